This design comes from an exercise in tuning for small area on the open sky130 flow, not from production work.
RTL that was checked went through simulation tests only; none was proved equivalent to the original.
Runs are listed by start time; runs that overlapped did not see each other's results, and the first one shown may already differ from the original design.
The series may have gaps, and a smaller design here may also do less where the tests do not look.
Only the layout flow was run in run 1; the RTL was not checked for function there.
Power is estimated from default activity; no workload was simulated.

==> flow/design.v <==
module wr_rx_streamer_deframer #(
  parameter int unsigned FIFO_DEPTH = 64,
  parameter logic [15:0] MAGIC      = 16'h5752
) (
  input  logic        clk_sys,
  input  logic        rst,
  input  logic [15:0] snk_data,
  input  logic        snk_valid,
  input  logic        snk_sof,
  input  logic        snk_eof,
  input  logic        snk_error,
  output logic        snk_stall,
  output logic [31:0] rx_data,
  output logic        rx_valid,
  input  logic        rx_dreq,
  output logic        rx_first,
  output logic        rx_last,
  output logic        rx_lost,
  output logic        rx_error,
  output logic [31:0] cnt_frames,
  output logic [15:0] cnt_bad,
  output logic [15:0] cnt_lost
);
  localparam int unsigned AW = $clog2(FIFO_DEPTH);
  localparam logic [AW:0] StallLevel = (AW + 1)'(FIFO_DEPTH - 2);
  typedef enum logic [2:0] {StIdle, StHdrSeq, StPayHi, StPayLo, StDiscard} state_e;
  state_e        state_q, state_d;
  logic [35:0]   mem_q [FIFO_DEPTH];
  logic [AW-1:0] wr_ptr_q, rd_ptr_q;
  logic [AW:0]   count_q;
  logic [15:0]   hi_q, hi_d, expected_q, expected_d;
  logic [31:0]   pend_q, pend_d;
  logic          pend_valid_q, pend_valid_d;
  logic          lost_pend_q, lost_pend_d;
  logic          first_frame_q, first_frame_d;
  logic          started_q, started_d;
  logic          accept, pop, eval_magic, frame_inc, lost_inc;
  logic [1:0]    n_push, bad_inc;
  logic [31:0]   s0_data, s1_data;
  logic          s0_last, s0_err;
  logic [35:0]   s0_entry, s1_entry, head;
  logic [16:0]   bad_sum;
  assign rx_valid  = (count_q != '0);
  assign snk_stall = (count_q >= StallLevel);
  assign accept    = snk_valid && !snk_stall;
  assign pop       = rx_valid && rx_dreq;
  always_comb begin
    state_d       = state_q;
    hi_d          = hi_q;
    expected_d    = expected_q;
    pend_d        = pend_q;
    pend_valid_d  = pend_valid_q;
    lost_pend_d   = lost_pend_q;
    first_frame_d = first_frame_q;
    eval_magic    = 1'b0;
    frame_inc     = 1'b0;
    lost_inc      = 1'b0;
    bad_inc       = 2'd0;
    n_push        = 2'd0;
    s0_data       = pend_q;
    s0_last       = 1'b0;
    s0_err        = 1'b0;
    s1_data       = {hi_q, snk_data};
    if (accept) begin
      unique case (state_q)
        StIdle:    eval_magic = snk_sof;
        StDiscard: if (snk_eof) state_d = StIdle;
        default: begin
          if (snk_error || snk_sof) begin
            if (pend_valid_q) begin
              s0_last = 1'b1;
              s0_err  = 1'b1;
              n_push  = 2'd1;
            end
            pend_valid_d = 1'b0;
            bad_inc      = 2'd1;
            if (snk_error) state_d = snk_eof ? StIdle : StDiscard;
            else           eval_magic = 1'b1;
          end else if (state_q == StHdrSeq) begin
            if (!first_frame_q && snk_data != expected_q) begin
              lost_pend_d = 1'b1;
              lost_inc    = 1'b1;
            end
            expected_d    = snk_data + 16'd1;
            first_frame_d = 1'b0;
            if (snk_eof) begin
              frame_inc = 1'b1;
              state_d   = StIdle;
            end else begin
              state_d = StPayHi;
            end
          end else if (state_q == StPayHi) begin
            hi_d = snk_data;
            if (snk_eof) begin
              if (pend_valid_q) begin
                s0_last = 1'b1;
                s0_err  = 1'b1;
                n_push  = 2'd1;
              end
              pend_valid_d = 1'b0;
              bad_inc      = 2'd1;
              state_d      = StIdle;
            end else begin
              state_d = StPayLo;
            end
          end else begin
            if (pend_valid_q) n_push = 2'd1;
            if (snk_eof) begin
              if (pend_valid_q) begin
                n_push = 2'd2;
              end else begin
                s0_data = {hi_q, snk_data};
                s0_last = 1'b1;
                n_push  = 2'd1;
              end
              pend_valid_d = 1'b0;
              frame_inc    = 1'b1;
              state_d      = StIdle;
            end else begin
              pend_d       = {hi_q, snk_data};
              pend_valid_d = 1'b1;
              state_d      = StPayHi;
            end
          end
        end
      endcase
    end
    started_d = started_q | (n_push != 2'd0);
    if (n_push != 2'd0 && !started_q) lost_pend_d = 1'b0;
    if (eval_magic) begin
      if (snk_data == MAGIC && !snk_eof) begin
        state_d   = StHdrSeq;
        started_d = 1'b0;
      end else begin
        bad_inc = bad_inc + 2'd1;
        state_d = snk_eof ? StIdle : StDiscard;
      end
    end
  end
  assign s0_entry = {s0_err, lost_pend_q & ~started_q, s0_last, ~started_q, s0_data};
  assign s1_entry = {1'b0, 1'b0, 1'b1, 1'b0, s1_data};
  assign bad_sum  = {1'b0, cnt_bad} + 17'(bad_inc);
  always_ff @(posedge clk_sys) begin
    if (rst) begin
      state_q       <= StIdle;
      wr_ptr_q      <= '0;
      rd_ptr_q      <= '0;
      count_q       <= '0;
      hi_q          <= '0;
      expected_q    <= '0;
      pend_q        <= '0;
      pend_valid_q  <= 1'b0;
      lost_pend_q   <= 1'b0;
      first_frame_q <= 1'b1;
      started_q     <= 1'b0;
      cnt_frames    <= '0;
      cnt_bad       <= '0;
      cnt_lost      <= '0;
    end else begin
      state_q       <= state_d;
      wr_ptr_q      <= wr_ptr_q + AW'(n_push);
      rd_ptr_q      <= rd_ptr_q + AW'(pop);
      count_q       <= count_q + (AW + 1)'(n_push) - (AW + 1)'(pop);
      hi_q          <= hi_d;
      expected_q    <= expected_d;
      pend_q        <= pend_d;
      pend_valid_q  <= pend_valid_d;
      lost_pend_q   <= lost_pend_d;
      first_frame_q <= first_frame_d;
      started_q     <= started_d;
      cnt_frames    <= cnt_frames + 32'(frame_inc);
      cnt_bad       <= bad_sum[16] ? 16'hFFFF : bad_sum[15:0];
      if (lost_inc && cnt_lost != 16'hFFFF) cnt_lost <= cnt_lost + 16'd1;
    end
  end
  always_ff @(posedge clk_sys) begin
    if (n_push != 2'd0) mem_q[wr_ptr_q] <= s0_entry;
    if (n_push == 2'd2) mem_q[wr_ptr_q + AW'(1)] <= s1_entry;
  end
  assign head = rx_valid ? mem_q[rd_ptr_q] : '0;
  assign {rx_error, rx_lost, rx_last, rx_first, rx_data} = head;
endmodule
==> flow/run.sh <==
#!/bin/bash
# synth_recipe.tcl (not shown) runs the flow's synth.tcl, then flattens the netlist and writes it again
# the make line also repeats each setting of config.mk as NAME=value (left out here)
make -C /OpenROAD-flow-scripts/flow DESIGN_CONFIG=/design/flow/config.mk WORK_HOME=/design/flow/orfs CLKGATE_MAP_FILE= SYNTH_SCRIPT=/design/flow/synth_recipe.tcl finish
==> flow/config.mk <==
export PLATFORM = sky130hd
export DESIGN_NAME = wr_rx_streamer_deframer
export DESIGN_NICKNAME = wr_rx_streamer_deframer
export VERILOG_FILES = /design/flow/design.v
export SDC_FILE = /design/flow/constraint.sdc
export NUM_CORES = 4
export LEC_CHECK = 0
export CAP_MARGIN = 20
export CORE_MARGIN = 2
export CORE_UTILIZATION = 30
export SLEW_MARGIN = 20
==> flow/constraint.sdc <==
create_clock -name core_clock -period 10.0 [get_ports {clk_sys}]
set_input_delay 2.0000 -clock core_clock [delete_from_list [all_inputs] [get_ports {clk_sys}]]
set_output_delay 2.0000 -clock core_clock [all_outputs]
set_load 0.01 [all_outputs]
==> impl_metrics.py, run 1 <==
metrics = {
    "clocking": {
        "root_buffer": "clkbuf_16",
        "clock_path_buffers": 4,
        "clk_pin_slew_ns": 0.06,
        "htree_levels": 5,
        "tritoncts": "done",
        "cts_setup_buffers": 0,
        "cts_buffers": 277,
        "cts_resized": 0,
        "clk_latency_ns": 0.91,
        "hold_buffers": 0,
        "cts_sinks": 2458,
    },
    "min_path": {
        "hp-class": "flop to flop",
    },
    "grt": {
        "grt.overflow.total": 0,
        "grt_pass1_vias": 85300,
        "antenna_found_initial": 35,
        "grt_start_max_net_pins": 99,
        "grt_pass1_wl_um": 669000,
        "grt_usage": 0.232,
    },
    "layout": {
        "layout_common_cells": "edfxtp_1, o2bb2ai_1, mux4_2",
        "layout_commonest_cell": "edfxtp_1",
        "multiInputGateArea_mm2": 0.0456,
        "area_delta_synth_final_pct": 13.8,
        "seq_area_mm2": 0.0698,
        "nets": 8433,
        "drive_gt1_frac": 0.184,
        "fillers": 38000,
    },
    "timing": {
        "tightest_slew_ns": 1.30,
        "slew_headroom": 0.133,
        "postLayoutSetupSlackWorst_ns": 2.31,
        "finalSetupViolCount": 0,
        "setup_tns_ns": 0,
        "hold-worst-slack_ns": 0.450,
        "drv_slew": 0,
        "min_period_ns": 7.69,
        "post-route-period-util": 0.769,
        "hold_viol": 0,
        "rsz0062_at_grt": "no",
        "fmax_mhz": 130,
        "fin_skew_ns": 0.0888,
    },
    "placed_design": {
        "place_congestion": 0.976,
        "dp_hpwl_um": 294000,
        "port_buffers": 124,
        "pre_cts_ws_ns": 3.25,
    },
    "route": {
        "detail-route-antenna-nets": 0,
        "wl_um": 483000,
        "route.detailed.drc": 0,
        "vias": 88100,
        "drt-initial-drc-count": 14400,
        "firstDrtPassIters": 7,
        "wl_per_cell_um": 34.9,
        "viasPerCell": 6.36,
    },
    "critical_path": {
        "worstPathArrival_ns": 5.69,
        "cp_max_fo": 44,
        "critical_path.startpoint_type": "flop",
        "r2r_slack_ns": 4.51,
        "end_kind": "output pin",
        "worst-setup-path-type": "flop to output pin",
        "cp.required_ns": 8.00,
    },
    "run": {
        "maxCapViolCount": 0,
    },
    "synthesis": {
        "syn_area_per_cell_um2": 13.6,
        "ys.flop_type": "edfxtp_1",
        "synthCells": 8769,
        "async_reset_ff_frac": 0,
        "synth_cell_type_count": 88,
        "synth-edff-count": 2048,
        "ys_ff_latch": 2458,
        "syn_area_mm2": 0.119,
        "yosysSeqAreaShare": 0.586,
        "syn_nets": 8824,
        "ys.warnings.count": 1,
    },
    "die": {
        "core_mm2": 0.395,
        "die-area_mm2": 0.402,
        "rows": 231,
        "io_pins": 125,
        "die_w_um": 634,
        "initial_core_util": 0.301,
        "fp.dieH_um": 634,
    },
    "run_status": {
        "status": "complete, no violations",
    },
    "power": {
        "peakVddDrop_mv": 0.144,
        "p_leak_nw": 36.5,
        "fin_total_pwr_w": 0.0240,
        "powerDensity_mw_per_mm2": 177,
    },
}
-- critical path, stage by stage, from the launching register on --
cell and delay [ns]:
dfxtp_4 0.95, buf_4 0.73, buf_4 0.56, mux4_2 0.42, mux2i_1 0.63, o21ai_1 0.50, a22o_1 0.45, clkdlybuf4s50_1 0.50
-- synthesized netlist by cell type, drive strengths merged (39+ instances only) --
cell type     n  share of area
nor2        372          0.012
o22ai       344          0.018
nand3        53         0.0023
nand2       477          0.015
o21ai       297          0.013
a21oi       177         0.0075
o221ai       68         0.0050
a211oi       75         0.0048
o32ai       121         0.0089
a22oi        95         0.0060
xnor2        47         0.0035
mux4        483          0.091
o211ai       74         0.0074
nor3         39         0.0019
mux2i       353          0.030
o2bb2ai    1486           0.11
clkbuf      786          0.025
buf         417          0.018
dfxtp       410          0.069
inv          68         0.0021
a211o        53         0.0039
edfxtp     2048           0.52
-- cell families (layout without fill, tap and decap cells) --
family                     after synthesis  count (layout)  share of synthesized area
and+or+nand+nor                       1125            1125                     0.0423
buffers and inverters                 1271            1089                     0.0450
other                                    0              13                          0
adders and majority gates               33              33                    0.00364
muxes                                  861             861                      0.123
DFF                                   2458            2458                      0.586
xor gates and xnor gates                84              84                    0.00618
AOI/OAI and AO/OA                     2937            2937                      0.194
-- state kept, by name, summed over array words and instances, names as in the netlist --
signal and flops:
pend_valid_q 1, wr_ptr_q 6, expected_q 16, cnt_lost 16, started_q 1, first_frame_q 1
mem_q 2304, pend_q 32, count_q 7, lost_pend_q 1, rd_ptr_q 6, cnt_frames 32
cnt_bad 16, hi_q 16, state_q 3
-- metal layers --
metal,vias up,global-route usage,share of wire
met5,-,0,0.00055
met4,36,0.140,0.072
met3,1385,0.0821,0.15
met2,6997,0.343,0.43
met1,44900,0.291,0.35
li1,34800,-,-
-- per-stage QoR --
stage	util	std cells	instance area (um2)
final	0.343	13800	135000
after global routing	0.343	13800	135000
after CTS	0.342	13800	135000
after detailed placement	0.320	13300	127000
after global placement	0.320	13300	126000
after floorplan	-	8769	119000
-- final cells by class --
type | instances | area share
clock inverters | 121 | 0.00836
multi-input cells | 5040 | 0.336
diodes | 13 | 0.000240
well taps | 5242 | 0.0484
clock buffers | 367 | 0.0553
repair buffers | 533 | 0.0342
flip-flops and latches | 2458 | 0.515
inverters | 68 | 0.00194
-- worst paths after layout --
| path | start | endpoint | cells after the start |
|---|---|---|---|
| max reg2reg | wr_ptr_q[2] | mem_q[2][10] | 8 |
| min reg2reg | mem_q[21][32] | mem_q[21][32] | 2 |
| min | mem_q[21][32] | mem_q[21][32] | 2 |
| max | rd_ptr_q[1] | rx_data[22] | 7 |
-- where the power goes --
part | internal, W | leakage [nW] | total, W | switching (W)
Sequential | 0.0110 | 19.3 | 0.0110 | 0.0000634
Clock | 0.00569 | 4.20 | 0.0100 | 0.00433
Combinational | 0.00105 | 12.9 | 0.00295 | 0.00190
Total | 0.0177 | 36.5 | 0.0240 | 0.00629
==> run 2, diff against run 1 <==
==> flow/design.v (replaced) <==
module wr_rx_streamer_deframer #(
  parameter int unsigned FIFO_DEPTH = 64,
  parameter logic [15:0] MAGIC      = 16'h5752
) (
  input  logic        clk_sys,
  input  logic        rst,
  input  logic [15:0] snk_data,
  input  logic        snk_valid,
  input  logic        snk_sof,
  input  logic        snk_eof,
  input  logic        snk_error,
  output logic        snk_stall,
  output logic [31:0] rx_data,
  output logic        rx_valid,
  input  logic        rx_dreq,
  output logic        rx_first,
  output logic        rx_last,
  output logic        rx_lost,
  output logic        rx_error,
  output logic [31:0] cnt_frames,
  output logic [15:0] cnt_bad,
  output logic [15:0] cnt_lost
);
  localparam int unsigned NS = FIFO_DEPTH - 1;
  localparam int unsigned AW = $clog2(NS);
  localparam int unsigned CW = $clog2(FIFO_DEPTH);
  localparam logic [CW-1:0] StallLevel = CW'(FIFO_DEPTH - 2);
  typedef enum logic [2:0] {StIdle, StHdrSeq, StPayHi, StPayLo, StDiscard} state_e;
  state_e        state_q, state_d;
  logic [AW-1:0] dp_q, rd_q;
  logic [CW-1:0] count_q;
  logic [15:0]   expected_q, expected_d;
  logic          pend_q, pend_d;
  logic          lost_pend_q, lost_pend_d;
  logic          first_frame_q, first_frame_d;
  logic          prev_last_q;
  logic          accept, pop, eval_magic, frame_inc, lost_inc;
  logic          hi_we, lo_we, ab_we;
  logic [1:0]    n_commit, bad_inc;
  logic [16:0]   bad_sum;
  logic [16*NS-1:0] mem_hi, mem_lo;
  logic [NS-1:0]    mem_last, mem_err, mem_lost;
  logic [NS-1:0]    wsel, rsel;
  assign rx_valid  = (count_q != '0);
  assign snk_stall = (count_q >= StallLevel);
  assign accept    = snk_valid && !snk_stall;
  assign pop       = rx_valid && rx_dreq;
  always_comb begin
    state_d       = state_q;
    expected_d    = expected_q;
    pend_d        = pend_q;
    lost_pend_d   = lost_pend_q;
    first_frame_d = first_frame_q;
    eval_magic    = 1'b0;
    frame_inc     = 1'b0;
    lost_inc      = 1'b0;
    bad_inc       = 2'd0;
    n_commit      = 2'd0;
    hi_we         = 1'b0;
    lo_we         = 1'b0;
    ab_we         = 1'b0;
    if (accept) begin
      unique case (state_q)
        StIdle:    eval_magic = snk_sof;
        StDiscard: if (snk_eof) state_d = StIdle;
        default: begin
          if (snk_error || snk_sof) begin
            ab_we    = pend_q;
            n_commit = {1'b0, pend_q};
            pend_d   = 1'b0;
            bad_inc  = 2'd1;
            if (snk_error) state_d = snk_eof ? StIdle : StDiscard;
            else           eval_magic = 1'b1;
          end else if (state_q == StHdrSeq) begin
            if (!first_frame_q && snk_data != expected_q) begin
              lost_pend_d = 1'b1;
              lost_inc    = 1'b1;
            end
            expected_d    = snk_data + 16'd1;
            first_frame_d = 1'b0;
            if (snk_eof) begin
              frame_inc = 1'b1;
              state_d   = StIdle;
            end else begin
              state_d = StPayHi;
            end
          end else if (state_q == StPayHi) begin
            hi_we = 1'b1;
            if (snk_eof) begin
              ab_we    = pend_q;
              n_commit = {1'b0, pend_q};
              pend_d   = 1'b0;
              bad_inc  = 2'd1;
              state_d  = StIdle;
            end else begin
              state_d = StPayLo;
            end
          end else begin
            lo_we = 1'b1;
            if (!pend_q) lost_pend_d = 1'b0;
            if (snk_eof) begin
              n_commit  = pend_q ? 2'd2 : 2'd1;
              pend_d    = 1'b0;
              frame_inc = 1'b1;
              state_d   = StIdle;
            end else begin
              n_commit = {1'b0, pend_q};
              pend_d   = 1'b1;
              state_d  = StPayHi;
            end
          end
        end
      endcase
    end
    if (eval_magic) begin
      if (snk_data == MAGIC && !snk_eof) begin
        state_d = StHdrSeq;
      end else begin
        bad_inc = bad_inc + 2'd1;
        state_d = snk_eof ? StIdle : StDiscard;
      end
    end
  end
  assign bad_sum = {1'b0, cnt_bad} + 17'(bad_inc);
  always_ff @(posedge clk_sys) begin
    if (rst) begin
      state_q       <= StIdle;
      dp_q          <= '0;
      rd_q          <= '0;
      count_q       <= '0;
      expected_q    <= '0;
      pend_q        <= 1'b0;
      lost_pend_q   <= 1'b0;
      first_frame_q <= 1'b1;
      prev_last_q   <= 1'b1;
      cnt_frames    <= '0;
      cnt_bad       <= '0;
      cnt_lost      <= '0;
    end else begin
      state_q       <= state_d;
      if (lo_we) dp_q <= (dp_q == AW'(NS - 1)) ? '0 : dp_q + AW'(1);
      if (pop) begin
        rd_q        <= (rd_q == AW'(NS - 1)) ? '0 : rd_q + AW'(1);
        prev_last_q <= rx_last;
      end
      count_q       <= count_q + CW'(n_commit) - CW'(pop);
      expected_q    <= expected_d;
      pend_q        <= pend_d;
      lost_pend_q   <= lost_pend_d;
      first_frame_q <= first_frame_d;
      cnt_frames    <= cnt_frames + 32'(frame_inc);
      cnt_bad       <= bad_sum[16] ? 16'hFFFF : bad_sum[15:0];
      if (lost_inc && cnt_lost != 16'hFFFF) cnt_lost <= cnt_lost + 16'd1;
    end
  end
  always_comb begin
    for (int i = 0; i < NS; i++) begin
      wsel[i] = (dp_q == AW'(i));
      rsel[i] = (rd_q == AW'(i));
    end
  end
  for (genvar i = 0; i < NS; i++) begin : g_slot
    localparam int unsigned NX = (i + 1) % NS;
    always_ff @(posedge clk_sys) begin
      if (hi_we && wsel[i]) mem_hi[16*i +: 16] <= snk_data;
      if (lo_we && wsel[i]) begin
        mem_lo[16*i +: 16] <= snk_data;
        mem_lost[i]        <= lost_pend_q & ~pend_q;
      end
      if ((lo_we && wsel[i]) || (ab_we && wsel[NX])) begin
        mem_last[i] <= ab_we | snk_eof;
        mem_err[i]  <= ab_we;
      end
    end
  end
  always_comb begin
    rx_data  = '0;
    rx_last  = 1'b0;
    rx_lost  = 1'b0;
    rx_error = 1'b0;
    for (int i = 0; i < NS; i++) begin
      rx_data  = rx_data | ({mem_hi[16*i +: 16], mem_lo[16*i +: 16]} & {32{rsel[i]}});
      rx_last  = rx_last | (mem_last[i] & rsel[i]);
      rx_lost  = rx_lost | (mem_lost[i] & rsel[i]);
      rx_error = rx_error | (mem_err[i] & rsel[i]);
    end
  end
  assign rx_first = prev_last_q;
endmodule
--- a/flow/config.mk
+++ b/flow/config.mk
@@ -8,4 +8,5 @@
 export CAP_MARGIN = 20
 export CORE_MARGIN = 2
-export CORE_UTILIZATION = 30
+export CORE_UTILIZATION = 65
+export CTS_BUF_LIST = sky130_fd_sc_hd__clkbuf_4 sky130_fd_sc_hd__clkbuf_8
 export SLEW_MARGIN = 20
==> run 2 against run 1 <==
Effect of this change:
- clock power down 22%
- register-to-register slack better by 1.4 ns
- total power down 20%
- clock skew is 0.030 ns lower
- still clean on timing, DRC and antenna
- clock-buffer cell count is 139 higher
- flip-flop and latch count shrank 148
- routed wire length down 29%
==> impl_metrics.py, run 2 <==
metrics = {
    "clocking": {
        "tritoncts": "done",
        "cts_buffers": 368,
        "clk_latency_ns": 1.07,
        "htree_levels": 5,
        "cts_resized": 0,
        "clock_path_buffers": 4,
        "cts_setup_buffers": 0,
        "root_buffer": "clkbuf_8",
        "cts_sinks": 2310,
        "clk_pin_slew_ns": 0.06,
        "hold_buffers": 0,
    },
    "placed_design": {
        "dp_hpwl_um": 195000,
        "port_buffers": 124,
        "dp_cells": 7002,
        "place_congestion": 0.969,
    },
    "critical_path": {
        "cpMostUsedCell": "nand3_1",
        "r2r_slack_ns": 5.92,
        "crit-reg2reg-capture": "count_q[4]",
        "critPathSlowestCell": "nor4_1",
        "cp_cell_sequence": "nand2b_2, nor2_4, buf_4, a22oi_1, nand3_1, nor4_1, nand3_1, clkdlybuf4s50_1",
        "cp.required_ns": 8.00,
        "cp_max_fo": 25,
        "r2r_cells": 18,
        "critical_path.startpoint_type": "flop",
        "end_kind": "output pin",
        "worst-setup-path-type": "flop to output pin",
        "cpPeakStageDelay_ns": 1.02,
        "r2r_start": "state_q[1]",
        "worstPathArrival_ns": 5.90,
    },
    "min_path": {
        "hold_end": "first_frame_q",
        "whs_path_depth": 1,
        "hp-class": "flop to flop",
        "hold_start": "first_frame_q",
    },
    "power": {
        "switching_power_w": 0.00432,
        "powerDensity_mw_per_mm2": 198,
        "p_leak_nw": 31.4,
        "seq_power_share": 0.549,
        "power.internal_w": 0.0150,
        "p_sw_frac": 0.224,
        "peakVddDrop_mv": 0.154,
        "clockPowerShare": 0.403,
        "power.share.combinational": 0.048,
    },
    "route": {
        "detail-route-antenna-nets": 0,
        "firstDrtPassIters": 9,
        "drt-initial-drc-count": 13800,
        "wl_um": 344000,
        "viasPerCell": 7.71,
        "wl_per_cell_um": 45.1,
        "route.detailed.drc": 0,
        "vias": 58900,
    },
    "synthesis": {
        "ys.flop_type": "edfxtp_1",
        "async_reset_ff_frac": 0,
        "synthCells": 5174,
        "ys.warnings.count": 1,
        "synth_commonest_cells": "edfxtp_1, a22oi_1, nor2_1",
        "yosysMostFrequentCell": "edfxtp_1",
        "synth_cell_type_count": 70,
        "yosysTopAreaCell": "edfxtp_1",
        "ys_ff_latch": 2310,
        "syn_area_mm2": 0.0858,
        "synth-edff-count": 2205,
        "synth_top_area_share": 0.771,
        "syn_nets": 5227,
        "yosysSeqAreaShare": 0.796,
        "synthTopCellsByArea": "edfxtp_1, a22oi_1, dfxtp_1",
        "syn_area_per_cell_um2": 16.6,
    },
    "grt": {
        "grt.overflow.total": 0,
        "grt_pass1_wl_um": 457000,
        "grt_start_max_net_pins": 98,
        "grt_usage": 0.510,
        "grt_pass1_vias": 54500,
        "antenna_found_initial": 19,
    },
    "layout": {
        "finalNonFillerCells": 7642,
        "reg_top3": "mem_hi: 1008 flops, mem_lo: 1008 flops",
        "area_delta_synth_final_pct": 13.8,
        "fillers": 8088,
        "seq_area_mm2": 0.0683,
        "layout_common_cells": "edfxtp_1, a22oi_1, clkbuf_8",
        "layout_commonest_cell": "edfxtp_1",
        "drive_gt1_frac": 0.175,
        "multiInputGateArea_mm2": 0.0172,
        "nets": 5671,
    },
    "timing": {
        "fmax_mhz": 127,
        "finalSetupViolCount": 0,
        "tightest_slew_ns": 1.30,
        "hold_viol": 0,
        "post-route-period-util": 0.790,
        "setup_tns_ns": 0,
        "min_period_ns": 7.90,
        "fin_skew_ns": 0.0584,
        "drv_slew": 0,
        "rsz0062_at_grt": "no",
        "slew_headroom": 0.136,
    },
    "die": {
        "initial_core_util": 0.654,
        "io_pins": 125,
        "die_w_um": 367,
        "core_mm2": 0.131,
        "fp.dieH_um": 367,
        "die-area_mm2": 0.135,
        "rows": 133,
    },
    "run_status": {
        "status": "complete, no violations",
    },
    "run": {
        "maxCapViolCount": 0,
    },
}
## run 2: worst max-delay path, delay by kind of cell (launching register included)
kind | cells | cell delay (ns)
buf+inv | 2 | 1.01
flops | 1 | 0.62
compound gates | 1 | 0.32
simple gates | 5 | 2.76
## run 2: metal layers
layer	wire (um)	global-route usage	up-vias
met3	71700	0.263	1339
met2	140000	0.695	6885
met4	23600	0.272	19
met5	231	0.00748	-
li1	-	-	22000
met1	108000	0.666	28700
## run 2: layout make-up
| class | instances | area share |
|---|---|---|
| sequential | 2310 | 0.699 |
| clock buffer | 506 | 0.0633 |
| antenna | 11 | 0.000282 |
| multi-input combinational | 2548 | 0.176 |
| timing repair buffer | 358 | 0.0304 |
| tap | 1755 | 0.0225 |
| clock inverter | 122 | 0.00699 |
| inverter | 32 | 0.00123 |
## run 2: worst max path at each step
stage,startpoint,slack [ns],endpoint
6_report,rd_q[3],2.10,rx_data[20]
5_1_grt,rd_q[3],2.28,rx_data[20]
4_1_cts,rd_q[2],2.36,rx_data[18]
3_5_place_dp,rd_q[2],3.46,rx_data[18]
3_3_place_gp,rd_q[3],3.51,rx_data[20]
2_1_floorplan,snk_error,5.09,count_q[4]
## run 2: cells by family after synthesis
kind of cell    share of synthesized area
flops                               0.796
mux                               0.00239
simple gates                       0.0692
compound gates                      0.106
fa+ha+maj                         0.00455
buf+inv                            0.0144
xor+xnor                          0.00786
## run 2: per-stage QoR
step                      hold slack [ns]  instance area (um2)  total power (W)   util  setup slack (ns)
after global routing                0.457                97700           0.0196  0.744              2.28
final                               0.445                97700           0.0193  0.744              2.10
after detailed placement            0.432                90800           0.0117  0.691              3.46
after global placement              0.425                90800           0.0117  0.691              3.51
after floorplan                     0.419                85800           0.0111      -              5.09
after CTS                           0.444                97700           0.0192  0.744              2.36
## run 2: power by group through the flow
| stage | logic (W) | registers, W | clock network [W] |
|---|---|---|---|
| after floorplan | 0.000336 | 0.0108 | 0 |
| after global placement | 0.000860 | 0.0108 | 0 |
| after detailed placement | 0.000873 | 0.0108 | 0 |
| after CTS | 0.000876 | 0.0106 | 0.00769 |
| after global routing | 0.000929 | 0.0106 | 0.00811 |
| final | 0.000918 | 0.0106 | 0.00778 |
==> run 3, diff against run 2 <==
--- a/flow/config.mk
+++ b/flow/config.mk
@@ -9,4 +9,6 @@
 export CORE_MARGIN = 2
 export CORE_UTILIZATION = 65
-export CTS_BUF_LIST = sky130_fd_sc_hd__clkbuf_4 sky130_fd_sc_hd__clkbuf_8
+export CTS_BUF_LIST = sky130_fd_sc_hd__clkbuf_16
+export CTS_CLUSTER_DIAMETER = 80
+export CTS_CLUSTER_SIZE = 30
 export SLEW_MARGIN = 20
==> run 3 against run 2 <==
Effect of this change:
- still clean on timing, DRC and antenna
- fmax grew 5.8%
- core utilization shrank 3.0 points
- hold slack gained 0.011 ns
- critical path type unchanged
==> impl_metrics.py, run 3 <==
metrics = {
    "timing": {
        "rsz0062_at_grt": "no",
        "finalSetupViolCount": 0,
        "hold-worst-slack_ns": 0.456,
        "setup_tns_ns": 0,
        "tightest_slew_ns": 1.38,
        "fin_skew_ns": 0.0383,
        "drv_slew": 0,
        "fmax_mhz": 134,
        "min_period_ns": 7.46,
        "post-route-period-util": 0.746,
        "hold_viol": 0,
        "slew_headroom": 0.0715,
    },
    "route": {
        "detail-route-antenna-nets": 0,
        "vias": 57100,
        "wl_um": 338000,
        "firstDrtPassIters": 7,
        "drt-initial-drc-count": 13700,
        "route.detailed.drc": 0,
        "viasPerCell": 7.98,
        "wl_per_cell_um": 47.3,
    },
    "placed_design": {
        "place_congestion": 0.969,
        "port_buffers": 124,
        "dpl-instance-area_mm2": 0.0908,
        "dp_hpwl_um": 195000,
        "dp_cells": 7002,
    },
    "synthesis": {
        "synth_comb_area_leader": "compound AO/OA/AOI/OAI gates",
        "ys_ff_latch": 2310,
        "yosysMostFrequentCell": "edfxtp_1",
        "synthTopCellsByArea": "edfxtp_1, a22oi_1, dfxtp_1",
        "yosysTopAreaCell": "edfxtp_1",
        "synthMuxAreaShare": 0.00239,
        "ys.warnings.count": 1,
        "syn_nets": 5227,
        "synth_xor_area_frac": 0.00786,
        "yosysSeqAreaShare": 0.796,
        "synth-edff-count": 2205,
        "ys.flop_type": "edfxtp_1",
        "synth_compound_area_frac": 0.106,
        "synthCells": 5174,
        "synth_commonest_cells": "edfxtp_1, a22oi_1, nor2_1",
        "syn_area_per_cell_um2": 16.6,
        "synth_fa_ha_area_frac": 0.00455,
        "synth_top_area_share": 0.771,
        "async_reset_ff_frac": 0,
        "synth_cell_type_count": 70,
        "yosys.area_share.simple": 0.0692,
        "syn_area_mm2": 0.0858,
    },
    "critical_path": {
        "endpoint": "rx_data[23]",
        "cp.required_ns": 8.00,
        "end_kind": "output pin",
        "r2r_slack_ns": 5.85,
        "worstPathArrival_ns": 5.46,
        "r2r_cells": 18,
        "crit_path_start": "rd_q[3]",
        "crit-reg2reg-capture": "count_q[4]",
        "r2r_start": "state_q[1]",
        "critical_path.startpoint_type": "flop",
        "cp_max_fo": 25,
        "worst-setup-path-type": "flop to output pin",
    },
    "layout": {
        "drive_gt1_frac": 0.114,
        "layout_common_cells": "edfxtp_1, a22oi_1, nand2_1",
        "finalNonFillerCells": 7159,
        "area_delta_synth_final_pct": 9.24,
        "nets": 5398,
        "layout_commonest_cell": "edfxtp_1",
        "final_area_mm2": 0.0938,
        "reg_top3": "mem_hi: 1008 flops, mem_lo: 1008 flops",
    },
    "die": {
        "initial_core_util": 0.654,
        "fp.dieH_um": 367,
        "die_w_um": 367,
        "rows": 133,
        "io_pins": 125,
        "core_mm2": 0.131,
        "die-area_mm2": 0.135,
    },
    "power": {
        "p_leak_nw": 29.2,
        "powerDensity_mw_per_mm2": 175,
        "peakVddDrop_mv": 0.199,
        "fin_total_pwr_w": 0.0164,
    },
    "clocking": {
        "cts_sinks": 2310,
        "cts_buffers": 95,
        "clk_pin_slew_ns": 0.11,
        "tritoncts": "done",
        "cts_setup_buffers": 0,
        "cts_resized": 0,
        "root_buffer": "clkbuf_16",
        "clock_path_buffers": 3,
        "hold_buffers": 0,
        "htree_levels": 3,
        "clk_latency_ns": 0.76,
    },
    "min_path": {
        "hp-class": "flop to flop",
    },
    "grt": {
        "grt_pass1_wl_um": 448000,
        "grt.overflow.total": 0,
        "grt_start_max_net_pins": 98,
        "grt_pass1_vias": 51700,
        "antenna_found_initial": 16,
        "grt_usage": 0.500,
    },
    "run": {
        "maxCapViolCount": 0,
    },
    "run_status": {
        "status": "complete, no violations",
    },
}
## run 3: per-stage QoR
step,utilization,setup slack (ns)
after floorplan,-,5.09
after global placement,0.691,3.51
after detailed placement,0.691,3.46
after CTS,0.714,2.62
after global routing,0.714,2.58
final,0.714,2.54
## run 3: cells by family after synthesis
| logic type | after synthesis |
|---|---|
| simple gates | 1204 |
| flops | 2310 |
| fa+ha+maj | 30 |
| buf+inv | 316 |
| mux | 19 |
| xor+xnor | 77 |
| compound gates | 1218 |
## run 3: worst min-delay path by stage
| stage | from | end | slack, ns | cells after the start |
|---|---|---|---|---|
| 6_report | first_frame_q | first_frame_q | 0.46 | 1 |
| 5_1_grt | first_frame_q | first_frame_q | 0.47 | 1 |
| 4_1_cts | first_frame_q | first_frame_q | 0.46 | 1 |
| 3_5_place_dp | first_frame_q | first_frame_q | 0.43 | 1 |
| 3_3_place_gp | first_frame_q | first_frame_q | 0.42 | 1 |
| 2_1_floorplan | first_frame_q | first_frame_q | 0.42 | 1 |
## run 3: power by group
part / internal, W / leakage [nW] / switching, W
sequential: 0.0106 / 20.7 / 0.0000127
clock: 0.00190 / 1.47 / 0.00300
combinational: 0.000266 / 7.06 / 0.000651
total: 0.0127 / 29.2 / 0.00366
## run 3: layout make-up
class	instances	area (um2)
Sequential cell	2310	68300
Fill cell	8478	37500
Multi-Input combinational cell	2548	17200
Timing Repair Buffer	358	2970
Clock buffer	99	2480
Tap cell	1755	2200
Clock inverter	44	433
Inverter	32	120
Antenna cell	13	32.5
## run 3: worst max-delay path, cell delays in order, from the launching register on
cell and delay (ns):
dfxtp_1 0.65, nand2b_2 0.90, nor2_4 0.33, buf_4 0.45, a22oi_1 0.29, nand4_1 0.12
nor3_1 0.96, nand4_1 0.29, clkdlybuf4s50_1 0.58
## run 3: routing by layer
layer  global-route usage  part of all wire
met1                0.670              0.32
met5                    0           0.00023
met2                0.687              0.41
met4                0.256             0.069
met3                0.236              0.20
==> run 4, diff against run 3 <==
--- a/flow/config.mk
+++ b/flow/config.mk
@@ -8,7 +8,4 @@
 export CAP_MARGIN = 20
 export CORE_MARGIN = 2
-export CORE_UTILIZATION = 65
-export CTS_BUF_LIST = sky130_fd_sc_hd__clkbuf_16
-export CTS_CLUSTER_DIAMETER = 80
-export CTS_CLUSTER_SIZE = 30
+export CORE_UTILIZATION = 30
 export SLEW_MARGIN = 20
==> run 4 against run 3 <==
Effect of this change:
- largest cell class unchanged
- still clean
- hold slack lost 0.0069 ns
- clock skew grew 0.11 ns
- core utilization shrank 36 points
- routed wire length grew 8.2%
==> impl_metrics.py, run 4 <==
metrics = {
    "die": {
        "rows": 196,
        "io_pins": 125,
        "die-area_mm2": 0.290,
        "die_w_um": 539,
        "fp.dieH_um": 539,
        "core_mm2": 0.285,
        "initial_core_util": 0.301,
    },
    "synthesis": {
        "yosysTopAreaCell": "edfxtp_1",
        "syn_nets": 5227,
        "yosysSeqAreaShare": 0.796,
        "synth_top_area_share": 0.771,
        "synthCells": 5174,
        "synth-edff-count": 2205,
        "synthTopCellsByArea": "edfxtp_1, a22oi_1, dfxtp_1",
        "ys_ff_latch": 2310,
        "synth_commonest_cells": "edfxtp_1, a22oi_1, nor2_1",
        "ys.warnings.count": 1,
        "async_reset_ff_frac": 0,
        "synth_cell_type_count": 70,
        "ys.flop_type": "edfxtp_1",
        "syn_area_mm2": 0.0858,
        "yosysMostFrequentCell": "edfxtp_1",
        "syn_area_per_cell_um2": 16.6,
    },
    "layout": {
        "final_area_mm2": 0.101,
        "layout_common_cells": "edfxtp_1, a22oi_1, nand2_1",
        "area_delta_synth_final_pct": 17.6,
        "drive_gt1_frac": 0.143,
        "nets": 5542,
        "layout_commonest_cell": "edfxtp_1",
        "reg_top3": "mem_hi: 1008 flops, mem_lo: 1008 flops",
    },
    "run": {
        "maxCapViolCount": 0,
    },
    "placed_design": {
        "place_congestion": 0.931,
        "dpl-instance-area_mm2": 0.0935,
        "port_buffers": 124,
        "dp_hpwl_um": 203000,
        "pre_cts_ws_ns": 3.32,
    },
    "grt": {
        "antenna_found_initial": 20,
        "grt.overflow.total": 0,
        "grt_usage": 0.243,
        "grt_pass1_vias": 53100,
        "grt_start_max_net_pins": 128,
        "grt_pass1_wl_um": 481000,
    },
    "min_path": {
        "hold_start": "first_frame_q",
        "whs_path_depth": 1,
        "hp-class": "flop to flop",
        "hold_end": "first_frame_q",
    },
    "critical_path": {
        "worst-setup-path-type": "flop to output pin",
        "r2r_start": "state_q[0]",
        "cp.required_ns": 8.00,
        "r2r_slack_ns": 5.73,
        "r2r_cells": 6,
        "cpPeakStageDelay_ns": 0.93,
        "cp_cell_sequence": "inv_1, ha_1, nand3b_1, nor2_4, buf_4, a22oi_1, nand4_1, or4_1, or3_1, clkdlybuf4s50_1",
        "critical_path.startpoint_type": "flop",
        "cp_max_fo": 19,
        "critPathSlowestCell": "nor2_4",
        "end_kind": "output pin",
        "crit-reg2reg-capture": "mem_lo[105]",
        "worstPathArrival_ns": 5.75,
    },
    "timing": {
        "finalSetupViolCount": 0,
        "drv_slew": 0,
        "post-route-period-util": 0.775,
        "slew_headroom": 0.139,
        "tightest_slew_ns": 1.28,
        "hold_viol": 0,
        "min_period_ns": 7.75,
        "fmax_mhz": 129,
        "rsz0062_at_grt": "no",
        "hold-worst-slack_ns": 0.449,
        "postLayoutSetupSlackWorst_ns": 2.25,
        "fin_skew_ns": 0.151,
        "setup_tns_ns": 0,
    },
    "power": {
        "power.share.combinational": 0.046,
        "peakVddDrop_mv": 0.211,
        "powerDensity_mw_per_mm2": 200,
        "power.internal_w": 0.0158,
        "switching_power_w": 0.00444,
        "clockPowerShare": 0.430,
        "p_leak_nw": 31.4,
        "seq_power_share": 0.524,
        "p_sw_frac": 0.219,
    },
    "clocking": {
        "cts_buffers": 229,
        "cts_resized": 0,
        "root_buffer": "clkbuf_16",
        "clk_latency_ns": 0.96,
        "cts_sinks": 2310,
        "hold_buffers": 0,
        "cts_setup_buffers": 0,
        "clk_pin_slew_ns": 0.06,
        "clock_path_buffers": 4,
        "htree_levels": 4,
        "tritoncts": "done",
    },
    "route": {
        "vias": 58200,
        "drt-initial-drc-count": 13000,
        "detail-route-antenna-nets": 0,
        "viasPerCell": 6.16,
        "firstDrtPassIters": 9,
        "route.detailed.drc": 0,
        "wl_um": 366000,
        "wl_per_cell_um": 38.8,
    },
    "run_status": {
        "status": "complete, no violations",
    },
}
-- run 4: worst max path at each step --
stage	startpoint	slack (ns)	endpoint
after global routing	rd_q[0]	2.26	rx_last
after detailed placement	rd_q[3]	3.32	rx_data[2]
final	rd_q[0]	2.25	rx_last
after global placement	rd_q[0]	3.02	rx_data[5]
after CTS	rd_q[3]	2.34	rx_data[2]
after floorplan	snk_error	5.09	count_q[4]
-- run 4: final cells by class --
class / count / area [um2]
fillers: 26700 / 184000
flip-flops and latches: 2310 / 68300
multi-input cells: 2548 / 17200
clock buffers: 273 / 5940
well taps: 3762 / 4710
repair buffers: 368 / 3150
clock inverters: 138 / 1450
inverters: 32 / 120
diodes: 15 / 37.5
-- run 4: worst max-delay path, delay by kind of cell, from the launching register on --
kind | cells | cell delay [ns]
compound gates | 1 | 0.18
fa+ha+maj | 1 | 0.67
buf+inv | 3 | 1.48
flops | 1 | 0.37
simple gates | 5 | 2.14
-- run 4: through the flow --
step                instances  utilization  power [W]
finish                   9446        0.354     0.0202
floorplan                5174            -     0.0111
CTS                      9429        0.354     0.0202
detailed placement       9018        0.328     0.0117
global route             9432        0.354     0.0206
global placement         9013        0.328     0.0117
-- run 4: per-layer routing --
| layer | up-vias | part of all wire | track usage |
|---|---|---|---|
| li1 | 21700 | - | - |
| met1 | 29500 | 0.34 | 0.315 |
| met2 | 5843 | 0.42 | 0.356 |
| met3 | 1171 | 0.17 | 0.0900 |
| met4 | 20 | 0.063 | 0.122 |
| met5 | - | 0.00037 | 0 |
-- run 4: logic make-up (layout without fill, tap and decap cells) --
logic type               Yosys count  in the layout  share of synthesized area
flip-flops                      2310           2310                      0.796
AO/OA/AOI/OAI                   1218           1218                      0.106
AND/OR/NAND/NOR                 1204           1204                     0.0692
buffers and inverters            316            811                     0.0144
XOR/XNOR                          77             77                    0.00786
adder cells (fa/ha/maj)           30             30                    0.00455
multiplexers                      19             19                    0.00239
other                              0             15                          0
-- run 4: power by group through the flow --
| stage | clock [W] | combinational, W | sequential [W] |
|---|---|---|---|
| after CTS | 0.00869 | 0.000901 | 0.0106 |
| after global placement | 0 | 0.000882 | 0.0108 |
| final | 0.00871 | 0.000925 | 0.0106 |
| after global routing | 0.00906 | 0.000959 | 0.0106 |
| after floorplan | 0 | 0.000336 | 0.0108 |
| after detailed placement | 0 | 0.000897 | 0.0108 |
==> run 5, diff against run 4 <==
--- a/flow/config.mk
+++ b/flow/config.mk
@@ -6,6 +6,9 @@
 export NUM_CORES = 4
 export LEC_CHECK = 0
-export CAP_MARGIN = 20
+export CAP_MARGIN = 5
 export CORE_MARGIN = 2
-export CORE_UTILIZATION = 30
-export SLEW_MARGIN = 20
+export CORE_UTILIZATION = 65
+export CTS_BUF_LIST = sky130_fd_sc_hd__clkbuf_16
+export CTS_CLUSTER_DIAMETER = 80
+export CTS_CLUSTER_SIZE = 24
+export SLEW_MARGIN = 5
==> run 5 against run 4 <==
Effect of this change:
- still clean on timing, DRC and antenna
- core utilization up 36 points
- global-route usage rose by 26 points
- routed wire length is 7.1% lower
- register-to-register slack better by 0.09 ns
- via count is 1.7% lower
- largest cell class unchanged
- largest power group unchanged
==> impl_metrics.py, run 5 <==
metrics = {
    "clocking": {
        "cts_setup_buffers": 0,
        "root_buffer": "clkbuf_16",
        "cts_resized": 0,
        "hold_buffers": 0,
        "clk_pin_slew_ns": 0.10,
        "clock_path_buffers": 3,
        "htree_levels": 3,
        "cts_buffers": 110,
        "cts_sinks": 2310,
        "clk_latency_ns": 0.79,
        "tritoncts": "done",
    },
    "route": {
        "wl_per_cell_um": 47.4,
        "viasPerCell": 7.97,
        "route.detailed.drc": 0,
        "firstDrtPassIters": 7,
        "drt-initial-drc-count": 14300,
        "detail-route-antenna-nets": 0,
        "wl_um": 340000,
        "vias": 57200,
    },
    "die": {
        "fp.dieH_um": 367,
        "core_mm2": 0.131,
        "rows": 133,
        "io_pins": 125,
        "die-area_mm2": 0.135,
        "die_w_um": 367,
        "initial_core_util": 0.654,
    },
    "layout": {
        "layout_commonest_cell": "edfxtp_1",
        "layout_common_cells": "edfxtp_1, a22oi_1, nand2_1",
        "area_delta_synth_final_pct": 9.62,
        "nets": 5412,
        "utilization": 0.717,
        "reg_top3": "mem_hi: 1008 flops, mem_lo: 1008 flops",
        "drive_gt1_frac": 0.114,
    },
    "timing": {
        "min_period_ns": 7.66,
        "postLayoutSetupSlackWorst_ns": 2.34,
        "finalSetupViolCount": 0,
        "hold-worst-slack_ns": 0.454,
        "hold_viol": 0,
        "fmax_mhz": 131,
        "post-route-period-util": 0.766,
        "tightest_slew_ns": 1.41,
        "slew_headroom": 0.0520,
        "fin_skew_ns": 0.0378,
        "setup_tns_ns": 0,
        "drv_slew": 0,
        "rsz0062_at_grt": "no",
    },
    "power": {
        "fin_total_pwr_w": 0.0167,
        "seq_power_share": 0.633,
        "powerDensity_mw_per_mm2": 178,
        "peakVddDrop_mv": 0.185,
        "p_leak_nw": 29.4,
        "clockPowerShare": 0.312,
        "power.share.combinational": 0.055,
        "switching_power_w": 0.00367,
        "p_sw_frac": 0.220,
        "power.internal_w": 0.0131,
    },
    "synthesis": {
        "syn_area_mm2": 0.0858,
        "syn_area_per_cell_um2": 16.6,
        "yosysSeqAreaShare": 0.796,
        "syn_nets": 5227,
        "ys.warnings.count": 1,
        "synth-edff-count": 2205,
        "yosysMostFrequentCell": "edfxtp_1",
        "async_reset_ff_frac": 0,
        "synthCells": 5174,
        "synth_commonest_cells": "edfxtp_1, a22oi_1, nor2_1",
        "synth_cell_type_count": 70,
        "synth_top_area_share": 0.771,
        "synthTopCellsByArea": "edfxtp_1, a22oi_1, dfxtp_1",
        "yosysTopAreaCell": "edfxtp_1",
        "ys_ff_latch": 2310,
        "ys.flop_type": "edfxtp_1",
    },
    "critical_path": {
        "worst-setup-path-type": "flop to output pin",
        "critical_path.startpoint_type": "flop",
        "cp_max_fo": 25,
        "end_kind": "output pin",
        "cpPeakStageDelay_ns": 1.07,
        "worstPathArrival_ns": 5.66,
        "cp.required_ns": 8.00,
        "cpMostUsedCell": "nand3_1",
        "r2r_slack_ns": 5.82,
        "cp_cell_sequence": "nand2b_2, nor2_4, buf_4, a22oi_1, nand3_1, nor4_1, nand3_1, clkdlybuf4s50_1",
        "critPathSlowestCell": "nor4_1",
    },
    "grt": {
        "grt_start_max_net_pins": 98,
        "grt_usage": 0.504,
        "grt_pass1_vias": 52100,
        "grt_pass1_wl_um": 451000,
        "antenna_found_initial": 24,
        "grt.overflow.total": 0,
    },
    "placed_design": {
        "port_buffers": 124,
        "pre_cts_ws_ns": 3.43,
        "place_congestion": 0.969,
        "dp_hpwl_um": 195000,
    },
    "min_path": {
        "hp-class": "flop to flop",
    },
    "run_status": {
        "status": "complete, no violations",
    },
    "run": {
        "maxCapViolCount": 0,
    },
}
-- run 5: critical path, delay by kind of cell, from the launching register on --
family                 cells  cell delay (ns)
buffers and inverters      2             1.07
AOI/OAI and AO/OA          1             0.30
and+or+nand+nor            5             2.78
DFF                        1             0.66
-- run 5: path summary, 6_finish.rpt --
path,from,endpoint,depth (start not counted)
setup / recovery,rd_q[3],rx_data[20],8
hold / removal,first_frame_q,first_frame_q,1
setup reg to reg,state_q[1],count_q[4],18
hold reg to reg,first_frame_q,first_frame_q,1
-- run 5: kinds of logic after synthesis --
group | count (synthesis) | synth area share
buf+inv | 316 | 0.0144
flops | 2310 | 0.796
mux | 19 | 0.00239
simple gates | 1204 | 0.0692
fa+ha+maj | 30 | 0.00455
compound gates | 1218 | 0.106
xor+xnor | 77 | 0.00786
-- run 5: per-stage QoR --
step	cell area, um2	instances
after floorplan	85800	5174
after global placement	90800	7002
after detailed placement	90800	7002
after CTS	94100	7167
after global routing	94100	7167
final	94100	7181
-- run 5: power by group through the flow --
| stage | clock [W] | combinational (W) | sequential [W] |
|---|---|---|---|
| 5_1_grt | 0.00544 | 0.000935 | 0.0106 |
| 3_5_place_dp | 0 | 0.000873 | 0.0108 |
| 6_report | 0.00523 | 0.000918 | 0.0106 |
| 4_1_cts | 0.00514 | 0.000876 | 0.0106 |
| 2_1_floorplan | 0 | 0.000336 | 0.0108 |
| 3_3_place_gp | 0 | 0.000860 | 0.0108 |
-- run 5: layout make-up --
cell class | count | area, um2
antenna | 14 | 35.0
fill | 8434 | 37200
tap | 1755 | 2200
sequential | 2310 | 68300
multi-input combinational | 2548 | 17200
inverter | 32 | 120
clock buffer | 115 | 2880
timing repair buffer | 357 | 2950
clock inverter | 50 | 408
-- run 5: routing by layer --
| layer | global-route usage | vias up | part of all wire |
|---|---|---|---|
| met5 | 0.00890 | - | 0.00043 |
| met4 | 0.272 | 20 | 0.073 |
| li1 | - | 21300 | - |
| met1 | 0.672 | 28100 | 0.31 |
| met3 | 0.238 | 1335 | 0.21 |
| met2 | 0.688 | 6544 | 0.41 |
==> run 6, diff against run 5 <==
==> flow/flow/run.sh (new file) <==
#!/bin/bash
# Standard ORFS layout, with CTS told not to add dummy balancing loads and the port buffers
# made with the smallest buffer. Each tool's output is in the ORFS logs under orfs/logs/.
set -euo pipefail
export CTS_ARGS="-sink_clustering_enable -repair_clock_nets -dont_use_dummy_load -sink_clustering_size 30 -sink_clustering_max_diameter 80 -buf_list sky130_fd_sc_hd__clkbuf_16"
export BUFFER_PORTS_ARGS="-buffer_cell sky130_fd_sc_hd__buf_1"
bash standard.sh > standard.log 2>&1
==> flow/standard.sh (new file) <==
#!/bin/bash
# synth_recipe.tcl (not shown) runs the flow's synth.tcl, then flattens the netlist and writes it again
# the make line also repeats each setting of config.mk as NAME=value (left out here)
make -C /OpenROAD-flow-scripts/flow DESIGN_CONFIG=/design/flow/config.mk WORK_HOME=/design/flow/orfs CLKGATE_MAP_FILE= SYNTH_SCRIPT=/design/flow/synth_recipe.tcl "${@:-finish}"
--- a/flow/config.mk
+++ b/flow/config.mk
@@ -6,9 +6,9 @@
 export NUM_CORES = 4
 export LEC_CHECK = 0
-export CAP_MARGIN = 5
+export CAP_MARGIN = 20
 export CORE_MARGIN = 2
 export CORE_UTILIZATION = 65
 export CTS_BUF_LIST = sky130_fd_sc_hd__clkbuf_16
 export CTS_CLUSTER_DIAMETER = 80
-export CTS_CLUSTER_SIZE = 24
-export SLEW_MARGIN = 5
+export CTS_CLUSTER_SIZE = 30
+export SLEW_MARGIN = 20
removed: flow/run.sh
==> run 6 against run 5 <==
Effect of this change:
- still clean on timing, DRC and antenna
- total power shrank 4.7%
- via count increased by 0.87%
- die area stayed put
- critical path type unchanged
- critical endpoint unchanged
- highest routed layer unchanged
==> impl_metrics.py, run 6 <==
metrics = {
    "run_status": {
        "status": "complete, no violations",
    },
    "synthesis": {
        "yosysSeqAreaShare": 0.796,
        "synth_commonest_cells": "edfxtp_1, a22oi_1, nor2_1",
        "ys_ff_latch": 2310,
        "ys.flop_type": "edfxtp_1",
        "async_reset_ff_frac": 0,
        "syn_area_mm2": 0.0858,
        "synthTopCellsByArea": "edfxtp_1, a22oi_1, dfxtp_1",
        "yosysMostFrequentCell": "edfxtp_1",
        "synthCells": 5174,
        "ys.warnings.count": 1,
        "yosysTopAreaCell": "edfxtp_1",
        "syn_area_per_cell_um2": 16.6,
        "synth_cell_type_count": 70,
        "synth_top_area_share": 0.771,
        "synth-edff-count": 2205,
        "syn_nets": 5227,
    },
    "timing": {
        "postLayoutSetupSlackWorst_ns": 2.79,
        "slew_headroom": 0.127,
        "setup_tns_ns": 0,
        "finalSetupViolCount": 0,
        "drv_slew": 0,
        "hold-worst-slack_ns": 0.455,
        "hold_viol": 0,
        "min_period_ns": 7.21,
        "fmax_mhz": 139,
        "rsz0062_at_grt": "no",
        "fin_skew_ns": 0.0481,
        "post-route-period-util": 0.721,
        "tightest_slew_ns": 1.31,
    },
    "clocking": {
        "clk_pin_slew_ns": 0.09,
        "tritoncts": "done",
        "root_buffer": "clkbuf_16",
        "cts_setup_buffers": 0,
        "clock_path_buffers": 3,
        "clk_latency_ns": 0.77,
        "cts_buffers": 94,
        "htree_levels": 3,
        "hold_buffers": 0,
        "cts_resized": 0,
        "cts_sinks": 2310,
    },
    "power": {
        "switching_power_w": 0.00347,
        "p_leak_nw": 28.7,
        "power.share.combinational": 0.054,
        "p_sw_frac": 0.218,
        "power.internal_w": 0.0125,
        "powerDensity_mw_per_mm2": 172,
        "clockPowerShare": 0.282,
        "seq_power_share": 0.664,
        "peakVddDrop_mv": 0.164,
    },
    "placed_design": {
        "pre_cts_ws_ns": 3.84,
        "port_buffers": 124,
        "dp_hpwl_um": 198000,
        "dp_cells": 7010,
        "place_congestion": 0.969,
    },
    "critical_path": {
        "end_kind": "output pin",
        "cp_cell_sequence": "nand2b_2, nor2_4, buf_4, a22oi_1, nand3_1, nor4_1, nand3_1, buf_1",
        "crit_path_start": "rd_q[3]",
        "cp_max_fo": 22,
        "critical_path.startpoint_type": "flop",
        "cp.required_ns": 8.00,
        "worstPathArrival_ns": 5.21,
        "worst-setup-path-type": "flop to output pin",
        "cpMostUsedCell": "nand3_1",
        "critPathSlowestCell": "nor4_1",
        "cpPeakStageDelay_ns": 0.99,
        "r2r_start": "state_q[0]",
    },
    "route": {
        "vias": 57700,
        "wl_um": 341000,
        "wl_per_cell_um": 48.0,
        "drt-initial-drc-count": 14500,
        "viasPerCell": 8.11,
        "detail-route-antenna-nets": 0,
        "firstDrtPassIters": 10,
        "route.detailed.drc": 0,
    },
    "grt": {
        "grt_pass1_vias": 52000,
        "grt_start_max_net_pins": 126,
        "grt.overflow.total": 0,
        "grt_usage": 0.504,
        "grt_pass1_wl_um": 451000,
        "antenna_found_initial": 16,
    },
    "layout": {
        "multiInputGateArea_mm2": 0.0172,
        "layout_common_cells": "edfxtp_1, a22oi_1, nand2_1",
        "nets": 5405,
        "finalNonFillerCells": 7119,
        "layout_commonest_cell": "edfxtp_1",
        "reg_top3": "mem_hi: 1008 flops, mem_lo: 1008 flops",
        "seq_area_mm2": 0.0683,
        "drive_gt1_frac": 0.110,
        "fillers": 8407,
        "area_delta_synth_final_pct": 7.92,
    },
    "min_path": {
        "hp-class": "flop to flop",
        "hold_start": "first_frame_q",
    },
    "die": {
        "die-area_mm2": 0.135,
        "initial_core_util": 0.654,
        "core_mm2": 0.131,
        "fp.dieH_um": 367,
        "rows": 133,
        "die_w_um": 367,
        "io_pins": 125,
    },
    "run": {
        "maxCapViolCount": 0,
    },
}
## run 6: cell counts after synthesis
No cell type changed its count.
## run 6: stage by stage
step           total power, W  instance area, um2   util
5_1_grt                0.0162               92600  0.705
4_1_cts                0.0158               92600  0.705
6_report               0.0159               92600  0.706
3_5_place_dp           0.0116               90200  0.687
3_3_place_gp           0.0116               90200  0.687
2_1_floorplan          0.0111               85800      -
## run 6: final timing paths
check	end	slack [ns]	cells past startpoint
worst max-delay path	rx_data[20]	2.79	8
worst min register to register	first_frame_q	0.46	1
worst max register to register	mem_lo[325]	5.93	5
worst min-delay path	first_frame_q	0.46	1
## run 6: power groups by stage
stage | clock network, W | registers (W) | logic [W]
final | 0.00449 | 0.0106 | 0.000862
after global routing | 0.00472 | 0.0106 | 0.000872
after CTS | 0.00441 | 0.0106 | 0.000813
after detailed placement | 0 | 0.0108 | 0.000810
after global placement | 0 | 0.0108 | 0.000797
after floorplan | 0 | 0.0108 | 0.000336
## run 6: kinds of logic after synthesis
family / count (synthesis) / share of synthesized area
flops: 2310 / 0.796
compound gates: 1218 / 0.106
simple gates: 1204 / 0.0692
buf+inv: 316 / 0.0144
xor+xnor: 77 / 0.00786
fa+ha+maj: 30 / 0.00455
mux: 19 / 0.00239
## run 6: area by class of cell
cell class                 instances  area share
antenna                           14    0.000378
clock buffer                      94      0.0254
inverter                          32     0.00130
multi-input combinational       2548       0.186
sequential                      2310       0.737
tap                             1755      0.0237
timing repair buffer             366      0.0257
## run 6: layer usage
metal / share of wire / track usage
met1: 0.32 / 0.680
met2: 0.41 / 0.697
met3: 0.20 / 0.220
met4: 0.070 / 0.262
met5: 0.00033 / 0
## run 6: critical path: cells and delay by family, from the launching register on
family                 cells  cell delay (ns)
buffers and inverters      2             0.74
AND/OR/NAND/NOR            5             2.73
flip-flops                 1             0.64
AO/OA/AOI/OAI              1             0.32
==> run 7, diff against run 6 <==
--- a/flow/design.v
+++ b/flow/design.v
@@ -174,16 +174,31 @@
     end
   end
+  logic [34:0] grp_n [21];
+  for (genvar g = 0; g < 21; g++) begin : g_rd
+    for (genvar b = 0; b < 35; b++) begin : g_bit
+      wr_rx_sel3 u_sel (
+        .d({slot_bit(3*g+2, b), slot_bit(3*g+1, b), slot_bit(3*g, b)}),
+        .s(rsel[3*g +: 3]),
+        .y_n(grp_n[g][b])
+      );
+    end
+  end
   always_comb begin
-    rx_data  = '0;
-    rx_last  = 1'b0;
-    rx_lost  = 1'b0;
-    rx_error = 1'b0;
-    for (int i = 0; i < NS; i++) begin
-      rx_data  = rx_data | ({mem_hi[16*i +: 16], mem_lo[16*i +: 16]} & {32{rsel[i]}});
-      rx_last  = rx_last | (mem_last[i] & rsel[i]);
-      rx_lost  = rx_lost | (mem_lost[i] & rsel[i]);
-      rx_error = rx_error | (mem_err[i] & rsel[i]);
-    end
+    {rx_error, rx_lost, rx_last, rx_data} = '0;
+    for (int g = 0; g < 21; g++)
+      {rx_error, rx_lost, rx_last, rx_data} = {rx_error, rx_lost, rx_last, rx_data} | ~grp_n[g];
   end
   assign rx_first = prev_last_q;
+  function automatic logic slot_bit(input int unsigned i, input int unsigned b);
+    logic [34:0] w;
+    w = {mem_err[i], mem_lost[i], mem_last[i], mem_hi[16*i +: 16], mem_lo[16*i +: 16]};
+    slot_bit = w[b];
+  endfunction
 endmodule
+module wr_rx_sel3 (
+  input  logic [2:0] d,
+  input  logic [2:0] s,
+  output logic       y_n
+);
+  assign y_n = ~|(d & s);
+endmodule
==> flow/flow/run.sh (replaced) <==
#!/bin/bash
# Standard ORFS layout, with CTS told not to add dummy balancing loads and the port buffers
# made with the smallest buffer. Each tool's output is in the ORFS logs under orfs/logs/.
set -euo pipefail
export CTS_ARGS="-sink_clustering_enable -repair_clock_nets -dont_use_dummy_load -sink_clustering_size 30 -sink_clustering_max_diameter 60 -buf_list sky130_fd_sc_hd__clkbuf_16"
export BUFFER_PORTS_ARGS="-buffer_cell sky130_fd_sc_hd__buf_1"
bash standard.sh > standard.log 2>&1
--- a/flow/config.mk
+++ b/flow/config.mk
@@ -10,5 +10,6 @@
 export CORE_UTILIZATION = 65
 export CTS_BUF_LIST = sky130_fd_sc_hd__clkbuf_16
-export CTS_CLUSTER_DIAMETER = 80
+export CTS_CLUSTER_DIAMETER = 60
 export CTS_CLUSTER_SIZE = 30
 export SLEW_MARGIN = 20
+export SYNTH_HIERARCHICAL = 1
==> run 7 against run 6 <==
Effect of this change:
- cell area is 2.1% lower
- area after synthesis down 4.1%
- critical endpoint is now rx_data[31]
- die area fell by 4.1%
- largest power group unchanged
- first-iteration DRC count decreased by 26%
==> impl_metrics.py, run 7 <==
metrics = {
    "timing": {
        "fmax_mhz": 144,
        "post-route-period-util": 0.695,
        "finalSetupViolCount": 0,
        "hold_viol": 0,
        "tightest_slew_ns": 1.22,
        "drv_slew": 0,
        "rsz0062_at_grt": "no",
        "postLayoutSetupSlackWorst_ns": 3.05,
        "setup_tns_ns": 0,
        "fin_skew_ns": 0.0603,
        "slew_headroom": 0.176,
        "min_period_ns": 6.95,
    },
    "synthesis": {
        "async_reset_ff_frac": 0,
        "syn_area_per_cell_um2": 19.3,
        "synth_cell_type_count": 60,
        "syn_nets": 4321,
        "synth_commonest_cells": "edfxtp_1, a222oi_1, nor2_1",
        "syn_area_mm2": 0.0823,
        "yosysMostFrequentCell": "edfxtp_1",
        "yosys.area_share.simple": 0.0530,
        "synth-edff-count": 2205,
        "synth_xor_area_frac": 0.00798,
        "synthMuxAreaShare": 0.00113,
        "synth_comb_area_leader": "compound AO/OA/AOI/OAI gates",
        "ys.warnings.count": 8,
        "ys_ff_latch": 2310,
        "synthCells": 4268,
        "synth_fa_ha_area_frac": 0.00474,
        "synthTopCellsByArea": "edfxtp_1, a222oi_1, dfxtp_1",
        "synth_top_area_share": 0.805,
        "yosysSeqAreaShare": 0.830,
        "yosysTopAreaCell": "edfxtp_1",
        "synth_compound_area_frac": 0.0983,
        "ys.flop_type": "edfxtp_1",
    },
    "grt": {
        "grt_pass1_wl_um": 333000,
        "antenna_found_initial": 10,
        "grt_start_max_net_pins": 129,
        "grt_usage": 0.365,
        "grt_pass1_vias": 45800,
        "grt.overflow.total": 0,
    },
    "die": {
        "core_mm2": 0.126,
        "initial_core_util": 0.655,
        "io_pins": 125,
        "die_w_um": 360,
        "rows": 130,
        "fp.dieH_um": 360,
        "die-area_mm2": 0.129,
    },
    "placed_design": {
        "port_buffers": 124,
        "pre_cts_ws_ns": 3.77,
        "dp_hpwl_um": 138000,
        "place_congestion": 0.921,
    },
    "run_status": {
        "status": "complete, no violations",
    },
    "critical_path": {
        "worst-setup-path-type": "flop to output pin",
        "cp_max_fo": 35,
        "critical_path.startpoint_type": "flop",
        "end_kind": "output pin",
        "worstPathArrival_ns": 4.95,
        "cp.required_ns": 8.00,
    },
    "min_path": {
        "hp-class": "flop to flop",
    },
    "clocking": {
        "tritoncts": "done",
        "cts_setup_buffers": 0,
        "cts_buffers": 143,
        "root_buffer": "clkbuf_16",
        "cts_resized": 0,
        "htree_levels": 4,
        "clk_pin_slew_ns": 0.06,
        "clock_path_buffers": 3,
        "cts_sinks": 2310,
        "hold_buffers": 0,
        "clk_latency_ns": 0.82,
    },
    "power": {
        "peakVddDrop_mv": 0.201,
        "powerDensity_mw_per_mm2": 187,
        "p_leak_nw": 28.2,
    },
    "layout": {
        "nets": 4763,
        "layout_common_cells": "edfxtp_1, a222oi_1, nor2_1",
        "layout_commonest_cell": "edfxtp_1",
        "reg_top3": "mem_hi: 1008 flops, mem_lo: 1008 flops",
        "drive_gt1_frac": 0.113,
        "fillers": 7756,
        "area_delta_synth_final_pct": 10.2,
    },
    "run": {
        "maxCapViolCount": 0,
    },
    "route": {
        "wl_um": 236000,
        "wl_per_cell_um": 37.1,
        "firstDrtPassIters": 14,
        "route.detailed.drc": 0,
        "detail-route-antenna-nets": 0,
        "vias": 48000,
        "drt-initial-drc-count": 10800,
        "viasPerCell": 7.55,
    },
}
==> run 7: cell types whose count changed after synthesis, moves of 15 or more <==
cell,change
and3_1,-70
o22ai_1,-55
a22o_1,-31
xnor2_1,-21
clkbuf_1,-212
nand2_1,-136
xor2_1,+19
nor3_1,-15
a222oi_1,+712
a22oi_1,-966
a2111oi_0,-16
nand3_1,-56
nor2_1,+31
==> run 7: logic make-up after synthesis <==
logic type	after synthesis
AO/OA/AOI/OAI	852
XOR/XNOR	75
adder cells (fa/ha/maj)	30
buffers and inverters	92
flip-flops	2310
multiplexers	8
AND/OR/NAND/NOR	901
==> run 7: final cells by class <==
cell class | count | area, um2 | area share
Sequential cell | 2310 | 68300 | 0.754
Multi-Input combinational cell | 1866 | 14200 | 0.157
Clock buffer | 143 | 3580 | 0.0395
Timing Repair Buffer | 357 | 2360 | 0.0260
Tap cell | 1650 | 2060 | 0.0228
Inverter | 32 | 120 | 0.00133
Antenna cell | 6 | 15.0 | 0.000166
==> run 7: per-module statistics from Yosys (local to each module, per instance) <==
| module | flops+latches | cells | copies in the design |
|---|---|---|---|
| wr_rx_sel3 | 0 | 1 | 735 |
| wr_rx_streamer_deframer | 2310 | 3533 | 1 |
==> run 7: metal layers <==
metal  vias to the layer above  global-route usage  part of all wire
met2                      3694               0.547              0.45
met1                     24200               0.517              0.35
met5                         -                   0           0.00019
met4                         6               0.157             0.046
met3                       494              0.0932              0.15
li1                      19600                   -                 -
==> run 7: worst paths after layout <==
path | start | endpoint | slack, ns | cells after the start
max | rd_q[5] | rx_data[31] | 3.05 | 9
min | first_frame_q | first_frame_q | 0.49 | 2
max reg2reg | count_q[2] | mem_hi[699] | 6.19 | 6
min reg2reg | first_frame_q | first_frame_q | 0.49 | 2
==> run 7: stage by stage <==
step | cell area, um2 | hold WS, ns | power (W) | utilization | cells
after floorplan | 82300 | 0.449 | 0.0112 | - | 4268
after global placement | 86900 | 0.469 | 0.0117 | 0.692 | 6211
after detailed placement | 87000 | 0.487 | 0.0118 | 0.693 | 6214
after CTS | 90600 | 0.497 | 0.0170 | 0.721 | 6357
after global routing | 90600 | 0.519 | 0.0174 | 0.722 | 6358
final | 90600 | 0.494 | 0.0170 | 0.722 | 6364
==> run 7: worst max-delay path, cell delays in order, from the launching register on <==
cell and delay (ns):
dfxtp_1 0.42, nand2b_1 0.59, buf_4 0.36, nor2_4 0.04, buf_4 0.34, a222oi_1 0.44, nand4_1 0.31, nor4_1 1.06
nand2_1 0.34, buf_1 0.23
==> run 7: power breakdown <==
part           internal [W]  total, W  switching [W]
Combinational      0.000243  0.000984       0.000741
Sequential           0.0106    0.0106      0.0000149
Clock               0.00253   0.00540        0.00287
Total                0.0134    0.0170        0.00362
==> run 8, diff against run 7 <==
==> flow/flow/run.sh (replaced) <==
#!/bin/bash
# Standard ORFS layout, with CTS told not to add dummy balancing loads and the port buffers
# made with the smallest buffer. Each tool's output is in the ORFS logs under orfs/logs/.
set -euo pipefail
export CTS_ARGS="-sink_clustering_enable -repair_clock_nets -dont_use_dummy_load -sink_clustering_size 34 -sink_clustering_max_diameter 60 -buf_list sky130_fd_sc_hd__clkbuf_16"
export BUFFER_PORTS_ARGS="-buffer_cell sky130_fd_sc_hd__buf_1"
bash standard.sh > standard.log 2>&1
--- a/flow/config.mk
+++ b/flow/config.mk
@@ -6,10 +6,10 @@
 export NUM_CORES = 4
 export LEC_CHECK = 0
-export CAP_MARGIN = 20
+export CAP_MARGIN = 10
 export CORE_MARGIN = 2
-export CORE_UTILIZATION = 65
+export CORE_UTILIZATION = 70
 export CTS_BUF_LIST = sky130_fd_sc_hd__clkbuf_16
 export CTS_CLUSTER_DIAMETER = 60
-export CTS_CLUSTER_SIZE = 30
-export SLEW_MARGIN = 20
+export CTS_CLUSTER_SIZE = 34
+export SLEW_MARGIN = 10
 export SYNTH_HIERARCHICAL = 1
==> run 8 against run 7 <==
Effect of this change:
- still clean
- core utilization rose by 5.2 points
- sequential share of layout area up 0.55 points
- non-clock buffer count is 39 lower
- combinational power shrank 1%
- clock skew is 0.0088 ns higher
- via count about the same
- critical endpoint is now rx_data[17]
==> impl_metrics.py, run 8 <==
metrics = {
    "critical_path": {
        "worst-setup-path-type": "flop to output pin",
        "cp.required_ns": 8.00,
        "cp_max_fo": 35,
        "r2r_slack_ns": 6.14,
        "end_kind": "output pin",
        "r2r_cells": 6,
        "crit-reg2reg-capture": "mem_last[31]",
        "worstPathArrival_ns": 4.75,
        "critical_path.startpoint_type": "flop",
        "r2r_start": "count_q[3]",
    },
    "clocking": {
        "cts_resized": 0,
        "htree_levels": 4,
        "hold_buffers": 0,
        "clk_latency_ns": 0.79,
        "cts_sinks": 2310,
        "root_buffer": "clkbuf_16",
        "clock_path_buffers": 3,
        "clk_pin_slew_ns": 0.07,
        "tritoncts": "done",
        "cts_buffers": 140,
        "cts_setup_buffers": 0,
    },
    "synthesis": {
        "syn_nets": 4321,
        "synth_xor_area_frac": 0.00798,
        "synth-edff-count": 2205,
        "synthCells": 4268,
        "ys.warnings.count": 8,
        "synthMuxAreaShare": 0.00113,
        "yosysTopAreaCell": "edfxtp_1",
        "synth_compound_area_frac": 0.0983,
        "yosysSeqAreaShare": 0.830,
        "synthTopCellsByArea": "edfxtp_1, a222oi_1, dfxtp_1",
        "yosys.area_share.simple": 0.0530,
        "synth_commonest_cells": "edfxtp_1, a222oi_1, nor2_1",
        "async_reset_ff_frac": 0,
        "synth_fa_ha_area_frac": 0.00474,
        "syn_area_mm2": 0.0823,
        "syn_area_per_cell_um2": 19.3,
        "ys.flop_type": "edfxtp_1",
        "synth_cell_type_count": 60,
        "synth_top_area_share": 0.805,
        "ys_ff_latch": 2310,
        "yosysMostFrequentCell": "edfxtp_1",
        "synth_comb_area_leader": "compound AO/OA/AOI/OAI gates",
    },
    "layout": {
        "multiInputGateArea_mm2": 0.0142,
        "drive_gt1_frac": 0.107,
        "fillers": 6465,
        "layout_commonest_cell": "edfxtp_1",
        "area_delta_synth_final_pct": 9.37,
        "seq_area_mm2": 0.0683,
        "nets": 4721,
        "reg_top3": "mem_hi: 1008 flops, mem_lo: 1008 flops",
        "layout_common_cells": "edfxtp_1, a222oi_1, nor2_1",
    },
    "die": {
        "die_w_um": 347,
        "core_mm2": 0.116,
        "initial_core_util": 0.707,
        "io_pins": 125,
        "fp.dieH_um": 347,
        "die-area_mm2": 0.120,
        "rows": 125,
    },
    "timing": {
        "rsz0062_at_grt": "no",
        "slew_headroom": 0.0871,
        "hold_viol": 0,
        "post-route-period-util": 0.675,
        "setup_tns_ns": 0,
        "finalSetupViolCount": 0,
        "tightest_slew_ns": 1.36,
        "fmax_mhz": 148,
        "drv_slew": 0,
        "fin_skew_ns": 0.0691,
        "min_period_ns": 6.75,
    },
    "power": {
        "power.share.combinational": 0.058,
        "power.internal_w": 0.0133,
        "p_leak_nw": 27.9,
        "powerDensity_mw_per_mm2": 187,
        "p_sw_frac": 0.212,
        "switching_power_w": 0.00357,
        "seq_power_share": 0.628,
        "fin_total_pwr_w": 0.0169,
        "clockPowerShare": 0.315,
        "peakVddDrop_mv": 0.226,
    },
    "run_status": {
        "status": "complete, no violations",
    },
    "min_path": {
        "whs_path_depth": 1,
        "hold_start": "prev_last_q",
        "hp-class": "flop to flop",
        "hold_end": "prev_last_q",
    },
    "route": {
        "firstDrtPassIters": 12,
        "route.detailed.drc": 0,
        "wl_per_cell_um": 37.2,
        "detail-route-antenna-nets": 0,
        "drt-initial-drc-count": 10900,
        "wl_um": 230000,
        "vias": 48000,
        "viasPerCell": 7.75,
    },
    "grt": {
        "grt_start_max_net_pins": 95,
        "grt_usage": 0.383,
        "grt_pass1_vias": 45900,
        "grt.overflow.total": 0,
        "antenna_found_initial": 9,
        "grt_pass1_wl_um": 325000,
    },
    "placed_design": {
        "place_congestion": 0.945,
        "dp_hpwl_um": 137000,
        "port_buffers": 124,
    },
    "run": {
        "maxCapViolCount": 0,
    },
}
-- run 8: per-module statistics from Yosys, one instance, submodules excluded --
| module | cells | times used |
|---|---|---|
| wr_rx_streamer_deframer | 3533 | 1 |
| wr_rx_sel3 | 1 | 735 |
-- run 8: worst max path at each step --
stage,from,to,slack (ns)
floorplan,snk_data[11],cnt_bad[10],5.03
global placement,snk_data[0],cnt_bad[1],3.94
detailed placement,snk_data[0],cnt_bad[6],3.91
CTS,rd_q[0],rx_data[17],3.49
global route,rd_q[0],rx_data[17],3.20
finish,rd_q[0],rx_data[17],3.25
-- run 8: cell type report --
cell class,count,share of cell area
antenna,2,0.0000556
clock buffer,140,0.0389
timing repair buffer,318,0.0221
sequential,2310,0.759
tap,1524,0.0212
inverter,32,0.00133
multi-input combinational,1866,0.157
-- run 8: logic make-up after synthesis --
logic type,count (synthesis)
flip-flops,2310
AND/OR/NAND/NOR,901
multiplexers,8
XOR/XNOR,75
adder cells (fa/ha/maj),30
AO/OA/AOI/OAI,852
buffers and inverters,92
-- run 8: through the flow --
step | cell area, um2 | util | worst slack (ns) | std cells | hold WS [ns]
6_report | 90000 | 0.773 | 3.25 | 6192 | 0.467
5_1_grt | 90000 | 0.773 | 3.20 | 6190 | 0.496
4_1_cts | 90000 | 0.773 | 3.49 | 6190 | 0.473
3_5_place_dp | 86500 | 0.743 | 3.91 | 6050 | 0.462
3_3_place_gp | 86500 | 0.743 | 3.94 | 6050 | 0.447
2_1_floorplan | 82300 | - | 5.03 | 4268 | 0.449
-- run 8: worst max-delay path, cell delays in order (launching register included) --
cell      delay (ns)
dfxtp_1         0.44
inv_1           0.10
ha_1            0.25
nand2_1         0.29
nor2_4          0.06
buf_4           0.37
a222oi_1        0.53
nand4_1         0.43
nor4_1          1.01
nand2_1         0.28
buf_1           0.21
-- run 8: per-layer routing --
layer / routed length [um] / share of wire / up-vias / GRT usage
met1: 79100 / 0.34 / 24000 / 0.530
met2: 106000 / 0.46 / 3927 / 0.585
met5: 41 / 0.00018 / - / 0
met4: 10700 / 0.047 / 6 / 0.158
li1: - / - / 19500 / -
met3: 34500 / 0.15 / 548 / 0.109
-- run 8: power groups by stage --
stage                     logic [W]  registers, W  clock network, W
after floorplan            0.000355        0.0108                 0
after global placement     0.000912        0.0108                 0
after detailed placement   0.000923        0.0108                 0
after CTS                  0.000929        0.0106           0.00530
after global routing        0.00100        0.0106           0.00563
final                      0.000971        0.0106           0.00530

## what the ideal ports hide
Ports are ideal in the flow. The routed layouts listed here were re-timed in OpenROAD.
Step 1 sets driving cells, clkbuf_16 on the clock port and buf_2 on the other inputs (assumed; they add their load-dependent delay and slew).
Step 2 adds t to the input delays and takes it off the output delays; t is the mean of the earliest and latest rising clock arrival at the registers after step 1. Input paths then give back, and output paths get back, about the clock's delay inside the block.
Three values: ideal ports, drivers, drivers and shift; two values: the first two.
| run | t, ns | setup slack, ns | hold slack, ns | worst register clock-pin slew, ns | worst slew at a driven data input, ns |
|---|---|---|---|---|---|
| run 1 | 0.961 | 2.308 / 2.211 / 3.052 | 0.450 / 0.450 / 0.450 | 0.06 / 0.06 | 0.08 |
| run 2 | 1.119 | 2.104 / 2.025 / 3.143 | 0.445 / 0.445 / 0.445 | 0.07 / 0.07 | 0.06 |
| run 3 | 0.828 | 2.536 / 2.456 / 3.283 | 0.456 / 0.456 / 0.456 | 0.12 / 0.12 | 0.05 |
| run 4 | 0.970 | 2.253 / 2.163 / 3.133 | 0.449 / 0.449 / 0.449 | 0.07 / 0.07 | 0.11 |
| run 5 | 0.856 | 2.342 / 2.254 / 3.110 | 0.454 / 0.454 / 0.454 | 0.10 / 0.10 | 0.05 |
| run 6 | 0.817 | 2.793 / 2.712 / 3.529 | 0.455 / 0.455 / 0.455 | 0.12 / 0.12 | 0.13 |
| run 7 | 0.873 | 3.053 / 2.972 / 3.697 | 0.494 / 0.494 / 0.494 | 0.10 / 0.10 | 0.05 |
| run 8 | 0.830 | 3.248 / 3.171 / 3.814 | 0.467 / 0.467 / 0.467 | 0.11 / 0.11 | 0.07 |
After both steps every run listed still meets setup and hold.
